From an optimization exercise on the open Yosys and OpenROAD flow, aimed at small area; shortcuts taken in it are not production practice. RTL that was checked went through simulation tests only; none was proved equivalent to the original. The runs stand in the order in which they began. Some may have run side by side, so a run need not build on the results above it, and the first need not be the original design. Not every run is shown, and edits may drop behaviour that the tests do not exercise. No functional check of the RTL was part of run 7. Power is estimated from default activity; no workload was simulated.

$ cat design.v
package icache_ctrl_mb_pkg;
    localparam logic [5:0] REG_ENABLE    = 6'h00;
    localparam logic [5:0] REG_FLUSH     = 6'h01;
    localparam logic [5:0] REG_SEL_FLUSH = 6'h02;
    localparam logic [5:0] REG_STATUS    = 6'h03;
    localparam logic [5:0] REG_CLEAR     = 6'h04;
    localparam logic [5:0] REG_CNT_EN    = 6'h05;
    localparam logic [1:0] REG_HIT_PAGE   = 2'b01;
    localparam logic [1:0] REG_TRANS_PAGE = 2'b10;
    localparam logic [31:0] BADD_DATA = 32'hBADD_A555;
    typedef enum logic [2:0] {
        IDLE,
        WAIT_BYP,
        WAIT_FL,
        WAIT_SEL,
        DONE
    } state_e;
endpackage
module icache_stat_cnt_bank #(
    parameter int NB_CORES  = 8,
    parameter int CNT_WIDTH = 32
) (
    input  logic                clk_i,
    input  logic                rst_ni,
    input  logic                clear,
    input  logic                enable,
    input  logic [NB_CORES-1:0] hit_evt,
    input  logic [NB_CORES-1:0] trans_evt,
    input  logic [3:0]          rd_core,
    output logic [31:0]         hit_rdata,
    output logic [31:0]         trans_rdata
);
    localparam logic [CNT_WIDTH-1:0] CNT_MAX = '1;
    logic [CNT_WIDTH-1:0] hit_cnt   [NB_CORES];
    logic [CNT_WIDTH-1:0] trans_cnt [NB_CORES];
    always_ff @(posedge clk_i or negedge rst_ni) begin
        if (!rst_ni) begin
            for (int c = 0; c < NB_CORES; c++) begin
                hit_cnt[c]   <= '0;
                trans_cnt[c] <= '0;
            end
        end else if (clear) begin
            for (int c = 0; c < NB_CORES; c++) begin
                hit_cnt[c]   <= '0;
                trans_cnt[c] <= '0;
            end
        end else if (enable) begin
            for (int c = 0; c < NB_CORES; c++) begin
                if (hit_evt[c] && hit_cnt[c] != CNT_MAX) begin
                    hit_cnt[c] <= hit_cnt[c] + CNT_WIDTH'(1);
                end
                if (trans_evt[c] && trans_cnt[c] != CNT_MAX) begin
                    trans_cnt[c] <= trans_cnt[c] + CNT_WIDTH'(1);
                end
            end
        end
    end
    always_comb begin
        hit_rdata   = '0;
        trans_rdata = '0;
        for (int c = 0; c < NB_CORES; c++) begin
            if (rd_core == 4'(c)) begin
                hit_rdata   = 32'(hit_cnt[c]);
                trans_rdata = 32'(trans_cnt[c]);
            end
        end
    end
endmodule
module icache_ctrl_unit_mb #(
    parameter int NB_BANKS  = 8,
    parameter int NB_CORES  = 8,
    parameter int ID_WIDTH  = 9,
    parameter int CNT_WIDTH = 16
) (
    input  logic                  clk_i,
    input  logic                  rst_ni,
    input  logic                  bus_req_i,
    input  logic [31:0]           bus_add_i,
    input  logic                  bus_wen_i,
    input  logic [31:0]           bus_wdata_i,
    input  logic [3:0]            bus_be_i,
    input  logic [ID_WIDTH-1:0]   bus_id_i,
    output logic                  bus_gnt_o,
    output logic                  bus_r_valid_o,
    output logic                  bus_r_opc_o,
    output logic [ID_WIDTH-1:0]   bus_r_id_o,
    output logic [31:0]           bus_r_rdata_o,
    output logic [NB_BANKS-1:0]   bypass_req_o,
    input  logic [NB_BANKS-1:0]   bypass_ack_i,
    output logic [NB_BANKS-1:0]   flush_req_o,
    input  logic [NB_BANKS-1:0]   flush_ack_i,
    output logic                  sel_flush_req_o,
    output logic [31:0]           sel_flush_addr_o,
    input  logic                  sel_flush_ack_i,
    input  logic [NB_CORES-1:0]   hit_evt_i,
    input  logic [NB_CORES-1:0]   trans_evt_i,
    output logic [2:0]            state_dbg
);
    icache_ctrl_mb_pkg::state_e               state;
    logic [NB_BANKS-1:0]  en_mask;
    logic [NB_BANKS-1:0]  pending;
    logic [NB_BANKS-1:0]  pending_next;
    logic [NB_BANKS-1:0]  status;
    logic                 cnt_en;
    logic                 r_valid_q;
    logic                 r_opc_q;
    logic [ID_WIDTH-1:0]  r_id_q;
    logic [31:0]          r_rdata_q;
    logic [31:0]          rd_word;
    logic [31:0]          hit_rdata;
    logic [31:0]          trans_rdata;
    logic [5:0]           idx;
    logic [3:0]           core;
    logic                 core_ok;
    logic                 is_hit;
    logic                 is_trans;
    logic                 grant;
    logic                 clear_cnt;
    logic                 unused_bits;
    assign idx          = bus_add_i[7:2];
    assign core         = idx[3:0];
    assign core_ok      = int'(core) < NB_CORES;
    assign is_hit       = (idx[5:4] == icache_ctrl_mb_pkg::REG_HIT_PAGE) && core_ok;
    assign is_trans     = (idx[5:4] == icache_ctrl_mb_pkg::REG_TRANS_PAGE) && core_ok;
    assign grant        = bus_req_i && (state == icache_ctrl_mb_pkg::IDLE);
    assign clear_cnt    = grant && !bus_wen_i && (idx == icache_ctrl_mb_pkg::REG_CLEAR);
    assign status       = ~bypass_ack_i;
    assign pending_next = pending & ~flush_ack_i;
    assign unused_bits  = ^{bus_be_i, bus_add_i[31:8], bus_add_i[1:0]};
    assign bus_gnt_o     = grant;
    assign bus_r_valid_o = r_valid_q;
    assign bus_r_opc_o   = r_opc_q;
    assign bus_r_id_o    = r_id_q;
    assign bus_r_rdata_o = r_rdata_q;
    assign state_dbg   = state;
    always_comb begin
        rd_word = icache_ctrl_mb_pkg::BADD_DATA;
        if (is_hit) begin
            rd_word = hit_rdata;
        end else if (is_trans) begin
            rd_word = trans_rdata;
        end else begin
            case (idx)
                icache_ctrl_mb_pkg::REG_ENABLE: rd_word = 32'(en_mask);
                icache_ctrl_mb_pkg::REG_STATUS: rd_word = 32'(status);
                icache_ctrl_mb_pkg::REG_CNT_EN: rd_word = {31'b0, cnt_en};
                default:    rd_word = icache_ctrl_mb_pkg::BADD_DATA;
            endcase
        end
    end
    always_ff @(posedge clk_i or negedge rst_ni) begin
        if (!rst_ni) begin
            state            <= icache_ctrl_mb_pkg::IDLE;
            en_mask          <= '0;
            bypass_req_o     <= '1;
            flush_req_o      <= '0;
            pending          <= '0;
            sel_flush_req_o  <= 1'b0;
            sel_flush_addr_o <= '0;
            cnt_en           <= 1'b0;
            r_valid_q        <= 1'b0;
            r_opc_q          <= 1'b0;
            r_id_q           <= '0;
            r_rdata_q        <= '0;
        end else begin
            r_valid_q <= 1'b0;
            case (state)
                icache_ctrl_mb_pkg::IDLE: begin
                    if (grant) begin
                        r_id_q <= bus_id_i;
                        if (bus_wen_i) begin
                            r_valid_q <= 1'b1;
                            r_opc_q   <= 1'b0;
                            r_rdata_q <= rd_word;
                        end else begin
                            r_rdata_q <= '0;
                            case (idx)
                                icache_ctrl_mb_pkg::REG_ENABLE: begin
                                    en_mask      <= bus_wdata_i[NB_BANKS-1:0];
                                    bypass_req_o <= ~bus_wdata_i[NB_BANKS-1:0];
                                    state        <= icache_ctrl_mb_pkg::WAIT_BYP;
                                end
                                icache_ctrl_mb_pkg::REG_FLUSH: begin
                                    flush_req_o <= bus_wdata_i[NB_BANKS-1:0];
                                    pending     <= bus_wdata_i[NB_BANKS-1:0];
                                    state       <= icache_ctrl_mb_pkg::WAIT_FL;
                                end
                                icache_ctrl_mb_pkg::REG_SEL_FLUSH: begin
                                    sel_flush_addr_o <= bus_wdata_i;
                                    sel_flush_req_o  <= 1'b1;
                                    state            <= icache_ctrl_mb_pkg::WAIT_SEL;
                                end
                                icache_ctrl_mb_pkg::REG_CLEAR: begin
                                    r_valid_q <= 1'b1;
                                    r_opc_q   <= 1'b0;
                                end
                                icache_ctrl_mb_pkg::REG_CNT_EN: begin
                                    cnt_en    <= bus_wdata_i[0];
                                    r_valid_q <= 1'b1;
                                    r_opc_q   <= 1'b0;
                                end
                                default: begin
                                    r_valid_q <= 1'b1;
                                    r_opc_q   <= 1'b1;
                                end
                            endcase
                        end
                    end
                end
                icache_ctrl_mb_pkg::WAIT_BYP: begin
                    if (bypass_ack_i == bypass_req_o) begin
                        state     <= icache_ctrl_mb_pkg::DONE;
                        r_valid_q <= 1'b1;
                        r_opc_q   <= 1'b0;
                    end
                end
                icache_ctrl_mb_pkg::WAIT_FL: begin
                    flush_req_o <= flush_req_o & ~flush_ack_i;
                    pending     <= pending_next;
                    if (pending_next == '0) begin
                        state     <= icache_ctrl_mb_pkg::DONE;
                        r_valid_q <= 1'b1;
                        r_opc_q   <= 1'b0;
                    end
                end
                icache_ctrl_mb_pkg::WAIT_SEL: begin
                    if (sel_flush_ack_i) begin
                        sel_flush_req_o <= 1'b0;
                        state           <= icache_ctrl_mb_pkg::DONE;
                        r_valid_q       <= 1'b1;
                        r_opc_q         <= 1'b0;
                    end
                end
                icache_ctrl_mb_pkg::DONE:    state <= icache_ctrl_mb_pkg::IDLE;
                default: state <= icache_ctrl_mb_pkg::IDLE;
            endcase
        end
    end
    icache_stat_cnt_bank #(
        .NB_CORES  (NB_CORES),
        .CNT_WIDTH (CNT_WIDTH)
    ) u_cnt (
        .clk_i       (clk_i),
        .rst_ni      (rst_ni),
        .clear       (clear_cnt),
        .enable      (cnt_en),
        .hit_evt     (hit_evt_i),
        .trans_evt   (trans_evt_i),
        .rd_core     (core),
        .hit_rdata   (hit_rdata),
        .trans_rdata (trans_rdata)
    );
endmodule
$ cat run.sh
#!/bin/bash
# synth_recipe.tcl (not shown) runs the flow's synth.tcl, then flattens the netlist and writes it again
# the make line also repeats each setting of config.mk as NAME=value (left out here)
make -C /OpenROAD-flow-scripts/flow DESIGN_CONFIG=/design/flow/config.mk WORK_HOME=/design/flow/orfs CLKGATE_MAP_FILE= SYNTH_SCRIPT=/design/flow/synth_recipe.tcl finish
$ cat config.mk
export PLATFORM = sky130hd
export DESIGN_NAME = icache_ctrl_unit_mb
export DESIGN_NICKNAME = icache_ctrl_unit_mb
export VERILOG_FILES = /design/flow/design.v
export SDC_FILE = /design/flow/constraint.sdc
export NUM_CORES = 4
export LEC_CHECK = 0
export CAP_MARGIN = 20
export CORE_MARGIN = 2
export CORE_UTILIZATION = 40
export SLEW_MARGIN = 20
$ cat constraint.sdc
create_clock -name core_clock -period 6.0 [get_ports {clk_i}]
set_input_delay 1.2000 -clock core_clock [delete_from_list [all_inputs] [get_ports {clk_i}]]
set_output_delay 1.2000 -clock core_clock [all_outputs]
set_load 0.01 [all_outputs]
==> key figures, run 1 <==
Synth
  • Distinct cell type count after synthesis: 84
  • Post-synth ARST share: between 90% and 100%
  • Multiplexer area fraction after synthesis: 6.369%
  • Syn_area_per_cell: 9.335 um2
  • Post-synthesis sequential area ratio: 43.50%
  • Simple-gate area share of the yosys netlist: 23.52%
  • Post-synthesis compound-gate area fraction: 13.34%
  • Post-Synthesis Cells: 2178
  • Adder-cell share of the synthesized area: 0.9846%
  • Top_reg_cell synth: dfrtp_1
  • Synth warn: 4
  • Post-synth EDFFs: 0
  • XOR/XNOR share of the synthesized area: under 10%
  • Number of synthesized register bits: 353
  • Combinational family with the most area after synthesis: simple AND/OR/NAND/NOR gates
  • Mapped Area: slightly above 20000 um2

Global route
  • Initial antenna violation count: 1
  • Vias in the first global route: ~17000
  • Overall Global Routing Usage: 24.98%
  • First-pass GRT wire length: 103000 um
  • Total gr overflow: 0
  • Pin count of the biggest net entering global routing: 94

Flow run
  • Max-cap violation count: 0

Critical path
  • Worst Setup End Kind: output port
  • CP Data Required Time: roughly 4.8 ns
  • Startpoint types: primary input
  • Critical path type: in -> out
  • CP Max Fanout: 13
  • Worst endpoint data arrival time: 2.77 ns

Detailed routing
  • Met1 WL: 29050 um
  • WL final: 66300 um
  • Wire per inst: 22.06 um
  • DRC violations left: 0
  • Detailed-router iteration count before antenna repair: 5
  • DR iter-0 viols: 1815
  • Antenna-violating nets left: 0
  • Top layer in use: met5
  • Met3 Wirelength: around 4300 um
  • Vias per cell: 5.932
  • Via count: 17832
  • Met2 routed WL: 30670 um

Timing
  • Setup_tns: 0 ns
  • Final Critical Period: slightly below 4 ns
  • Final Hold Fails: 0
  • Max Fclk: 251.9 MHz
  • RSZ-0062 raised after global routing: false
  • Worst-Margin Slew: approximately 1.1 ns
  • Period utilization: approximately two thirds
  • Setup violators final: 0
  • Slew headroom: 27.88%
  • Final slew viol count: 0
  • Final setup skew: 0.01766 ns

Clock network
  • Largest buffer count on any clock path: 3
  • # resized after CTS: 0
  • CTS tree: built
  • H-Tree Depth: 2
  • Root buffer cell: clkbuf_16
  • Post-CTS Setup Inserts: 0
  • Clock sink total: 353
  • CTS Hold Buffers Added: 0
  • CTS clock-pin slew for the worst setup and hold paths: approximately 0.06 ns
  • CTS buffer count: 43
  • Clk Latency, worst-skew pair: roughly 0.58 ns

Die
  • Die H: between 200 and 250 um
  • CORE AREA: 50170 um2
  • Die width: 229.5 um
  • # rows: 82
  • IO Count: 210
  • Die area: approximately 53000 um2
  • Starting density of the core: 40.53%

Cells and area
  • Area grow syn2layout: 18.19%
  • Util after Layout: 47.90%
  • Share of cells above drive strength 1: between 8 and 9%
  • Nets: between 2000 and 2500

Place
  • Final GP Congestion: between 0.9 and 1
  • Post-DP HPWL: 48130 um
  • IO buf count: 174

Min path
  • Hold Path Class: reg -> reg

Power
  • P_leak: 10.08 nW
  • VDD IR max: 0.2062 mV
  • PD cells: 253.7 nW/um2

Run status
  • Outcome: no timing/DRC/antenna violations
-- power breakdown --
group	internal [mW]	total, mW	switching (mW)	leakage (nW)
combinational	0.374	0.783	0.409	4.53
sequential	2.50	2.63	0.135	4.83
clock	1.62	2.68	1.06	0.712
-- cell type report --
class                      count  area (um2)
clock inverter                17       193.9
timing repair buffer         209        2034
sequential                   353        8843
multi-input combinational   1660       10740
inverter                      36       135.1
clock buffer                  58        1245
tap                          672       840.8
fill                        4705       26140
antenna                        1       2.502
-- cells in the final DEF (no fill, tap or decap), types with 18 or more instances in the layout --
cell and count:
xnor2_1 124, nand2_1 164, nor3_1 74, clkbuf_16 45
a211oi_1 22, and3_1 47, inv_1 35, mux2i_1 45
o21ai_0 84, mux2_2 55, xor2_1 70, nor4_1 30
o211ai_1 26, a21oi_1 89, buf_4 33, dfrtp_1 345
nand3_1 108, nor2b_1 18, a22o_1 27, nor2_1 261
clkdlybuf4s50_1 170, and4_1 31, nand4_1 73, or3_1 35
-- sequential cells by signal, summed over array words and instances, names as in the netlist --
register          count
bypass_req_o          8
cnt_en                1
en_mask               8
flush_req_o           8
pending               8
r_id_q                9
r_opc_q               1
r_rdata_q            17
r_valid_q             1
sel_flush_addr_o     32
sel_flush_req_o       1
state                 3
u_cnt.hit_cnt       128
u_cnt.trans_cnt     128
-- cells in the mapped netlist (all sizes together), types with 12 or more instances --
cell	n	area [um2]
ha	16	200.2
nand2b	17	106.4
nor2	264	998.5
a22o	27	236.5
a31oi	16	100.1
nand2	164	615.6
o21ai	86	430.4
a211oi	22	165.2
nand4	74	469.2
and2	17	106.4
dfrtp	345	8633
a21oi	89	445.4
o211ai	26	195.2
and4	31	271.5
nor4	36	262.8
nor3b	16	130.1
xor2	70	613.1
xnor2	124	1086
nor3	76	385.4
buf	84	476.7
mux2	55	619.3
inv	35	131.4
a2111oi	12	106.4
or3	35	219.0
mux2i	45	450.4
and3	49	311.6
nor2b	18	112.6
a22oi	12	90.09
nand3	108	540.5
clkbuf	49	183.9
-- metal layers --
layer | global-route usage [%] | vias to the layer above
li1 | - | 8207
met1 | 34.95 | 8890
met2 | 39.16 | 605
met3 | 4.320 | 128
met4 | 8.279 | 2
met5 | 0 | -
-- logic make-up after synthesis --
family / Yosys count
and+or+nand+nor: 937
AOI/OAI and AO/OA: 398
DFF: 353
xor gates and xnor gates: 194
buffers and inverters: 169
muxes: 110
adders and majority gates: 16
other: 1
-- metrics by stage --
step / hold WS (ns) / worst slack [ns] / cell area [um2] / cells / power, mW
finish: 0.4824 / 2.030 / 24030 / 3006 / 6.096
global route: 0.4955 / 1.920 / 24030 / 3005 / 6.337
CTS: 0.4842 / 2.014 / 24010 / 3005 / 6.159
detailed placement: 0.4700 / 1.874 / 22570 / 2930 / 3.459
global placement: 0.4622 / 1.893 / 22570 / 2930 / 3.451
floorplan: 0.4582 / 3.122 / 20350 / 2182 / 3.000
-- critical path: stages --
cell and delay, ns:
clkdlybuf4s50_1 0.50, nand3b_1 0.10, inv_1 0.34, clkdlybuf4s50_1 0.62
-- worst paths after layout --
check | start | end | slack, ns | cells after the start
hold / removal | r_id_q[5]$_DFFE_PN0P_ | r_id_q[5]$_DFFE_PN0P_ | 0.48 | 2
setup / recovery | bus_req_i | bus_gnt_o | 2.03 | 4
min in group asynchronous | rst_ni | u_cnt.hit_cnt[3][2]$_DFFE_PN0P_ | 0.65 | 1
max in group asynchronous | rst_ni | u_cnt.trans_cnt[5][8]$_DFFE_PN0P_ | 4.00 | 2
setup reg to reg | state[0]$_DFFE_PN0P_ | u_cnt.hit_cnt[2][0]$_DFFE_PN0P_ | 2.97 | 7
hold reg to reg | r_id_q[5]$_DFFE_PN0P_ | r_id_q[5]$_DFFE_PN0P_ | 0.48 | 2
==> run 2: changes to the inputs <==
==> design.v (replaced) <==
package icache_ctrl_mb_pkg;
    localparam logic [5:0] REG_ENABLE    = 6'h00;
    localparam logic [5:0] REG_FLUSH     = 6'h01;
    localparam logic [5:0] REG_SEL_FLUSH = 6'h02;
    localparam logic [5:0] REG_STATUS    = 6'h03;
    localparam logic [5:0] REG_CLEAR     = 6'h04;
    localparam logic [5:0] REG_CNT_EN    = 6'h05;
    localparam logic [1:0] REG_HIT_PAGE   = 2'b01;
    localparam logic [1:0] REG_TRANS_PAGE = 2'b10;
    localparam logic [31:0] BADD_DATA = 32'hBADD_A555;
    typedef enum logic [2:0] {
        IDLE,
        WAIT_BYP,
        WAIT_FL,
        WAIT_SEL,
        DONE
    } state_e;
endpackage
module icache_stat_cnt_bank #(
    parameter int NB_CORES  = 8,
    parameter int CNT_WIDTH = 16
) (
    input  logic                 clk_i,
    input  logic                 clear,
    input  logic                 enable,
    input  logic [NB_CORES-1:0]  hit_evt,
    input  logic [NB_CORES-1:0]  trans_evt,
    input  logic [3:0]           rd_sel,      
    output logic [CNT_WIDTH-1:0] rd_data
);
    localparam int N = 2 * NB_CORES;
    logic [CNT_WIDTH-1:0] cnt [N];
    logic [N-1:0]         evt;
    assign evt = {trans_evt, hit_evt};
    for (genvar c = 0; c < N; c++) begin : g_cnt
        logic [CNT_WIDTH:0]   t;
        logic [CNT_WIDTH-1:0] d;
        assign t[0] = enable & evt[c];
        for (genvar i = 0; i < CNT_WIDTH; i++) begin : g_bit
            assign t[i+1] = t[i] & cnt[c][i];
            assign d[i]   = ~clear & ((cnt[c][i] ^ t[i]) | t[CNT_WIDTH]);
        end
        always_ff @(posedge clk_i) begin
            cnt[c] <= d;
        end
    end
    assign rd_data = cnt[rd_sel];
endmodule
module icache_ctrl_unit_mb #(
    parameter int NB_BANKS  = 8,
    parameter int NB_CORES  = 8,
    parameter int ID_WIDTH  = 9,
    parameter int CNT_WIDTH = 16
) (
    input  logic                  clk_i,
    input  logic                  rst_ni,
    input  logic                  bus_req_i,
    input  logic [31:0]           bus_add_i,
    input  logic                  bus_wen_i,
    input  logic [31:0]           bus_wdata_i,
    input  logic [3:0]            bus_be_i,
    input  logic [ID_WIDTH-1:0]   bus_id_i,
    output logic                  bus_gnt_o,
    output logic                  bus_r_valid_o,
    output logic                  bus_r_opc_o,
    output logic [ID_WIDTH-1:0]   bus_r_id_o,
    output logic [31:0]           bus_r_rdata_o,
    output logic [NB_BANKS-1:0]   bypass_req_o,
    input  logic [NB_BANKS-1:0]   bypass_ack_i,
    output logic [NB_BANKS-1:0]   flush_req_o,
    input  logic [NB_BANKS-1:0]   flush_ack_i,
    output logic                  sel_flush_req_o,
    output logic [31:0]           sel_flush_addr_o,
    input  logic                  sel_flush_ack_i,
    input  logic [NB_CORES-1:0]   hit_evt_i,
    input  logic [NB_CORES-1:0]   trans_evt_i,
    output logic [2:0]            state_dbg
);
    logic [2:0]           state;
    logic                 cnt_en;
    logic                 r_valid_q;
    logic                 r_opc_q;
    logic                 r_bad_q;
    logic [ID_WIDTH-1:0]  r_id_q;
    logic [15:0]          r_lo_q;
    logic [15:0]          lo_d;
    logic [CNT_WIDTH-1:0] cnt_rdata;
    logic [5:0]           idx;
    logic                 idle, w_byp, w_fl, w_sel, done;
    logic                 wr, rd;
    logic                 wr_en, wr_fl, wr_sel, wr_clr, wr_cen, wr_hs;
    logic                 cnt_page, rd_en, rd_stat, rd_cen, bad;
    logic                 byp_match, fl_done;
    logic [NB_BANKS-1:0]  fl_next;
    logic                 clear_cnt;
    logic                 unused_bits;
    assign idx   = bus_add_i[7:2];
    assign idle  = ~(state[2] | state[1] | state[0]);
    assign w_byp = state[0] & ~state[1];
    assign w_fl  = state[1] & ~state[0];
    assign w_sel = state[1] & state[0];
    assign done  = state[2];
    assign wr     = idle & bus_req_i & ~bus_wen_i;
    assign rd     = idle & bus_wen_i;
    assign wr_en  = wr & (idx == 6'h00);
    assign wr_fl  = wr & (idx == 6'h01);
    assign wr_sel = wr & (idx == 6'h02);
    assign wr_clr = wr & (idx == 6'h04);
    assign wr_cen = wr & (idx == 6'h05);
    assign wr_hs  = wr_en | wr_fl | wr_sel;
    assign byp_match = (bypass_ack_i == bypass_req_o);
    assign fl_next   = flush_req_o & ~flush_ack_i;
    assign fl_done   = (fl_next == '0);
    assign cnt_page = (idx[5] ^ idx[4]) & ~idx[3];
    assign rd_en    = (idx == 6'h00);
    assign rd_stat  = (idx == 6'h03);
    assign rd_cen   = (idx == 6'h05);
    assign bad      = ~(cnt_page | rd_en | rd_stat | rd_cen);
    always_comb begin
        lo_d = 16'h0;
        if (rd) begin
            if (cnt_page)     lo_d = 16'(cnt_rdata);
            else if (rd_en)   lo_d = {8'h0, ~bypass_req_o};
            else if (rd_stat) lo_d = {8'h0, ~bypass_ack_i};
            else if (rd_cen)  lo_d = 16'(cnt_en);
            else              lo_d = 16'hA555;
        end
    end
    assign clear_cnt   = wr_clr | ~rst_ni;
    assign unused_bits = ^{bus_be_i, bus_add_i[31:8], bus_add_i[1:0]};
    assign bus_gnt_o       = idle & bus_req_i;
    assign bus_r_valid_o   = r_valid_q;
    assign bus_r_opc_o     = r_opc_q;
    assign bus_r_id_o      = r_id_q;
    assign bus_r_rdata_o   = {r_bad_q ? 16'hBADD : 16'h0, r_lo_q};
    assign sel_flush_req_o = w_sel;
    assign state_dbg       = state;
    always_ff @(posedge clk_i or negedge rst_ni) begin
        if (!rst_ni) begin
            state        <= 3'd0;
            bypass_req_o <= '1;
            flush_req_o  <= '0;
            cnt_en       <= 1'b0;
            r_valid_q    <= 1'b0;
        end else begin
            state[2]  <= (w_byp & byp_match) | (w_fl & fl_done) | (w_sel & sel_flush_ack_i);
            state[1]  <= (wr_fl | wr_sel) | (w_fl & ~fl_done) | (w_sel & ~sel_flush_ack_i);
            state[0]  <= (wr_en | wr_sel) | (w_byp & ~byp_match) | (w_sel & ~sel_flush_ack_i);
            r_valid_q <= (idle & bus_req_i & ~wr_hs) | (w_byp & byp_match) | (w_fl & fl_done)
                       | (w_sel & sel_flush_ack_i);
            if (wr_en) bypass_req_o <= ~bus_wdata_i[NB_BANKS-1:0];
            flush_req_o <= wr_fl ? bus_wdata_i[NB_BANKS-1:0] : fl_next;
            if (wr_cen) cnt_en <= bus_wdata_i[0];
        end
    end
    always_ff @(posedge clk_i) begin
        r_opc_q <= wr & ~(wr_hs | wr_clr | wr_cen);
        r_bad_q <= rd & bad;
        r_lo_q  <= lo_d;
        if (idle) r_id_q <= bus_id_i;
        if (!w_sel) sel_flush_addr_o <= bus_wdata_i;
    end
    icache_stat_cnt_bank #(
        .NB_CORES  (NB_CORES),
        .CNT_WIDTH (CNT_WIDTH)
    ) u_cnt (
        .clk_i     (clk_i),
        .clear     (clear_cnt),
        .enable    (cnt_en),
        .hit_evt   (hit_evt_i),
        .trans_evt (trans_evt_i),
        .rd_sel    ({idx[5], idx[2:0]}),
        .rd_data   (cnt_rdata)
    );
endmodule
--- a/config.mk
+++ b/config.mk
@@ -7,2 +7,3 @@
 export LEC_CHECK = 0
+export ABC_AREA = 1
 export CAP_MARGIN = 20
==> key figures, run 2 <==
Cells and area
  • Util after Layout: 48.42% (+0.52 points)
  • Commonest non-fill, non-tap cells in the layout: 385 x nand2_1, 376 x nor2_1, 274 x dfxtp_1, 242 x a21oi_1, 241 x ha_1
  • Most common cell after layout, fill and taps aside: nand2_1
  • Nets: 2456 (+0.95%)
  • Share of cells above drive strength 1: 4.974% (-3.8 points)
  • Most flop-heavy register: u_cnt.cnt
  • Diodes inserted: 0 (-1)
  • Area grow syn2layout: 19.63%
  • Biggest regs: u_cnt.cnt (256), sel_flush_addr_o (32), r_lo_q (16)
  • Max reg flops: around 260
  • Final instance area: 19730 um2 (-18%)

Synth
  • Mapped Area: 16490 um2 (-19%)
  • Post-synth EDFFs: 41 (+41)
  • Yosys top cell area share: 33.27% (-9.2 points)
  • Post-synth ARST share: 6.250% (-94 points)
  • Syn_area_per_cell: 8.195 um2 (-12%)
  • Top_reg_cell synth: dfxtp_1
  • Count leader, synth: nand2_1
  • Number of synthesized register bits: 336 (-4.8%)
  • Post-Synthesis Cells: 2012 (-7.6%)
  • Yosys top cell by area: dfxtp_1
  • Largest cells by area after synthesis: dfxtp_1 33%, ha_1 18%, nand2_1 8.8%
  • Distinct cell type count after synthesis: 30 (-64%)
  • Synth top cells by count: 386 x nand2_1, 381 x nor2_1, 274 x dfxtp_1
  • Post-synthesis sequential area ratio: 43.98% (+0.49 points)
  • Synth warn: 3 (-1)

Critical path
  • Crit-path max cell delay: 0.44 ns (-0.18 ns)
  • CP Buf/Inv Count: 2 (-1)
  • Worst-path cell chain: clkdlybuf4s50_1 > nand2_1 > inv_1 > ha_1 > ha_1 > ha_1 > ha_1 > ha_1 > ha_1 > ha_1 > ha_1 > ha_1 > ha_1 > ha_1 > ha_1 > ha_1 > ha_1 > ha_1 > a21oi_1 > nor2_1
  • Crit-path leading delay family: adder cells
  • Most common cell on crit path: ha_1
  • Critical path type: in -> reg
  • Worst path slowest cell: ha_1
  • CP Data Required Time: 6.43 ns (+1.63 ns)
  • Reg2reg setup slack: 1.29 ns (-1.68 ns)
  • Worst endpoint data arrival time: 5.42 ns (+2.65 ns)
  • Startpoint types: primary input
  • CP Max Fanout: 16 (+3)
  • Worst Setup End Kind: flip-flop

Die
  • # rows: 74 (-9.8%)
  • CORE AREA: 40740 um2 (-19%)
  • Die area: 42860 um2 (-19%)
  • Starting density of the core: 40.47% (-0.053 points)
  • Die H: 207.0 um (-9.8%)
  • Die width: 207.0 um (-9.8%)
  • IO Count: 210 (unchanged)

Power
  • P_leak: 9.742 nW (-3.3%)
  • Total power: 5.413 mW (-11%)
  • PD cells: 274.4 nW/um2 (+8.2%)
  • VDD IR max: 0.2151 mV (+4.3%)

Detailed routing
  • DRC violations left: 0 (unchanged)
  • Detailed-router iteration count before antenna repair: 5 (unchanged)
  • Vias per cell: 5.071 (-15%)
  • WL final: 48060 um (-28%)
  • Wire per inst: 18.05 um (-18%)
  • Antenna-violating nets left: 0 (unchanged)
  • Via count: 13505 (-24%)
  • DR iter-0 viols: 1058 (-42%)

Clock network
  • CTS clock-pin slew for the worst setup and hold paths: 0.06 ns (about the same)
  • Clock sink total: 336 (-4.8%)
  • H-Tree Depth: 2 (unchanged)
  • CTS tree: built
  • CTS Hold Buffers Added: 0 (unchanged)
  • Root buffer cell: clkbuf_16
  • Post-CTS Setup Inserts: 0 (unchanged)
  • # resized after CTS: 0 (unchanged)
  • Largest buffer count on any clock path: 3 (unchanged)
  • CTS buffer count: 40 (-7.0%)
  • Clk Latency, worst-skew pair: 0.56 ns (-0.02 ns)

Timing
  • Worst-Margin Slew: 0.9999 ns (-0.07962 ns)
  • Final Critical Period: 4.992 ns (+1.023 ns)
  • Max Fclk: 200.3 MHz (-20%)
  • Final Hold Fails: 0 (unchanged)
  • Setup violators final: 0 (unchanged)
  • Final slew viol count: 0 (unchanged)
  • Setup_tns: 0 ns (unchanged)
  • RSZ-0062 raised after global routing: false
  • Final setup skew: 0.02613 ns (+0.008468 ns)
  • Final worst slack: 1.008 ns (-1.023 ns)
  • Period utilization: 83.20% (+17 points)
  • Slew headroom: 33.27% (+5.4 points)

Place
  • IO buf count: 174 (unchanged)
  • Setup Slack @ Placement: 0.4859 ns (-1.388 ns)
  • Post-DP HPWL: 35560 um (-26%)
  • Final GP Congestion: 0.8860 (-6.2%)
  • Placed Area: 18320 um2 (-19%)

Flow run
  • Max-cap violation count: 0 (unchanged)

Global route
  • Total gr overflow: 0 (unchanged)
  • Initial antenna violation count: 0 (-1)
  • Vias in the first global route: 12919 (-24%)
  • Pin count of the biggest net entering global routing: 122 (+30%)
  • Overall Global Routing Usage: 21.92% (-3.1 points)
  • First-pass GRT wire length: 73510 um (-29%)

Run status
  • Outcome: no timing/DRC/antenna violations

Min path
  • Hold Path Class: reg -> reg
[run 2: changes by cell type in the layout (fill, tap and decap cells not counted), moves of 70 or more]
cell / delta
a21oi_1: +153
dfrtp_1: -332
nor3_1: -70
nand2_1: +221
xnor2_1: -120
nor2_1: +115
dfxtp_1: +274
nand4_1: -71
ha_1: +225
[run 2: area by class of cell]
cell class	instances	area (um2)
clock buffers	63	1250
clock inverters	9	157.7
fillers	3981	21010
inverters	81	304.0
multi-input cells	1455	8232
flip-flops and latches	336	7252
well taps	532	665.6
repair buffers	187	1864
[run 2: kinds of logic after synthesis]
kind of cell / Yosys count / share of synthesized area (%)
buf+inv: 225 / 6.367
other cells: 1 / 0.02274
simple gates: 921 / 22.29
flops: 336 / 43.98
fa+ha+maj: 241 / 18.29
compound gates: 280 / 8.620
xor+xnor: 8 / 0.4249
[run 2: worst paths after layout]
path	startpoint	depth (start not counted)	to
max	trans_evt_i[0]	20	u_cnt.cnt[8][11]$_DFF_P_
min reg2reg	bypass_req_o[2]$_DFFE_PN1P_	2	bypass_req_o[2]$_DFFE_PN1P_
min in group asynchronous	rst_ni	2	flush_req_o[4]$_DFF_PN0_
min	bypass_req_o[2]$_DFFE_PN1P_	2	bypass_req_o[2]$_DFFE_PN1P_
max in group asynchronous	rst_ni	2	bypass_req_o[0]$_DFFE_PN1P_
max reg2reg	cnt_en$_DFFE_PN0P_	20	u_cnt.cnt[11][1]$_DFF_P_
[run 2: worst register-to-register path: cells and delay by family (launching register included)]
kind | cells | cell delay (ns)
flops | 1 | 0.57
simple gates | 2 | 0.16
fa+ha+maj | 15 | 3.29
compound gates | 1 | 0.22
buf+inv | 2 | 0.36
[run 2: where the power goes]
group | switching, mW | internal, mW | total (mW) | leakage (nW)
Sequential | 0.0416 | 2.36 | 2.40 | 2.90
Clock | 0.954 | 1.60 | 2.55 | 0.689
Combinational | 0.253 | 0.208 | 0.460 | 6.15
[run 2: stage by stage]
stage	hold slack, ns	cells
floorplan	0.4932	2016
global placement	0.5112	2591
detailed placement	0.5136	2591
CTS	0.5218	2663
global route	0.5608	2663
finish	0.5189	2663
[run 2: routing by layer]
metal | part of all wire, % | GRT usage (%) | routed length [um]
met1 | 45 | 28.36 | 21450
met2 | 46 | 35.95 | 21960
met3 | 6.3 | 4.397 | 3020
met4 | 3.4 | 8.571 | 1618
met5 | 0 | 0 | 0
==> run 3: changes to the inputs <==
--- a/config.mk
+++ b/config.mk
@@ -11,2 +11,3 @@
 export CORE_UTILIZATION = 40
+export CTS_BUF_LIST = sky130_fd_sc_hd__clkbuf_2
 export SLEW_MARGIN = 20
==> key figures, run 3 <==
Run status
  • Outcome: no timing/DRC/antenna violations

Global route
  • First-pass GRT wire length: 74690 um (+1.6%)
  • Vias in the first global route: 13429 (+3.9%)
  • Overall Global Routing Usage: 22.18% (+0.26 points)
  • Pin count of the biggest net entering global routing: 122 (unchanged)
  • Total gr overflow: 0 (unchanged)
  • Initial antenna violation count: 1 (+1)

Detailed routing
  • Vias per cell: 5.055 (-0.33%)
  • Antenna-violating nets left: 0 (unchanged)
  • Detailed-router iteration count before antenna repair: 7 (+2)
  • DR iter-0 viols: 954 (-9.8%)
  • WL final: 48590 um (+1.1%)
  • DRC violations left: 0 (unchanged)
  • Wire per inst: 17.64 um (-2.3%)
  • Via count: 13926 (+3.1%)

Critical path
  • Worst path slowest cell: dfrtp_1
  • FF-to-FF Start: cnt_en$_DFFE_PN0P_
  • Startpoint types: flip-flop
  • Setup crit end: u_cnt.cnt[3][7]$_DFF_P_
  • Crit-path max cell delay: 0.57 ns (+0.13 ns)
  • Crit-path leading delay family: adder cells
  • Worst reg2reg path endpoint: u_cnt.cnt[3][7]$_DFF_P_
  • Worst endpoint data arrival time: 5.51 ns (+0.09 ns)
  • Critical path type: reg -> reg
  • Most common cell on crit path: ha_1
  • R2R cell count: 20 (unchanged)
  • Worst Setup SP: cnt_en$_DFFE_PN0P_
  • CP Max Fanout: 16 (unchanged)
  • Reg2reg setup slack: 1.32 ns (+0.03 ns)
  • Worst-path cell chain: buf_4 > nand2_1 > inv_1 > ha_1 > ha_1 > ha_1 > ha_1 > ha_1 > ha_1 > ha_1 > ha_1 > ha_1 > ha_1 > ha_1 > ha_1 > ha_1 > ha_1 > ha_1 > a21oi_1 > nor2_1
  • CP Data Required Time: 6.83 ns (+0.40 ns)
  • Worst path depth: 20 (unchanged)
  • CP Buf/Inv Count: 2 (unchanged)
  • Worst Setup End Kind: flip-flop

Flow run
  • Max-cap violation count: 0 (unchanged)

Clock network
  • Post-CTS Setup Inserts: 0 (unchanged)
  • # resized after CTS: 0 (unchanged)
  • Root buffer cell: clkbuf_2
  • CTS clock-pin slew for the worst setup and hold paths: 0.10 ns (+0.04 ns)
  • Largest buffer count on any clock path: 3 (unchanged)
  • H-Tree Depth: 3 (+1)
  • Clk Latency, worst-skew pair: 1.01 ns (+0.45 ns)
  • CTS Hold Buffers Added: 0 (unchanged)
  • Clock sink total: 336 (unchanged)
  • CTS buffer count: 90 (+130%)
  • CTS tree: built

Synth
  • Post-synth ARST share: 6.250% (unchanged)
  • Count leader, synth: nand2_1
  • Synth warn: 3 (unchanged)
  • Synth top cells by count: 386 x nand2_1, 381 x nor2_1, 274 x dfxtp_1
  • Number of synthesized register bits: 336 (unchanged)
  • Post-synthesis sequential area ratio: 43.98% (unchanged)
  • Syn_area_per_cell: 8.195 um2 (unchanged)
  • Largest cells by area after synthesis: dfxtp_1 33%, ha_1 18%, nand2_1 8.8%
  • Post-synth EDFFs: 41 (unchanged)
  • Mapped Area: 16490 um2 (unchanged)
  • Distinct cell type count after synthesis: 30 (unchanged)
  • Yosys top cell by area: dfxtp_1
  • Post-Synthesis Cells: 2012 (unchanged)
  • Yosys top cell area share: 33.27% (unchanged)
  • Top_reg_cell synth: dfxtp_1

Die
  • IO Count: 210 (unchanged)
  • CORE AREA: 40740 um2 (unchanged)
  • Die width: 207.0 um (unchanged)
  • Die H: 207.0 um (unchanged)
  • Die area: 42860 um2 (unchanged)
  • # rows: 74 (unchanged)
  • Starting density of the core: 40.47% (unchanged)

Timing
  • Setup violators final: 0 (unchanged)
  • Slew headroom: 33.55% (+0.28 points)
  • Final setup skew: 0.08627 ns (+0.06014 ns)
  • Final Hold Fails: 0 (unchanged)
  • Setup_tns: 0 ns (unchanged)
  • Max Fclk: 213.6 MHz (+6.6%)
  • RSZ-0062 raised after global routing: false
  • Final slew viol count: 0 (unchanged)
  • Final Critical Period: 4.682 ns (-0.3099 ns)
  • Period utilization: 78.04% (-5.2 points)
  • Worst-Margin Slew: 0.9957 ns (-0.004169 ns)

Power
  • P_leak: 9.698 nW (-0.46%)
  • VDD IR max: 0.1220 mV (-43%)
  • PD cells: 234.3 nW/um2 (-15%)

Cells and area
  • Most flop-heavy register: u_cnt.cnt
  • Biggest regs: u_cnt.cnt (256), sel_flush_addr_o (32), r_lo_q (16)
  • Max reg flops: 256 (unchanged)
  • Commonest non-fill, non-tap cells in the layout: 385 x nand2_1, 376 x nor2_1, 274 x dfxtp_1, 242 x a21oi_1, 241 x ha_1
  • Area grow syn2layout: 16.08%
  • Most common cell after layout, fill and taps aside: nand2_1
  • Nets: 2506 (+2.0%)
  • Non-Filler Instances: 2755 (+3.5%)
  • Share of cells above drive strength 1: 8.686% (+3.7 points)

Place
  • Placed cells: 2591 (unchanged)
  • Post-DP HPWL: 35560 um (unchanged)
  • IO buf count: 174 (unchanged)
  • Final GP Congestion: 0.8860 (unchanged)

Min path
  • Hold Path Class: reg -> reg
run 3: cell families (layout without fill, tap and decap cells):
family                     after synthesis  after routing  share of synthesized area, %
xor gates and xnor gates                 8              8                        0.4249
buffers and inverters                  225            431                         6.367
AOI/OAI and AO/OA                      280            280                         8.620
and+or+nand+nor                        921            921                         22.29
DFF                                    336            336                         43.98
adders and majority gates              241            241                         18.29
other                                    1              6                       0.02274
run 3: layout make-up:
type                            instances  area [um2]
Sequential cell                       336        7252
Multi-Input combinational cell       1455        8232
Clock inverter                         22       113.9
Clock buffer                          141       705.7
Tap cell                              532       665.6
Antenna cell                            1       2.502
Fill cell                            4111       21600
Inverter                               81       304.0
Timing Repair Buffer                  187        1864
run 3: how the worst min path moves through the flow:
stage	from	end	depth (start not counted)
final	bypass_req_o[6]$_DFFE_PN1P_	bypass_req_o[6]$_DFFE_PN1P_	2
after global routing	rst_ni	flush_req_o[3]$_DFF_PN0_	2
after CTS	rst_ni	flush_req_o[7]$_DFF_PN0_	2
after detailed placement	bypass_req_o[2]$_DFFE_PN1P_	bypass_req_o[2]$_DFFE_PN1P_	2
after global placement	bypass_req_o[6]$_DFFE_PN1P_	bypass_req_o[6]$_DFFE_PN1P_	2
after floorplan	bypass_req_o[6]$_DFFE_PN1P_	bypass_req_o[6]$_DFFE_PN1P_	2
run 3: routing by layer:
metal	wire length [um]	vias up	share of wire (%)	global-route usage [%]
li1	-	6936	-	-
met1	21310	6432	44	28.21
met2	22360	455	46	36.31
met3	3266	103	6.7	4.912
met4	1651	0	3.4	9.360
met5	0	-	0	0
run 3: report_power, final:
part	internal [mW]	total [mW]	switching, mW
sequential	2.35	2.39	0.0414
clock	0.661	1.63	0.968
combinational	0.208	0.461	0.253
total	3.22	4.48	1.26
run 3: stage by stage:
stage          area [um2]  hold slack (ns)  util, %  setup WS, ns  power, mW
3_5_place_dp        18320           0.5136    44.96        0.4859      2.911
6_report            19140           0.5266    46.98         1.318      4.484
5_1_grt             19140           0.5427    46.98         1.071      4.715
4_1_cts             19140           0.4847    46.97         1.324      4.559
3_3_place_gp        18320           0.5112    44.96        0.5652      2.902
2_1_floorplan       16500           0.4932        -         1.245      2.672
run 3: tightest hold or removal path: stages (launching register included):
cell and delay (ns):
dfstp_2 0.40, nand2_1 0.07, o21ai_1 0.06
==> run 4: changes to the inputs <==
--- a/design.v
+++ b/design.v
@@ -24,2 +24,3 @@
     input  logic                 clear,
+    input  logic                 clear_n,
     input  logic                 enable,
@@ -27,7 +28,9 @@
     input  logic [NB_CORES-1:0]  trans_evt,
-    input  logic [3:0]           rd_sel,      
-    output logic [CNT_WIDTH-1:0] rd_data
+    input  logic [2*NB_CORES-1:0] rd_sel,     
+    input  logic [2*NB_CORES-1:0] rd_sel_n,   
+    output logic [CNT_WIDTH-1:0] rd_x,
+    output logic [CNT_WIDTH-1:0] rd_y
 );
     localparam int N = 2 * NB_CORES;
-    logic [CNT_WIDTH-1:0] cnt [N];
+    logic [CNT_WIDTH-1:0] st [N];
     logic [N-1:0]         evt;
@@ -35,14 +38,72 @@
     for (genvar c = 0; c < N; c++) begin : g_cnt
-        logic [CNT_WIDTH:0]   t;
+        logic [CNT_WIDTH:0]   cy;    
         logic [CNT_WIDTH-1:0] d;
-        assign t[0] = enable & evt[c];
+        logic                 sat, sat_n;
+        icg_nand2 u_c0 (.a(enable), .b(evt[c]), .y(cy[0]));
         for (genvar i = 0; i < CNT_WIDTH; i++) begin : g_bit
-            assign t[i+1] = t[i] & cnt[c][i];
-            assign d[i]   = ~clear & ((cnt[c][i] ^ t[i]) | t[CNT_WIDTH]);
-        end
+            logic s;
+            if (i % 2 == 0) begin : g_inv
+                icg_nor2  u_t (.a(cy[i]), .b(st[c][i]), .y(cy[i+1]));
+                icg_a21oi u_s (.a1(st[c][i]), .a2(cy[i]), .b1(cy[i+1]), .y(s));
+                icg_o21ai u_d (.a1(s), .a2(sat), .b1(clear_n), .y(d[i]));
+            end else begin : g_true
+                icg_nand2 u_t (.a(st[c][i]), .b(cy[i]), .y(cy[i+1]));
+                icg_o21ai u_s (.a1(st[c][i]), .a2(cy[i]), .b1(cy[i+1]), .y(s));
+                icg_a21oi u_d (.a1(s), .a2(sat_n), .b1(clear), .y(d[i]));
+            end
+        end
+        assign sat_n = cy[CNT_WIDTH];
+        icg_inv u_sat (.a(sat_n), .y(sat));
         always_ff @(posedge clk_i) begin
-            cnt[c] <= d;
-        end
-    end
-    assign rd_data = cnt[rd_sel];
+            st[c] <= d;
+        end
+    end
+    for (genvar i = 0; i < CNT_WIDTH; i++) begin : g_rd
+        if (i % 2 == 0) begin : g_inv
+            logic [7:0] w;
+            for (genvar k = 0; k < 8; k++) begin : g_pair
+                icg_o22ai u_m (.a1(st[2*k][i]), .a2(rd_sel_n[2*k]), .b1(st[2*k+1][i]),
+                               .b2(rd_sel_n[2*k+1]), .y(w[k]));
+            end
+            icg_nor4 u_ga (.a(w[0]), .b(w[1]), .c(w[2]), .d(w[3]), .y(rd_x[i]));
+            icg_nor4 u_gb (.a(w[4]), .b(w[5]), .c(w[6]), .d(w[7]), .y(rd_y[i]));
+        end else begin : g_true
+            logic [5:0] z;
+            for (genvar k = 0; k < 5; k++) begin : g_tri
+                icg_a222oi u_m (.a1(st[3*k][i]), .a2(rd_sel[3*k]), .b1(st[3*k+1][i]),
+                                .b2(rd_sel[3*k+1]), .c1(st[3*k+2][i]), .c2(rd_sel[3*k+2]), .y(z[k]));
+            end
+            icg_nand2 u_m15 (.a(st[15][i]), .b(rd_sel[15]), .y(z[5]));
+            icg_nand3 u_ga (.a(z[0]), .b(z[1]), .c(z[2]), .y(rd_x[i]));
+            icg_nand3 u_gb (.a(z[3]), .b(z[4]), .c(z[5]), .y(rd_y[i]));
+        end
+    end
+endmodule
+module icg_inv (input logic a, output logic y);
+    assign y = ~a;
+endmodule
+module icg_nand2 (input logic a, input logic b, output logic y);
+    assign y = ~(a & b);
+endmodule
+module icg_nor2 (input logic a, input logic b, output logic y);
+    assign y = ~(a | b);
+endmodule
+module icg_nand3 (input logic a, input logic b, input logic c, output logic y);
+    assign y = ~(a & b & c);
+endmodule
+module icg_nor4 (input logic a, input logic b, input logic c, input logic d, output logic y);
+    assign y = ~(a | b | c | d);
+endmodule
+module icg_a21oi (input logic a1, input logic a2, input logic b1, output logic y);
+    assign y = ~((a1 & a2) | b1);
+endmodule
+module icg_o21ai (input logic a1, input logic a2, input logic b1, output logic y);
+    assign y = ~((a1 | a2) & b1);
+endmodule
+module icg_o22ai (input logic a1, input logic a2, input logic b1, input logic b2, output logic y);
+    assign y = ~((a1 | a2) & (b1 | b2));
+endmodule
+module icg_a222oi (input logic a1, input logic a2, input logic b1, input logic b2, input logic c1,
+                   input logic c2, output logic y);
+    assign y = ~((a1 & a2) | (b1 & b2) | (c1 & c2));
 endmodule
@@ -87,2 +148,4 @@
     logic [CNT_WIDTH-1:0] cnt_rdata;
+    logic [CNT_WIDTH-1:0] cnt_rd_x, cnt_rd_y;
+    logic [2*NB_CORES-1:0] cnt_sel;
     logic [5:0]           idx;
@@ -94,3 +157,3 @@
     logic [NB_BANKS-1:0]  fl_next;
-    logic                 clear_cnt;
+    logic                 clear_cnt, clear_cnt_n;
     logic                 unused_bits;
@@ -118,2 +181,12 @@
     assign bad      = ~(cnt_page | rd_en | rd_stat | rd_cen);
+    for (genvar k = 0; k < 2 * NB_CORES; k++) begin : g_sel
+        assign cnt_sel[k] = rd & cnt_page & ({idx[5], idx[2:0]} == 4'(k));
+    end
+    for (genvar i = 0; i < CNT_WIDTH; i++) begin : g_rdat
+        if (i % 2 == 0) begin : g_even
+            assign cnt_rdata[i] = ~(cnt_rd_x[i] & cnt_rd_y[i]);
+        end else begin : g_odd
+            assign cnt_rdata[i] = cnt_rd_x[i] | cnt_rd_y[i];
+        end
+    end
     always_comb begin
@@ -121,3 +194,3 @@
         if (rd) begin
-            if (cnt_page)     lo_d = 16'(cnt_rdata);
+            if (cnt_page)     lo_d = 16'h0;
             else if (rd_en)   lo_d = {8'h0, ~bypass_req_o};
@@ -129,2 +202,3 @@
     assign clear_cnt   = wr_clr | ~rst_ni;
+    assign clear_cnt_n = ~clear_cnt;
     assign unused_bits = ^{bus_be_i, bus_add_i[31:8], bus_add_i[1:0]};
@@ -158,3 +232,3 @@
         r_bad_q <= rd & bad;
-        r_lo_q  <= lo_d;
+        r_lo_q  <= lo_d | 16'(cnt_rdata);
         if (idle) r_id_q <= bus_id_i;
@@ -168,2 +242,3 @@
         .clear     (clear_cnt),
+        .clear_n   (clear_cnt_n),
         .enable    (cnt_en),
@@ -171,4 +246,6 @@
         .trans_evt (trans_evt_i),
-        .rd_sel    ({idx[5], idx[2:0]}),
-        .rd_data   (cnt_rdata)
+        .rd_sel    (cnt_sel),
+        .rd_sel_n  (~cnt_sel),
+        .rd_x      (cnt_rd_x),
+        .rd_y      (cnt_rd_y)
     );
==> flow/run.sh (new file) <==
#!/bin/bash
# The standard layout (bash standard.sh), with three changes to how it is made:
#  - synthesis maps with an area-only ABC script (flow/abc_area.script: amap, no buffering or
#    upsizing), so the single-gate modules of the RTL map onto single cells;
#  - the port buffers are buf_1 cells;
#  - the clock tree is built from small clock buffers.
# Each step's output goes to a log file of its own in this folder.
set -euo pipefail
here=$(pwd)
rm -rf "$here/scripts_own"
cp -r "$FLOW_HOME/scripts" "$here/scripts_own"
cp "$here/flow/abc_area.script" "$here/scripts_own/abc_area.script"
export SCRIPTS_DIR="$here/scripts_own"
export BUFFER_PORTS_ARGS="-buffer_cell sky130_fd_sc_hd__buf_1"
export CTS_ARGS="-sink_clustering_enable -repair_clock_nets -buf_list sky130_fd_sc_hd__clkbuf_4"
bash standard.sh > "$here/standard_flow.log" 2>&1
==> flow/abc_area.script (new file) <==
strash
dch
amap
topo
stime -c
==> standard.sh (new file) <==
#!/bin/bash
# synth_recipe.tcl (not shown) runs the flow's synth.tcl, then flattens the netlist and writes it again
# the make line also repeats each setting of config.mk as NAME=value (left out here)
make -C /OpenROAD-flow-scripts/flow DESIGN_CONFIG=/design/flow/config.mk WORK_HOME=/design/flow/orfs CLKGATE_MAP_FILE= SYNTH_SCRIPT=/design/flow/synth_recipe.tcl "${@:-finish}"
--- a/config.mk
+++ b/config.mk
@@ -11,3 +11,3 @@
 export CORE_UTILIZATION = 40
-export CTS_BUF_LIST = sky130_fd_sc_hd__clkbuf_2
 export SLEW_MARGIN = 20
+export SYNTH_HIERARCHICAL = 1
removed: run.sh
==> key figures, run 4 <==
Global route
  • Grt peak-use layer: met2
  • First-pass GRT wire length: 59340 um (-21%)
  • Met1 usage: 30.97% (+2.8 points)
  • Met3 Use GR: 4.735% (-0.18 points)
  • Overall Global Routing Usage: 22.64% (+0.46 points)
  • Total gr overflow: 0 (unchanged)
  • Vias in the first global route: 10848 (-19%)
  • Pin count of the biggest net entering global routing: 73 (-40%)
  • Initial antenna violation count: 1 (unchanged)
  • Met2 Use GR: 35.43% (-0.88 points)

Cells and area
  • Area grow syn2layout: 17.91%
  • Util after Layout: 48.22% (+1.2 points)
  • Fill cell count: 3170 (-23%)
  • Commonest non-fill, non-tap cells in the layout: 274 x dfxtp_1, 265 x o21ai_0, 259 x a21oi_1, 174 x buf_1, 170 x nand2_1
  • Share of cells above drive strength 1: 9.273% (+0.59 points)
  • Sequential cell area: 7252 um2 (unchanged)
  • Most flop-heavy register: u_cnt.st
  • Area of the multi-input gates: 5396 um2 (-34%)
  • Max reg flops: 256 (unchanged)
  • Nets: 1854 (-26%)
  • Most common cell after layout, fill and taps aside: dfxtp_1
  • Biggest regs: u_cnt.st (256), sel_flush_addr_o (32), r_lo_q (16)

Timing
  • Period utilization: 71.06% (-7.0 points)
  • Final Critical Period: 4.263 ns (-0.4189 ns)
  • Setup_tns: 0 ns (unchanged)
  • Worst-Margin Slew: 1.025 ns (+0.02916 ns)
  • Slew headroom: 31.04% (-2.5 points)
  • Final slew viol count: 0 (unchanged)
  • Max Fclk: 234.6 MHz (+9.8%)
  • RSZ-0062 raised after global routing: false
  • Final Hold Fails: 0 (unchanged)
  • Final setup skew: 0.05275 ns (-0.03353 ns)
  • Setup violators final: 0 (unchanged)

Clock network
  • CTS clock-pin slew for the worst setup and hold paths: 0.07 ns (-0.03 ns)
  • # resized after CTS: 0 (unchanged)
  • CTS buffer count: 86 (-4.4%)
  • CTS tree: built
  • H-Tree Depth: 3 (unchanged)
  • CTS Hold Buffers Added: 0 (unchanged)
  • Largest buffer count on any clock path: 3 (unchanged)
  • Clk Latency, worst-skew pair: 0.73 ns (-0.28 ns)
  • Root buffer cell: clkbuf_4
  • Clock sink total: 336 (unchanged)
  • Post-CTS Setup Inserts: 0 (unchanged)

Detailed routing
  • Wire per inst: 17.91 um (+1.6%)
  • Detailed-router iteration count before antenna repair: 9 (+2)
  • Antenna-violating nets left: 0 (unchanged)
  • DRC violations left: 0 (unchanged)
  • Via count: 12112 (-13%)
  • WL final: 39480 um (-19%)
  • Vias per cell: 5.495 (+8.7%)
  • DR iter-0 viols: 1075 (+13%)

Synth
  • Count leader, synth: dfxtp_1
  • Post-synth ARST share: 6.250% (unchanged)
  • Distinct cell type count after synthesis: 33 (+10%)
  • Mapped Area: 12970 um2 (-21%)
  • Post-synth EDFFs: 41 (unchanged)
  • Synth warn: 10 (+7)
  • Post-Synthesis Cells: 1477 (-27%)
  • Number of synthesized register bits: 336 (unchanged)
  • Yosys top cell area share: 42.28% (+9.0 points)
  • Post-synthesis sequential area ratio: 55.90% (+12 points)
  • Top_reg_cell synth: dfxtp_1
  • Yosys top cell by area: dfxtp_1
  • Largest cells by area after synthesis: dfxtp_1 42%, o21ai_0 10%, a21oi_1 10%
  • Syn_area_per_cell: 8.783 um2 (+7.2%)
  • Synth top cells by count: 274 x dfxtp_1, 266 x o21ai_0, 259 x a21oi_1

Min path
  • Hold Path Class: in -> async

Critical path
  • CP Max Fanout: 18 (+2)
  • Worst path slowest cell: dfrtp_1
  • Worst-path cell chain: nand2_1 > nor2_1 > nand2_1 > nor2_1 > nand2_1 > nor2_1 > nand2_1 > nor2_1 > nand2_1 > nor2_1 > nand2_1 > nor2_1 > nand2_1 > nor2_1 > nand2_1 > nor2_1 > nand2_1 > clkinv_1 > o21ai_0
  • Worst endpoint data arrival time: 4.79 ns (-0.72 ns)
  • CP Data Required Time: 6.52 ns (-0.31 ns)
  • Worst Setup End Kind: flip-flop
  • Critical path type: reg -> reg
  • Most common cell on crit path: nand2_1
  • Crit-path max cell delay: 0.99 ns (+0.42 ns)
  • Startpoint types: flip-flop

Place
  • IO buf count: 174 (unchanged)
  • Post-DP HPWL: 28280 um (-20%)
  • Final GP Congestion: 0.8302 (-6.3%)

Die
  • CORE AREA: 31720 um2 (-22%)
  • Starting density of the core: 40.90% (+0.43 points)
  • IO Count: 210 (unchanged)
  • Die H: 184.1 um (-11%)
  • Die area: 33890 um2 (-21%)
  • # rows: 65 (-12%)
  • Die width: 184.1 um (-11%)

Flow run
  • Max-cap violation count: 0 (unchanged)

Power
  • Total power: 4.670 mW (+4.2%)
  • VDD IR max: 0.1695 mV (+39%)
  • P_leak: 5.154 nW (-47%)
  • PD cells: 305.3 nW/um2 (+30%)

Run status
  • Outcome: no timing/DRC/antenna violations
run 4: cell types whose count changed in the layout (fill, tap and decap cells not counted), sizes merged, moves of 84 or more:
cell	before	now
nand2	388	170
nor2	391	158
buf	13	187
clkdlybuf4s50	174	0
o21ai	27	266
ha	241	1
inv	85	1
nand3	132	17
run 4: cell families (layout without fill, tap and decap cells):
logic type | Yosys count | in the layout | synth area share [%]
buffers and inverters | 78 | 398 | 2.749
other | 1 | 6 | 0.02891
and+or+nand+nor | 400 | 400 | 12.81
adders and majority gates | 1 | 1 | 0.09644
DFF | 336 | 336 | 55.90
AOI/OAI and AO/OA | 661 | 661 | 28.41
run 4: cell type report:
class | count | share of cell area, %
clock inverters | 12 | 0.8180
flip-flops and latches | 336 | 47.41
diodes | 1 | 0.01636
well taps | 402 | 3.288
repair buffers | 187 | 4.908
multi-input cells | 1067 | 35.28
clock buffers | 138 | 6.773
inverters | 61 | 1.505
run 4: final timing paths:
check                                               to  cells past startpoint  slack, ns                   startpoint
max                             u_cnt.st[7][4]$_DFF_P_                     19       1.74           cnt_en$_DFFE_PN0P_
min                           flush_req_o[1]$_DFF_PN0_                      2       0.45                       rst_ni
max reg2reg                     u_cnt.st[7][4]$_DFF_P_                     19       1.74           cnt_en$_DFFE_PN0P_
min reg2reg                bypass_req_o[2]$_DFFE_PN1P_                      2       0.52  bypass_req_o[2]$_DFFE_PN1P_
max in group asynchronous  bypass_req_o[2]$_DFFE_PN1P_                      2       5.22                       rst_ni
min in group core_clock    bypass_req_o[2]$_DFFE_PN1P_                      2       0.52  bypass_req_o[2]$_DFFE_PN1P_
run 4: layer usage:
layer / vias up / routed length (um)
li1: 6129 / -
met1: 5583 / 17910
met3: 58 / 2339
met5: - / 0
met4: 0 / 958
met2: 342 / 18270
run 4: report_power, final:
group	switching [mW]	leakage, nW	internal, mW
Sequential	0.0364	2.91	2.34
Combinational	0.159	1.55	0.0699
Clock	0.906	0.694	1.16
Total	1.10	5.15	3.57
run 4: critical path, delay by kind of cell, from the launching register on:
kind                   cells  cell delay, ns
buffers and inverters      1            0.26
AO/OA/AOI/OAI              1            0.12
flip-flops                 1            0.99
AND/OR/NAND/NOR           17            2.69
run 4: through the flow:
step	hold WS (ns)	worst slack [ns]	area [um2]	std cells
2_1_floorplan	0.5035	0.03301	13000	1481
3_3_place_gp	0.5035	1.474	14130	2053
3_5_place_dp	0.5101	1.401	14130	2053
4_1_cts	0.3824	1.648	15290	2203
5_1_grt	0.4251	1.121	15300	2204
6_report	0.4548	1.737	15300	2204
run 4: Yosys stat by module, one instance, submodules excluded, excerpt:
module               copies in the design  area (um2)
icg_o21ai                             256       5.005
icg_inv                                16       3.754
icg_a222oi                             40       10.01
icg_a21oi                             256       5.005
icg_nor4                               16       6.256
icg_nor2                              128       3.754
icache_ctrl_unit_mb                     1        3193
icg_nand3                              16       5.005
icg_o22ai                              64       6.256
icg_nand2                             152       3.754
==> run 5: changes to the inputs <==
--- a/design.v
+++ b/design.v
@@ -143,5 +143,5 @@
     logic                 r_opc_q;
-    logic                 r_bad_q;
     logic [ID_WIDTH-1:0]  r_id_q;
-    logic [15:0]          r_lo_q;
+    logic [31:0]          x_q;
+    logic [31:0]          x_d;
     logic [15:0]          lo_d;
@@ -208,3 +208,4 @@
     assign bus_r_id_o      = r_id_q;
-    assign bus_r_rdata_o   = {r_bad_q ? 16'hBADD : 16'h0, r_lo_q};
+    assign bus_r_rdata_o   = x_q;
+    assign sel_flush_addr_o = x_q;
     assign sel_flush_req_o = w_sel;
@@ -229,8 +230,8 @@
     end
+    assign x_d = ({32{wr_sel}} & bus_wdata_i)
+               | {(rd & bad) ? 16'hBADD : 16'h0, lo_d | 16'(cnt_rdata)};
     always_ff @(posedge clk_i) begin
         r_opc_q <= wr & ~(wr_hs | wr_clr | wr_cen);
-        r_bad_q <= rd & bad;
-        r_lo_q  <= lo_d | 16'(cnt_rdata);
         if (idle) r_id_q <= bus_id_i;
-        if (!w_sel) sel_flush_addr_o <= bus_wdata_i;
+        if (!(w_sel && !sel_flush_ack_i)) x_q <= x_d;
     end
--- a/flow/run.sh
+++ b/flow/run.sh
@@ -14,3 +14,3 @@
 export BUFFER_PORTS_ARGS="-buffer_cell sky130_fd_sc_hd__buf_1"
-export CTS_ARGS="-sink_clustering_enable -repair_clock_nets -buf_list sky130_fd_sc_hd__clkbuf_4"
+export CTS_ARGS="-sink_clustering_enable -repair_clock_nets -dont_use_dummy_load -buf_list sky130_fd_sc_hd__clkbuf_8 -sink_clustering_size 16 -sink_clustering_max_diameter 50"
 bash standard.sh > "$here/standard_flow.log" 2>&1
--- a/config.mk
+++ b/config.mk
@@ -10,3 +10,4 @@
 export CORE_MARGIN = 2
-export CORE_UTILIZATION = 40
+export CORE_UTILIZATION = 60
+export PLACE_DENSITY = 0.72
 export SLEW_MARGIN = 20
==> key figures, run 5 <==
Critical path
  • CP Data Required Time: 6.35 ns (-0.17 ns)
  • Critical path type: reg -> reg
  • Worst endpoint data arrival time: 4.67 ns (-0.12 ns)
  • R2R cell count: 19 (unchanged)
  • FF-to-FF Start: cnt_en$_DFFE_PN0P_
  • Reg2reg setup slack: 1.68 ns (-0.05 ns)
  • Worst reg2reg path endpoint: u_cnt.st[3][0]$_DFF_P_
  • CP Max Fanout: 18 (unchanged)
  • Worst Setup End Kind: flip-flop
  • Startpoint types: flip-flop

Synth
  • Post-synthesis compound-gate area fraction: 28.87% (+0.46 points)
  • Simple-gate area share of the yosys netlist: 13.64% (+0.83 points)
  • Top_reg_cell synth: dfxtp_1
  • Post-synthesis sequential area ratio: 53.39% (-2.5 points)
  • XOR/XNOR share of the synthesized area: 0% (unchanged)
  • Multiplexer area fraction after synthesis: 0% (unchanged)
  • Distinct cell type count after synthesis: 32 (-3.0%)
  • Yosys top cell by area: dfxtp_1
  • Synth top cells by count: 268 x o21ai_0, 266 x a21oi_1, 257 x dfxtp_1
  • Post-synth EDFFs: 41 (unchanged)
  • Number of synthesized register bits: 319 (-5.1%)
  • Synth warn: 10 (unchanged)
  • Combinational family with the most area after synthesis: compound AO/OA/AOI/OAI gates
  • Syn_area_per_cell: 8.494 um2 (-3.3%)
  • Count leader, synth: o21ai_0
  • Post-Synthesis Cells: 1524 (+3.2%)
  • Yosys top cell area share: 39.74% (-2.5 points)
  • Mapped Area: 12940 um2 (-0.21%)
  • Adder-cell share of the synthesized area: 0.09666% (+0.00021 points)
  • Largest cells by area after synthesis: dfxtp_1 40%, o21ai_0 10%, a21oi_1 10%
  • Post-synth ARST share: 6.583% (+0.33 points)

Detailed routing
  • DRC violations left: 0 (unchanged)
  • Vias per cell: 6.130 (+12%)
  • Wire per inst: 19.19 um (+7.2%)
  • WL final: 38170 um (-3.3%)
  • Via count: 12192 (+0.66%)
  • Antenna-violating nets left: 0 (unchanged)
  • DR iter-0 viols: 1214 (+13%)
  • Detailed-router iteration count before antenna repair: 9 (unchanged)

Cells and area
  • Diodes inserted: 0 (-1)
  • Area of the multi-input gates: 5535 um2 (+2.6%)
  • Area grow syn2layout: 10.43%
  • Share of cells above drive strength 1: 3.326% (-5.9 points)
  • Most common cell after layout, fill and taps aside: o21ai_0
  • Non-Filler Instances: 1989 (-9.8%)
  • Sequential cell area: 6912 um2 (-4.7%)
  • Biggest regs: u_cnt.st (256), x_q (32), r_id_q (9)
  • Final instance area: 14300 um2 (-6.5%)
  • Nets: 1831 (-1.2%)
  • Most flop-heavy register: u_cnt.st
  • Commonest non-fill, non-tap cells in the layout: 268 x o21ai_0, 266 x a21oi_1, 257 x dfxtp_1, 197 x nand2_1, 179 x buf_1
  • Max reg flops: 256 (unchanged)
  • Fill cell count: 1837 (-42%)

Clock network
  • CTS Hold Buffers Added: 0 (unchanged)
  • # resized after CTS: 0 (unchanged)
  • CTS tree: built
  • Clk Latency, worst-skew pair: 0.55 ns (-0.18 ns)
  • Root buffer cell: clkbuf_8
  • H-Tree Depth: 2 (-1)
  • CTS clock-pin slew for the worst setup and hold paths: 0.08 ns (about the same)
  • Largest buffer count on any clock path: 3 (unchanged)
  • CTS buffer count: 36 (-58%)
  • Post-CTS Setup Inserts: 0 (unchanged)
  • Clock sink total: 319 (-5.1%)

Place
  • IO buf count: 179 (+2.9%)
  • Placed cells: 1953 (-4.9%)
  • Post-DP HPWL: 28150 um (-0.46%)
  • Final GP Congestion: 0.8830 (+6.4%)
  • Setup Slack @ Placement: 1.407 ns (+0.006640 ns)
  • Placed Area: 13800 um2 (-2.4%)

Timing
  • Final Hold Fails: 0 (unchanged)
  • Final Critical Period: 4.317 ns (+0.05367 ns)
  • Final slew viol count: 0 (unchanged)
  • Worst-Margin Slew: 1.006 ns (-0.01841 ns)
  • Slew headroom: 32.54% (+1.5 points)
  • Final setup skew: 0.04412 ns (-0.008627 ns)
  • Final worst slack: 1.683 ns (-0.05367 ns)
  • Setup violators final: 0 (unchanged)
  • RSZ-0062 raised after global routing: false
  • Period utilization: 71.95% (+0.89 points)
  • Setup_tns: 0 ns (unchanged)
  • Max Fclk: 231.6 MHz (-1.2%)

Die
  • Die width: 150.9 um (-18%)
  • Die H: 150.9 um (-18%)
  • IO Count: 210 (unchanged)
  • Die area: 22770 um2 (-33%)
  • # rows: 53 (-18%)
  • CORE AREA: 21090 um2 (-34%)
  • Starting density of the core: 61.39% (+20 points)

Min path
  • Hold Path Class: reg -> reg
  • Hold Path Origin: bypass_req_o[7]$_DFFE_PN1P_
  • Hold Path Sink: bypass_req_o[7]$_DFFE_PN1P_
  • Hold path depth: 2

Flow run
  • Max-cap violation count: 0 (unchanged)

Global route
  • Initial antenna violation count: 0 (-1)
  • Vias in the first global route: 10774 (-0.68%)
  • First-pass GRT wire length: 57010 um (-3.9%)
  • Pin count of the biggest net entering global routing: 129 (+77%)
  • Total gr overflow: 0 (unchanged)
  • Overall Global Routing Usage: 32.64% (+10 points)

Power
  • VDD IR max: 0.1855 mV (+9.4%)
  • PD cells: 262.5 nW/um2 (-14%)
  • P_leak: 4.687 nW (-9.1%)

Run status
  • Outcome: no timing/DRC/antenna violations
-- run 5: area by class of cell --
cell class / instances / area share, %
inverters: 72 / 1.908
clock buffers: 36 / 3.466
well taps: 275 / 2.407
multi-input cells: 1100 / 38.72
repair buffers: 187 / 5.147
flip-flops and latches: 319 / 48.35
-- run 5: layer usage --
| metal | wire length (um) | track usage, % | share of wire (%) |
|---|---|---|---|
| met1 | 16420 | 45.11 | 43 |
| met2 | 17060 | 51.98 | 45 |
| met3 | 3448 | 5.753 | 9.0 |
| met4 | 1237 | 11.31 | 3.2 |
| met5 | 0 | 0 | 0 |
-- run 5: cells by family (layout without fill, tap and decap cells) --
group / after synthesis / count (layout)
compound gates: 673 / 673
fa+ha+maj: 1 / 1
buf+inv: 105 / 295
flops: 319 / 319
simple gates: 426 / 426
-- run 5: Yosys stat by module (local to each module, per instance), excerpt --
module,cell area [um2],times used,cells inside
icg_a222oi,10.01,40,1
icg_o22ai,6.256,64,1
icg_nand3,5.005,16,1
icache_ctrl_unit_mb,3166,1,324
icg_a21oi,5.005,256,1
icg_o21ai,5.005,256,1
icg_nand2,3.754,152,1
icg_nor2,3.754,128,1
icg_nor4,6.256,16,1
icg_inv,3.754,16,1
-- run 5: worst max-delay path by stage --
stage	start	endpoint	slack (ns)
2_1_floorplan	bus_req_i	u_cnt.st[0][11]$_DFF_P_	0.60
3_3_place_gp	bus_add_i[7]	x_q[12]$_DFFE_PN_	1.50
3_5_place_dp	bus_add_i[7]	x_q[12]$_DFFE_PN_	1.41
4_1_cts	cnt_en$_DFFE_PN0P_	u_cnt.st[3][0]$_DFF_P_	1.75
5_1_grt	cnt_en$_DFFE_PN0P_	u_cnt.st[0][6]$_DFF_P_	1.11
6_report	cnt_en$_DFFE_PN0P_	u_cnt.st[3][0]$_DFF_P_	1.68
-- run 5: critical path: stages, from the launching register on --
cell and delay [ns]:
dfrtp_1 0.97, nand2_1 0.22, nor2_1 0.22, nand2_1 0.11, nor2_1 0.22, nand2_1 0.14
nor2_1 0.18, nand2_1 0.11, nor2_1 0.17, nand2_1 0.10, nor2_1 0.16, nand2_1 0.10
nor2_1 0.19, nand2_1 0.13, nor2_1 0.21, nand2_1 0.13, nor2_1 0.18, nand2_1 0.27
clkinv_1 0.24, o21ai_0 0.11
-- run 5: power by group --
part	total, mW	leakage, nW	switching [mW]	internal, mW
Combinational	0.255	1.62	0.176	0.0784
Clock	1.22	0.259	0.688	0.535
Sequential	2.27	2.81	0.0433	2.23
Total	3.75	4.69	0.908	2.85
-- run 5: through the flow --
stage / hold slack (ns) / power (mW) / util [%]
after floorplan: 0.5117 / 2.471 / -
after global placement: 0.5002 / 2.570 / 65.42
after detailed placement: 0.5163 / 2.575 / 65.42
after CTS: 0.5278 / 3.774 / 67.77
after global routing: 0.5384 / 3.899 / 67.79
final: 0.5285 / 3.753 / 67.79
==> run 6: changes to the inputs <==
--- a/flow/run.sh
+++ b/flow/run.sh
@@ -14,3 +14,3 @@
 export BUFFER_PORTS_ARGS="-buffer_cell sky130_fd_sc_hd__buf_1"
-export CTS_ARGS="-sink_clustering_enable -repair_clock_nets -dont_use_dummy_load -buf_list sky130_fd_sc_hd__clkbuf_8 -sink_clustering_size 16 -sink_clustering_max_diameter 50"
+export CTS_ARGS="-sink_clustering_enable -repair_clock_nets -dont_use_dummy_load -buf_list sky130_fd_sc_hd__clkbuf_4 -sink_clustering_size 10 -sink_clustering_max_diameter 40"
 bash standard.sh > "$here/standard_flow.log" 2>&1
==> key figures, run 6 <==
Run status
  • Outcome: no timing/DRC/antenna violations

Cells and area
  • Fill cell count: 1852 (+0.82%)
  • Final instance area: 14120 um2 (-1.2%)
  • Biggest regs: u_cnt.st (256), x_q (32), r_id_q (9)
  • Nets: 1837 (+0.33%)
  • Most common cell after layout, fill and taps aside: o21ai_0
  • Non-Filler Instances: 1996 (+0.35%)
  • Max reg flops: 256 (unchanged)
  • Commonest non-fill, non-tap cells in the layout: 268 x o21ai_0, 266 x a21oi_1, 257 x dfxtp_1, 197 x nand2_1, 179 x buf_1
  • Most flop-heavy register: u_cnt.st
  • Area grow syn2layout: 9.057%
  • Util after Layout: 66.95% (-0.84 points)
  • Share of cells above drive strength 1: 3.663% (+0.34 points)

Critical path
  • CP Max Fanout: 18 (unchanged)
  • Worst reg2reg path endpoint: u_cnt.st[3][2]$_DFF_P_
  • Critical path type: reg -> reg
  • Worst endpoint data arrival time: 4.84 ns (+0.17 ns)
  • R2R cell count: 19 (unchanged)
  • Setup crit end: u_cnt.st[3][2]$_DFF_P_
  • Reg2reg setup slack: 1.64 ns (-0.05 ns)
  • Worst Setup End Kind: flip-flop
  • FF-to-FF Start: cnt_en$_DFFE_PN0P_
  • Worst Setup SP: cnt_en$_DFFE_PN0P_
  • CP Data Required Time: 6.48 ns (+0.13 ns)
  • Startpoint types: flip-flop

Clock network
  • Post-CTS Setup Inserts: 0 (unchanged)
  • CTS clock-pin slew for the worst setup and hold paths: 0.11 ns (+0.03 ns)
  • H-Tree Depth: 2 (unchanged)
  • # resized after CTS: 0 (unchanged)
  • CTS Hold Buffers Added: 0 (unchanged)
  • CTS tree: built
  • Clk Latency, worst-skew pair: 0.69 ns (+0.14 ns)
  • CTS buffer count: 42 (+17%)
  • Largest buffer count on any clock path: 3 (unchanged)
  • Clock sink total: 319 (unchanged)
  • Root buffer cell: clkbuf_4

Timing
  • Final setup skew: 0.06865 ns (+0.02453 ns)
  • Final slew viol count: 0 (unchanged)
  • Final Critical Period: 4.362 ns (+0.04525 ns)
  • RSZ-0062 raised after global routing: false
  • Period utilization: 72.71% (+0.75 points)
  • Slew headroom: 32.25% (-0.29 points)
  • Final Hold Fails: 0 (unchanged)
  • Worst-Margin Slew: 1.007 ns (+0.0005330 ns)
  • Setup violators final: 0 (unchanged)
  • Final worst slack: 1.638 ns (-0.04525 ns)
  • Max Fclk: 229.2 MHz (-1.0%)
  • Setup_tns: 0 ns (unchanged)

Power
  • PD cells: 249.8 nW/um2 (-4.8%)
  • P_leak: 4.622 nW (-1.4%)
  • VDD IR max: 0.1668 mV (-10%)
  • Switch Pwr: 895.5 uW (-1.3%)
  • Switching part of the total: 25.39% (+1.2 points)
  • Clk pwr share: 28.3% (-4.3 points)
  • Comb pwr share: 7.2% (+0.4 points)
  • Int Power: 2.631 mW (-7.5%)
  • Sequential fraction of design power: 64.5% (+3.9 points)

Global route
  • Vias in the first global route: 10844 (+0.65%)
  • Pin count of the biggest net entering global routing: 129 (unchanged)
  • Overall Global Routing Usage: 32.70% (+0.065 points)
  • Total gr overflow: 0 (unchanged)
  • Initial antenna violation count: 1 (+1)
  • First-pass GRT wire length: 57130 um (+0.21%)

Detailed routing
  • Vias per cell: 6.135 (about the same)
  • DRC violations left: 0 (unchanged)
  • Wire per inst: 19.23 um (+0.19%)
  • DR iter-0 viols: 1188 (-2.1%)
  • Via count: 12246 (+0.44%)
  • WL final: 38380 um (+0.54%)
  • Antenna-violating nets left: 0 (unchanged)
  • Detailed-router iteration count before antenna repair: 14 (+5)

Die
  • Die width: 150.9 um (unchanged)
  • # rows: 53 (unchanged)
  • Die area: 22770 um2 (unchanged)
  • Die H: 150.9 um (unchanged)
  • CORE AREA: 21090 um2 (unchanged)
  • Starting density of the core: 61.39% (unchanged)
  • IO Count: 210 (unchanged)

Synth
  • XOR/XNOR share of the synthesized area: 0% (unchanged)
  • Distinct cell type count after synthesis: 32 (unchanged)
  • Top_reg_cell synth: dfxtp_1
  • Count leader, synth: o21ai_0
  • Post-synthesis compound-gate area fraction: 28.87% (unchanged)
  • Number of synthesized register bits: 319 (unchanged)
  • Post-synthesis sequential area ratio: 53.39% (unchanged)
  • Synth warn: 10 (unchanged)
  • Largest cells by area after synthesis: dfxtp_1 40%, o21ai_0 10%, a21oi_1 10%
  • Multiplexer area fraction after synthesis: 0% (unchanged)
  • Synth top cells by count: 268 x o21ai_0, 266 x a21oi_1, 257 x dfxtp_1
  • Post-synth ARST share: 6.583% (unchanged)
  • Adder-cell share of the synthesized area: 0.09666% (unchanged)
  • Yosys top cell by area: dfxtp_1
  • Mapped Area: 12940 um2 (unchanged)
  • Simple-gate area share of the yosys netlist: 13.64% (unchanged)
  • Yosys top cell area share: 39.74% (unchanged)
  • Syn_area_per_cell: 8.494 um2 (unchanged)
  • Post-Synthesis Cells: 1524 (unchanged)
  • Combinational family with the most area after synthesis: compound AO/OA/AOI/OAI gates
  • Post-synth EDFFs: 41 (unchanged)

Min path
  • Hold Path Class: in -> async

Place
  • Setup Slack @ Placement: 1.407 ns (unchanged)
  • Final GP Congestion: 0.8830 (unchanged)
  • Placed Area: 13800 um2 (unchanged)
  • Placed cells: 1953 (unchanged)
  • IO buf count: 179 (unchanged)
  • Post-DP HPWL: 28150 um (unchanged)

Flow run
  • Max-cap violation count: 0 (unchanged)
==> run 6: cell count changes in the layout (fill, tap and decap cells not counted) <==
cell | previous run | this run
clkbuf_4 | 0 | 42
clkbuf_8 | 36 | 0
diode_2 | 0 | 1
==> run 6: worst min path at each step <==
stage                                  endpoint  slack (ns)  cells past startpoint
floorplan           bypass_req_o[3]$_DFFE_PN1P_        0.51                      2
global placement    bypass_req_o[4]$_DFFE_PN1P_        0.50                      2
detailed placement  bypass_req_o[7]$_DFFE_PN1P_        0.52                      2
CTS                    flush_req_o[1]$_DFF_PN0_        0.48                      2
global route                 cnt_en$_DFFE_PN0P_        0.51                      2
finish                       cnt_en$_DFFE_PN0P_        0.51                      2
==> run 6: cell type report <==
cell class | instances | area (um2) | share of cell area [%]
repair buffers | 187 | 735.7 | 5.211
inverters | 72 | 272.8 | 1.932
diodes | 1 | 2.502 | 0.01773
multi-input cells | 1100 | 5535 | 39.21
well taps | 275 | 344.1 | 2.437
flip-flops and latches | 319 | 6912 | 48.96
clock buffers | 42 | 315.3 | 2.233
==> run 6: logic make-up (layout without fill, tap and decap cells) <==
logic type	count (synthesis)	count (layout)
compound gates	673	673
fa+ha+maj	1	1
buf+inv	105	301
flops	319	319
other cells	0	1
simple gates	426	426
==> run 6: power groups by stage <==
stage | clock network (mW) | registers [mW] | logic, mW
after global placement | 0 | 2.32 | 0.250
after CTS | 1.01 | 2.27 | 0.254
after detailed placement | 0 | 2.32 | 0.253
after floorplan | 0 | 2.33 | 0.138
final | 0.998 | 2.27 | 0.255
after global routing | 1.10 | 2.28 | 0.281
==> run 6: routing by layer <==
layer | share of wire [%] | track usage [%] | vias up
met5 | 0 | 0 | -
met4 | 3.8 | 12.99 | 0
met3 | 9.5 | 6.054 | 82
met2 | 44 | 51.34 | 543
met1 | 42 | 44.95 | 5615
li1 | - | - | 6006
==> run 6: Yosys stat by module, one instance, submodules excluded, a selection <==
module,area [um2],flip-flops and latches,cells inside,copies in the design
icg_o21ai,5.005,0,1,256
icg_nand2,3.754,0,1,152
icg_nor2,3.754,0,1,128
icg_nand3,5.005,0,1,16
icg_o22ai,6.256,0,1,64
icg_inv,3.754,0,1,16
icg_nor4,6.256,0,1,16
icg_a21oi,5.005,0,1,256
icg_a222oi,10.01,0,1,40
icache_ctrl_unit_mb,3166,63,324,1
==> run 6: worst max-delay path, cell delays in order (launching register included) <==
cell	delay, ns
dfrtp_1	0.98
nand2_1	0.23
nor2_1	0.23
nand2_1	0.12
nor2_1	0.21
nand2_1	0.13
nor2_1	0.18
nand2_1	0.11
nor2_1	0.17
nand2_1	0.10
nor2_1	0.16
nand2_1	0.10
nor2_1	0.18
nand2_1	0.13
nor2_1	0.19
nand2_1	0.12
nor2_1	0.19
nand2_1	0.28
clkinv_1	0.25
o21ai_0	0.11
==> run 6: per-stage QoR <==
step / hold slack [ns] / power, mW
5_1_grt: 0.5140 / 3.658
6_report: 0.5080 / 3.526
3_3_place_gp: 0.5002 / 2.570
4_1_cts: 0.4828 / 3.542
3_5_place_dp: 0.5163 / 2.575
2_1_floorplan: 0.5117 / 2.471
==> run 7: changes to the inputs <==
--- a/design.v
+++ b/design.v
@@ -235,3 +235,3 @@
         if (idle) r_id_q <= bus_id_i;
-        if (!(w_sel && !sel_flush_ack_i)) x_q <= x_d;
+        x_q <= x_d | ({32{w_sel & ~sel_flush_ack_i}} & x_q);
     end
==> key figures, run 7 <==
Run status
  • Outcome: no timing/DRC/antenna violations

Place
  • Final GP Congestion: 0.9062 (+2.6%)
  • Placed Area: 13640 um2 (-1.1%)
  • IO buf count: 179 (unchanged)
  • Post-DP HPWL: 27600 um (-2.0%)

Min path
  • Hold Path Class: reg -> reg
  • Hold Path Origin: x_q[15]$_DFF_P_
  • Hold Path Sink: x_q[15]$_DFF_P_
  • Hold path depth: 2

Die
  • CORE AREA: 20960 um2 (-0.63%)
  • # rows: 53 (unchanged)
  • Starting density of the core: 60.87% (-0.51 points)
  • Die H: 149.8 um (-0.71%)
  • Die area: 22440 um2 (-1.4%)
  • IO Count: 210 (unchanged)
  • Die width: 149.8 um (-0.71%)

Cells and area
  • Nets: 1846 (+0.49%)
  • Most common cell after layout, fill and taps aside: dfxtp_1
  • Share of cells above drive strength 1: 3.817% (+0.15 points)
  • Commonest non-fill, non-tap cells in the layout: 289 x dfxtp_1, 264 x o21ai_0, 259 x a21oi_1, 187 x nand2_1, 179 x buf_1
  • Area grow syn2layout: 9.465%
  • Max reg flops: 256 (unchanged)
  • Util after Layout: 66.63% (-0.31 points)
  • Most flop-heavy register: u_cnt.st
  • Fill cell count: 1862 (+0.54%)
  • Biggest regs: u_cnt.st (256), x_q (32), r_id_q (9)
  • Final instance area: 13960 um2 (-1.1%)

Synth
  • Mapped Area: 12760 um2 (-1.5%)
  • Number of synthesized register bits: 319 (unchanged)
  • Synth top cells by count: 289 x dfxtp_1, 264 x o21ai_0, 259 x a21oi_1
  • Count leader, synth: dfxtp_1
  • Multiplexer area fraction after synthesis: 0% (unchanged)
  • Top_reg_cell synth: dfxtp_1
  • Yosys top cell by area: dfxtp_1
  • Distinct cell type count after synthesis: 29 (-9.4%)
  • Synth warn: 10 (unchanged)
  • Post-synthesis sequential area ratio: 51.67% (-1.7 points)
  • Adder-cell share of the synthesized area: 0.09809% (+0.0014 points)
  • Simple-gate area share of the yosys netlist: 13.49% (-0.15 points)
  • Post-Synthesis Cells: 1530 (+0.39%)
  • Combinational family with the most area after synthesis: compound AO/OA/AOI/OAI gates
  • Largest cells by area after synthesis: dfxtp_1 45%, o21ai_0 10%, a21oi_1 10%
  • XOR/XNOR share of the synthesized area: 0% (unchanged)
  • Yosys top cell area share: 45.36% (+5.6 points)
  • Post-synth EDFFs: 9 (-78%)
  • Syn_area_per_cell: 8.337 um2 (-1.8%)
  • Post-synthesis compound-gate area fraction: 30.71% (+1.8 points)
  • Post-synth ARST share: 6.583% (unchanged)

Critical path
  • Worst reg2reg path endpoint: u_cnt.st[7][6]$_DFF_P_
  • CP Data Required Time: 6.47 ns (about the same)
  • Worst Setup End Kind: flip-flop
  • Startpoint types: flip-flop
  • FF-to-FF Start: cnt_en$_DFFE_PN0P_
  • Reg2reg setup slack: 1.58 ns (-0.06 ns)
  • CP Max Fanout: 18 (unchanged)
  • Worst endpoint data arrival time: 4.89 ns (+0.05 ns)
  • R2R cell count: 19 (unchanged)
  • Critical path type: reg -> reg

Power
  • Switching part of the total: 25.63% (+0.23 points)
  • Switch Pwr: 900.0 uW (+0.50%)
  • PD cells: 251.5 nW/um2 (+0.69%)
  • Int Power: 2.612 mW (-0.72%)
  • VDD IR max: 0.1819 mV (+9.0%)
  • Clk pwr share: 28.7% (+0.4 points)
  • Sequential fraction of design power: 63.8% (-0.7 points)
  • P_leak: 4.529 nW (-2.0%)
  • Comb pwr share: 7.6% (+0.4 points)

Clock network
  • H-Tree Depth: 2 (unchanged)
  • Clock sink total: 319 (unchanged)
  • # resized after CTS: 0 (unchanged)
  • CTS Hold Buffers Added: 0 (unchanged)
  • Largest buffer count on any clock path: 3 (unchanged)
  • CTS buffer count: 43 (+2.4%)
  • Root buffer cell: clkbuf_4
  • Clk Latency, worst-skew pair: 0.67 ns (-0.02 ns)
  • CTS clock-pin slew for the worst setup and hold paths: 0.10 ns (about the same)
  • Post-CTS Setup Inserts: 0 (unchanged)
  • CTS tree: built

Timing
  • Final Critical Period: 4.419 ns (+0.05684 ns)
  • Final slew viol count: 0 (unchanged)
  • Max Fclk: 226.3 MHz (-1.3%)
  • Final Hold Fails: 0 (unchanged)
  • Worst-Margin Slew: 1.062 ns (+0.05512 ns)
  • Final setup skew: 0.06199 ns (-0.006665 ns)
  • Setup violators final: 0 (unchanged)
  • Period utilization: 73.65% (+0.95 points)
  • Slew headroom: 29.19% (-3.1 points)
  • RSZ-0062 raised after global routing: false
  • Setup_tns: 0 ns (unchanged)

Detailed routing
  • Vias per cell: 6.169 (+0.55%)
  • Via count: 12369 (+1.0%)
  • Detailed-router iteration count before antenna repair: 7 (-7)
  • WL final: 37600 um (-2.0%)
  • DR iter-0 viols: 1239 (+4.3%)
  • Antenna-violating nets left: 0 (unchanged)
  • DRC violations left: 0 (unchanged)
  • Wire per inst: 18.75 um (-2.5%)

Global route
  • Overall Global Routing Usage: 32.43% (-0.27 points)
  • Pin count of the biggest net entering global routing: 129 (unchanged)
  • First-pass GRT wire length: 56920 um (-0.37%)
  • Initial antenna violation count: 1 (unchanged)
  • Vias in the first global route: 10900 (+0.52%)
  • Total gr overflow: 0 (unchanged)

Flow run
  • Max-cap violation count: 0 (unchanged)
==> run 7: cell count changes after synthesis, moves of 4 or more <==
| cell | delta |
|---|---|
| nor2b_1 | -5 |
| edfxtp_1 | -32 |
| a21oi_1 | -7 |
| a2111oi_0 | +5 |
| a22oi_1 | +4 |
| dfxtp_1 | +32 |
| o21ai_0 | -4 |
| a221o_1 | +15 |
| o221ai_1 | +4 |
| o2111ai_1 | -4 |
| a22o_1 | +5 |
| nor2_1 | +8 |
| nand2_1 | -10 |
==> run 7: area by class of cell <==
cell class                 count  area (um2)  share of cell area (%)
sequential                   319        6591                   47.20
clock buffer                  43       322.8                   2.312
antenna                        1       2.502                 0.01792
timing repair buffer         189       759.5                   5.439
tap                          275       344.1                   2.464
multi-input combinational   1107        5675                   40.65
inverter                      71       267.8                   1.918
==> run 7: cells by family (layout without fill, tap and decap cells) <==
| group | count (synthesis) | count (layout) |
|---|---|---|
| buf+inv | 104 | 303 |
| other cells | 0 | 1 |
| compound gates | 688 | 688 |
| fa+ha+maj | 1 | 1 |
| flops | 319 | 319 |
| simple gates | 418 | 418 |
==> run 7: through the flow <==
stage / power, mW / setup WS [ns] / hold slack, ns / cells
2_1_floorplan: 2.443 / 0.6009 / 0.4749 / 1530
4_1_cts: 3.535 / 1.731 / 0.4712 / 2004
3_3_place_gp: 2.547 / 1.528 / 0.4395 / 1961
3_5_place_dp: 2.552 / 1.509 / 0.4516 / 1961
5_1_grt: 3.650 / 1.024 / 0.4872 / 2005
6_report: 3.512 / 1.581 / 0.4672 / 2005
==> run 7: per-module statistics from Yosys (local to each module, per instance), a selection <==
| module | times used | flip-flops and latches |
|---|---|---|
| icache_ctrl_unit_mb | 1 | 63 |
| icg_a21oi | 256 | 0 |
| icg_a222oi | 40 | 0 |
| icg_inv | 16 | 0 |
| icg_nand2 | 152 | 0 |
| icg_nand3 | 16 | 0 |
| icg_nor2 | 128 | 0 |
| icg_nor4 | 16 | 0 |
| icg_o21ai | 256 | 0 |
| icg_o22ai | 64 | 0 |
==> run 7: worst max-delay path: stages (launching register included) <==
cell and delay [ns]:
dfrtp_1 1.06, nand2_1 0.25, nor2_1 0.24, nand2_1 0.13
nor2_1 0.16, nand2_1 0.10, nor2_1 0.15, nand2_1 0.10
nor2_1 0.21, nand2_1 0.13, nor2_1 0.17, nand2_1 0.11
nor2_1 0.19, nand2_1 0.12, nor2_1 0.17, nand2_1 0.11
nor2_1 0.16, nand2_1 0.28, clkinv_1 0.26, o21ai_0 0.12
==> run 7: power by group through the flow <==
stage / clock network, mW / logic, mW / registers [mW]
2_1_floorplan: 0 / 0.145 / 2.30
3_3_place_gp: 0 / 0.262 / 2.29
3_5_place_dp: 0 / 0.264 / 2.29
4_1_cts: 1.03 / 0.266 / 2.24
5_1_grt: 1.11 / 0.294 / 2.25
6_report: 1.01 / 0.265 / 2.24
==> run 7: worst max-delay path by stage <==
stage,startpoint,end,slack (ns),cells after the start
2_1_floorplan,bus_req_i,u_cnt.st[0][11]$_DFF_P_,0.60,6
3_3_place_gp,bus_add_i[7],x_q[0]$_DFF_P_,1.53,13
3_5_place_dp,bus_add_i[7],x_q[0]$_DFF_P_,1.51,13
4_1_cts,cnt_en$_DFFE_PN0P_,u_cnt.st[7][6]$_DFF_P_,1.73,19
5_1_grt,cnt_en$_DFFE_PN0P_,u_cnt.st[6][4]$_DFF_P_,1.02,19
6_report,cnt_en$_DFFE_PN0P_,u_cnt.st[7][6]$_DFF_P_,1.58,19
==> run 7: metal layers <==
| layer | global-route usage (%) | routed length, um |
|---|---|---|
| met1 | 43.98 | 16250 |
| met2 | 52.15 | 16870 |
| met3 | 6.128 | 3296 |
| met4 | 11.27 | 1178 |
| met5 | 0 | 0 |
==> run 8: changes to the inputs <==
--- a/design.v
+++ b/design.v
@@ -109,2 +109,30 @@
 endmodule
+module icg_nor3 (input logic a, input logic b, input logic c, output logic y);
+    assign y = ~(a | b | c);
+endmodule
+module icg_nand4 (input logic a, input logic b, input logic c, input logic d, output logic y);
+    assign y = ~(a & b & c & d);
+endmodule
+module icg_xnor2 (input logic a, input logic b, output logic y);
+    assign y = ~(a ^ b);
+endmodule
+module icg_a22oi (input logic a1, input logic a2, input logic b1, input logic b2, output logic y);
+    assign y = ~((a1 & a2) | (b1 & b2));
+endmodule
+module icg_a22o (input logic a1, input logic a2, input logic b1, input logic b2, output logic y);
+    assign y = (a1 & a2) | (b1 & b2);
+endmodule
+module icg_a221o (input logic a1, input logic a2, input logic b1, input logic b2, input logic c1,
+                  output logic y);
+    assign y = (a1 & a2) | (b1 & b2) | c1;
+endmodule
+module icg_a21o (input logic a1, input logic a2, input logic b1, output logic y);
+    assign y = (a1 & a2) | b1;
+endmodule
+module icg_o21a (input logic a1, input logic a2, input logic b1, output logic y);
+    assign y = (a1 | a2) & b1;
+endmodule
+module icg_nor2b (input logic a, input logic b_n, output logic y);
+    assign y = ~a & b_n;
+endmodule
 module icache_ctrl_unit_mb #(
@@ -139,22 +167,23 @@
 );
-    logic [2:0]           state;
-    logic                 cnt_en;
-    logic                 r_valid_q;
-    logic                 r_opc_q;
-    logic [ID_WIDTH-1:0]  r_id_q;
-    logic [31:0]          x_q;
-    logic [31:0]          x_d;
-    logic [15:0]          lo_d;
-    logic [CNT_WIDTH-1:0] cnt_rdata;
-    logic [CNT_WIDTH-1:0] cnt_rd_x, cnt_rd_y;
-    logic [2*NB_CORES-1:0] cnt_sel;
-    logic [5:0]           idx;
-    logic                 idle, w_byp, w_fl, w_sel, done;
-    logic                 wr, rd;
-    logic                 wr_en, wr_fl, wr_sel, wr_clr, wr_cen, wr_hs;
-    logic                 cnt_page, rd_en, rd_stat, rd_cen, bad;
-    logic                 byp_match, fl_done;
-    logic [NB_BANKS-1:0]  fl_next;
-    logic                 clear_cnt, clear_cnt_n;
-    logic                 unused_bits;
+    localparam logic [15:0] BADD_HI = 16'hBADD;
+    localparam logic [15:0] BADD_LO = 16'hA555;
+    logic [2:0]            state;
+    logic                  cnt_en;
+    logic                  r_valid_q;
+    logic                  r_opc_q;
+    logic [ID_WIDTH-1:0]   r_id_q;
+    logic [31:0]           x_q;
+    logic [31:0]           x_d;
+    logic [CNT_WIDTH-1:0]  cnt_rd_x, cnt_rd_y;
+    logic [2*NB_CORES-1:0] cnt_sel, cnt_sel_n;
+    logic [5:0]            idx;
+    logic                  idle, w_byp, w_fl, w_sel, hold;
+    logic                  wr, rd;
+    logic                  wr_en, wr_fl, wr_sel, wr_clr, wr_cen, wr_hs;
+    logic                  rd_en, rd_stat, rd_cen, rd_hit, rd_trans, bad_rd, bad_rd_n;
+    logic                  sel_en_n, sel_st_n, sel_ce;
+    logic                  byp_match, fl_done;
+    logic [NB_BANKS-1:0]   byp_eq, fl_next, byp_d, byp_ld_n, fl_d;
+    logic                  clear_cnt, clear_cnt_n;
+    logic                  unused_bits;
     assign idx   = bus_add_i[7:2];
@@ -164,3 +193,3 @@
     assign w_sel = state[1] & state[0];
-    assign done  = state[2];
+    assign hold  = w_sel & ~sel_flush_ack_i;
     assign wr     = idle & bus_req_i & ~bus_wen_i;
@@ -173,30 +202,87 @@
     assign wr_hs  = wr_en | wr_fl | wr_sel;
-    assign byp_match = (bypass_ack_i == bypass_req_o);
-    assign fl_next   = flush_req_o & ~flush_ack_i;
-    assign fl_done   = (fl_next == '0);
-    assign cnt_page = (idx[5] ^ idx[4]) & ~idx[3];
-    assign rd_en    = (idx == 6'h00);
-    assign rd_stat  = (idx == 6'h03);
-    assign rd_cen   = (idx == 6'h05);
-    assign bad      = ~(cnt_page | rd_en | rd_stat | rd_cen);
+    assign rd_hit   = rd & (idx[5:3] == 3'b010);
+    assign rd_trans = rd & (idx[5:3] == 3'b100);
+    assign rd_en    = rd & (idx == 6'h00);
+    assign rd_stat  = rd & (idx == 6'h03);
+    assign rd_cen   = rd & (idx == 6'h05);
+    assign bad_rd   = rd & ~((idx[5:3] == 3'b010) | (idx[5:3] == 3'b100) | (idx == 6'h00)
+                             | (idx == 6'h03) | (idx == 6'h05));
+    assign bad_rd_n = ~bad_rd;
+    assign sel_en_n = ~rd_en;
+    assign sel_st_n = ~rd_stat;
+    assign sel_ce   = rd_cen & cnt_en;
+    logic [3:0] dec_a, dec_a_n, dec_b, dec_b_n;
+    logic [1:0] idx_n;
+    icg_inv u_ia0 (.a(idx[0]), .y(idx_n[0]));
+    icg_inv u_ia1 (.a(idx[1]), .y(idx_n[1]));
+    icg_nor2  u_da0 (.a(idx[1]),   .b(idx[0]),   .y(dec_a[0]));
+    icg_nor2  u_da1 (.a(idx[1]),   .b(idx_n[0]), .y(dec_a[1]));
+    icg_nor2  u_da2 (.a(idx_n[1]), .b(idx[0]),   .y(dec_a[2]));
+    icg_nor2  u_da3 (.a(idx_n[1]), .b(idx_n[0]), .y(dec_a[3]));
+    icg_nand2 u_dn0 (.a(idx_n[1]), .b(idx_n[0]), .y(dec_a_n[0]));
+    icg_nand2 u_dn1 (.a(idx_n[1]), .b(idx[0]),   .y(dec_a_n[1]));
+    icg_nand2 u_dn2 (.a(idx[1]),   .b(idx_n[0]), .y(dec_a_n[2]));
+    icg_nand2 u_dn3 (.a(idx[1]),   .b(idx[0]),   .y(dec_a_n[3]));
+    assign dec_b   = {rd_trans & idx[2], rd_trans & ~idx[2], rd_hit & idx[2], rd_hit & ~idx[2]};
+    assign dec_b_n = ~dec_b;
     for (genvar k = 0; k < 2 * NB_CORES; k++) begin : g_sel
-        assign cnt_sel[k] = rd & cnt_page & ({idx[5], idx[2:0]} == 4'(k));
-    end
-    for (genvar i = 0; i < CNT_WIDTH; i++) begin : g_rdat
-        if (i % 2 == 0) begin : g_even
-            assign cnt_rdata[i] = ~(cnt_rd_x[i] & cnt_rd_y[i]);
-        end else begin : g_odd
-            assign cnt_rdata[i] = cnt_rd_x[i] | cnt_rd_y[i];
-        end
-    end
-    always_comb begin
-        lo_d = 16'h0;
-        if (rd) begin
-            if (cnt_page)     lo_d = 16'h0;
-            else if (rd_en)   lo_d = {8'h0, ~bypass_req_o};
-            else if (rd_stat) lo_d = {8'h0, ~bypass_ack_i};
-            else if (rd_cen)  lo_d = 16'(cnt_en);
-            else              lo_d = 16'hA555;
-        end
-    end
+        icg_nor2  u_s (.a(dec_a_n[k%4]), .b(dec_b_n[k/4]), .y(cnt_sel[k]));
+        icg_nand2 u_n (.a(dec_a[k%4]),   .b(dec_b[k/4]),   .y(cnt_sel_n[k]));
+    end
+    for (genvar i = 0; i < 32; i++) begin : g_x
+        logic wh_n;    
+        if (i >= 16) begin : g_hi
+            if (BADD_HI[i-16]) begin : g_one
+                icg_a221o u_x (.a1(wr_sel), .a2(bus_wdata_i[i]), .b1(hold), .b2(x_q[i]),
+                               .c1(bad_rd), .y(x_d[i]));
+            end else begin : g_zero
+                icg_a22o u_x (.a1(wr_sel), .a2(bus_wdata_i[i]), .b1(hold), .b2(x_q[i]),
+                              .y(x_d[i]));
+            end
+        end else begin : g_lo
+            icg_a22oi u_wh (.a1(wr_sel), .a2(bus_wdata_i[i]), .b1(hold), .b2(x_q[i]), .y(wh_n));
+            if (i < NB_BANKS) begin : g_bank
+                logic t_en, t_st;
+                icg_nor2 u_te (.a(bypass_req_o[i]), .b(sel_en_n), .y(t_en));
+                icg_nor2 u_ts (.a(bypass_ack_i[i]), .b(sel_st_n), .y(t_st));
+                if (i % 2 == 1) begin : g_odd
+                    logic m_n;
+                    icg_nor4  u_m (.a(t_en), .b(t_st), .c(cnt_rd_x[i]), .d(cnt_rd_y[i]), .y(m_n));
+                    icg_nand2 u_x (.a(m_n), .b(wh_n), .y(x_d[i]));
+                end else begin : g_even
+                    logic m_n;
+                    if (i == 0) begin : g_b0
+                        icg_nor4 u_m (.a(t_en), .b(t_st), .c(bad_rd), .d(sel_ce), .y(m_n));
+                    end else begin : g_bn
+                        icg_nor3 u_m (.a(t_en), .b(t_st), .c(bad_rd), .y(m_n));
+                    end
+                    icg_nand4 u_x (.a(m_n), .b(wh_n), .c(cnt_rd_x[i]), .d(cnt_rd_y[i]), .y(x_d[i]));
+                end
+            end else if (i % 2 == 1) begin : g_odd
+                logic m_n;
+                if (BADD_LO[i]) begin : g_one
+                    icg_nor3 u_m (.a(cnt_rd_x[i]), .b(cnt_rd_y[i]), .c(bad_rd), .y(m_n));
+                end else begin : g_zero
+                    icg_nor2 u_m (.a(cnt_rd_x[i]), .b(cnt_rd_y[i]), .y(m_n));
+                end
+                icg_nand2 u_x (.a(m_n), .b(wh_n), .y(x_d[i]));
+            end else begin : g_even
+                if (BADD_LO[i]) begin : g_one
+                    icg_nand4 u_x (.a(wh_n), .b(cnt_rd_x[i]), .c(cnt_rd_y[i]), .d(bad_rd_n),
+                                   .y(x_d[i]));
+                end else begin : g_zero
+                    icg_nand3 u_x (.a(wh_n), .b(cnt_rd_x[i]), .c(cnt_rd_y[i]), .y(x_d[i]));
+                end
+            end
+        end
+    end
+    for (genvar b = 0; b < NB_BANKS; b++) begin : g_bank
+        icg_nand2 u_bl (.a(wr_en), .b(bus_wdata_i[b]), .y(byp_ld_n[b]));
+        icg_o21a  u_bd (.a1(bypass_req_o[b]), .a2(wr_en), .b1(byp_ld_n[b]), .y(byp_d[b]));
+        icg_xnor2 u_be (.a(bypass_req_o[b]), .b(bypass_ack_i[b]), .y(byp_eq[b]));
+        icg_nor2b u_fn (.a(flush_ack_i[b]), .b_n(flush_req_o[b]), .y(fl_next[b]));
+        icg_a21o  u_fd (.a1(wr_fl), .a2(bus_wdata_i[b]), .b1(fl_next[b]), .y(fl_d[b]));
+    end
+    assign byp_match = &byp_eq;
+    assign fl_done   = ~|fl_next;
     assign clear_cnt   = wr_clr | ~rst_ni;
@@ -204,10 +290,10 @@
     assign unused_bits = ^{bus_be_i, bus_add_i[31:8], bus_add_i[1:0]};
-    assign bus_gnt_o       = idle & bus_req_i;
-    assign bus_r_valid_o   = r_valid_q;
-    assign bus_r_opc_o     = r_opc_q;
-    assign bus_r_id_o      = r_id_q;
-    assign bus_r_rdata_o   = x_q;
+    assign bus_gnt_o        = idle & bus_req_i;
+    assign bus_r_valid_o    = r_valid_q;
+    assign bus_r_opc_o      = r_opc_q;
+    assign bus_r_id_o       = r_id_q;
+    assign bus_r_rdata_o    = x_q;
     assign sel_flush_addr_o = x_q;
-    assign sel_flush_req_o = w_sel;
-    assign state_dbg       = state;
+    assign sel_flush_req_o  = w_sel;
+    assign state_dbg        = state;
     always_ff @(posedge clk_i or negedge rst_ni) begin
@@ -221,8 +307,8 @@
             state[2]  <= (w_byp & byp_match) | (w_fl & fl_done) | (w_sel & sel_flush_ack_i);
-            state[1]  <= (wr_fl | wr_sel) | (w_fl & ~fl_done) | (w_sel & ~sel_flush_ack_i);
-            state[0]  <= (wr_en | wr_sel) | (w_byp & ~byp_match) | (w_sel & ~sel_flush_ack_i);
+            state[1]  <= (wr_fl | wr_sel) | (w_fl & ~fl_done) | hold;
+            state[0]  <= (wr_en | wr_sel) | (w_byp & ~byp_match) | hold;
             r_valid_q <= (idle & bus_req_i & ~wr_hs) | (w_byp & byp_match) | (w_fl & fl_done)
                        | (w_sel & sel_flush_ack_i);
-            if (wr_en) bypass_req_o <= ~bus_wdata_i[NB_BANKS-1:0];
-            flush_req_o <= wr_fl ? bus_wdata_i[NB_BANKS-1:0] : fl_next;
+            bypass_req_o <= byp_d;
+            flush_req_o  <= fl_d;
             if (wr_cen) cnt_en <= bus_wdata_i[0];
@@ -230,4 +316,2 @@
     end
-    assign x_d = ({32{wr_sel}} & bus_wdata_i)
-               | {(rd & bad) ? 16'hBADD : 16'h0, lo_d | 16'(cnt_rdata)};
     always_ff @(posedge clk_i) begin
@@ -235,3 +319,3 @@
         if (idle) r_id_q <= bus_id_i;
-        x_q <= x_d | ({32{w_sel & ~sel_flush_ack_i}} & x_q);
+        x_q <= x_d;
     end
@@ -248,3 +332,3 @@
         .rd_sel    (cnt_sel),
-        .rd_sel_n  (~cnt_sel),
+        .rd_sel_n  (cnt_sel_n),
         .rd_x      (cnt_rd_x),
==> key figures, run 8 <==
Cells and area
  • Final instance area: 13940 um2 (-0.20%)
  • Max reg flops: 256 (unchanged)
  • Most common cell after layout, fill and taps aside: dfxtp_1
  • Biggest regs: u_cnt.st (256), x_q (32), r_id_q (9)
  • Non-Filler Instances: 2001 (-0.20%)
  • Most flop-heavy register: u_cnt.st
  • Share of cells above drive strength 1: 3.947% (+0.13 points)
  • Area grow syn2layout: 9.626%
  • Commonest non-fill, non-tap cells in the layout: 289 x dfxtp_1, 266 x o21ai_0, 256 x a21oi_1, 202 x nand2_1, 179 x buf_1
  • Nets: 1839 (-0.38%)
  • Util after Layout: 66.71% (+0.080 points)

Synth
  • Number of synthesized register bits: 319 (unchanged)
  • Distinct cell type count after synthesis: 30 (+3.4%)
  • Yosys top cell area share: 45.51% (+0.16 points)
  • Syn_area_per_cell: 8.336 um2 (about the same)
  • Post-Synthesis Cells: 1525 (-0.33%)
  • Post-synth EDFFs: 9 (unchanged)
  • Mapped Area: 12710 um2 (-0.34%)
  • Synth warn: 10 (unchanged)
  • Yosys top cell by area: dfxtp_1
  • Count leader, synth: dfxtp_1
  • Post-synthesis sequential area ratio: 51.85% (+0.18 points)
  • Post-synth ARST share: 6.583% (unchanged)
  • Synth top cells by count: 289 x dfxtp_1, 266 x o21ai_0, 256 x a21oi_1
  • Top_reg_cell synth: dfxtp_1
  • Largest cells by area after synthesis: dfxtp_1 46%, o21ai_0 10%, a21oi_1 10%

Critical path
  • Startpoint types: flip-flop
  • Reg2reg setup slack: 1.80 ns (+0.22 ns)
  • Worst reg2reg path endpoint: u_cnt.st[1][12]$_DFF_P_
  • Crit-path max cell delay: 0.77 ns (-0.29 ns)
  • Critical path type: reg -> reg
  • FF-to-FF Start: cnt_en$_DFFE_PN0P_
  • Worst Setup End Kind: flip-flop
  • Worst endpoint data arrival time: 4.69 ns (-0.20 ns)
  • CP Data Required Time: 6.50 ns (+0.03 ns)
  • Worst Setup SP: cnt_en$_DFFE_PN0P_
  • Worst path slowest cell: dfrtp_1
  • Worst-path cell chain: buf_4 > nand2_1 > nor2_1 > nand2_1 > nor2_1 > nand2_1 > nor2_1 > nand2_1 > nor2_1 > nand2_1 > nor2_1 > nand2_1 > nor2_1 > nand2_1 > nor2_1 > nand2_1 > nor2_1 > nand2_1 > clkinv_1 > o21ai_0
  • CP Buf/Inv Count: 2 (+1)
  • R2R cell count: 20 (+1)
  • CP Max Fanout: 12 (-6)
  • Most common cell on crit path: nand2_1
  • Crit-path leading delay family: simple AND/OR/NAND/NOR gates

Detailed routing
  • DRC violations left: 0 (unchanged)
  • WL final: 39540 um (+5.1%)
  • Vias per cell: 6.252 (+1.3%)
  • Antenna-violating nets left: 0 (unchanged)
  • Wire per inst: 19.76 um (+5.4%)
  • Via count: 12510 (+1.1%)
  • Detailed-router iteration count before antenna repair: 11 (+4)
  • DR iter-0 viols: 1366 (+10%)

Min path
  • Hold path depth: 2 (unchanged)
  • Hold Path Origin: x_q[13]$_DFF_P_
  • Hold Path Class: reg -> reg
  • Hold Path Sink: x_q[13]$_DFF_P_

Timing
  • Worst-Margin Slew: 1.178 ns (+0.1161 ns)
  • Final slew viol count: 0 (unchanged)
  • Final setup skew: 0.04965 ns (-0.01234 ns)
  • Final Critical Period: 4.196 ns (-0.2236 ns)
  • Setup violators final: 0 (unchanged)
  • Period utilization: 69.93% (-3.7 points)
  • Setup_tns: 0 ns (unchanged)
  • Final Hold Fails: 0 (unchanged)
  • Slew headroom: 20.73% (-8.5 points)
  • WHS: 0.4991 ns (+0.03191 ns)
  • Max Fclk: 238.3 MHz (+5.3%)
  • Final worst slack: 1.804 ns (+0.2236 ns)
  • RSZ-0062 raised after global routing: false

Clock network
  • Root buffer cell: clkbuf_4
  • H-Tree Depth: 2 (unchanged)
  • CTS Hold Buffers Added: 0 (unchanged)
  • CTS tree: built
  • Clk Latency, worst-skew pair: 0.68 ns (about the same)
  • Post-CTS Setup Inserts: 0 (unchanged)
  • CTS buffer count: 42 (-2.3%)
  • Clock sink total: 319 (unchanged)
  • CTS clock-pin slew for the worst setup and hold paths: 0.10 ns (about the same)
  • # resized after CTS: 0 (unchanged)
  • Largest buffer count on any clock path: 3 (unchanged)

Die
  • Die width: 149.6 um (-0.17%)
  • Starting density of the core: 60.86% (about the same)
  • # rows: 53 (unchanged)
  • CORE AREA: 20890 um2 (-0.32%)
  • IO Count: 210 (unchanged)
  • Die area: 22370 um2 (-0.34%)
  • Die H: 149.6 um (-0.17%)

Place
  • Placed Area: 13610 um2 (-0.23%)
  • Final GP Congestion: 1.072 (+18%)
  • IO buf count: 179 (unchanged)
  • Post-DP HPWL: 29020 um (+5.1%)
  • Placed cells: 1956 (-0.25%)
  • Setup Slack @ Placement: 1.582 ns (+0.07316 ns)

Power
  • Total power: 3.554 mW (+1.2%)
  • VDD IR max: 0.2057 mV (+13%)
  • PD cells: 255.0 nW/um2 (+1.4%)
  • P_leak: 4.654 nW (+2.8%)

Flow run
  • Max-cap violation count: 0 (unchanged)

Global route
  • Met1 usage: 45.47% (+1.5 points)
  • Met3 Use GR: 7.744% (+1.6 points)
  • Overall Global Routing Usage: 34.02% (+1.6 points)
  • Pin count of the biggest net entering global routing: 74 (-43%)
  • Vias in the first global route: 11064 (+1.5%)
  • Total gr overflow: 0 (unchanged)
  • Initial antenna violation count: 3 (+2)
  • Met2 Use GR: 55.53% (+3.4 points)
  • Grt peak-use layer: met2
  • First-pass GRT wire length: 59040 um (+3.7%)

Run status
  • Outcome: no timing/DRC/antenna violations
-- run 8: changes by cell type after synthesis, sizes merged, moves of 5 or more --
cell and delta:
a22oi +11, nand2 +15, a221o -5, nor2 +20
clkinv -40, nand4 +9, o22ai -15, o21a +8
a21o +7, o221ai -6, a2111oi -5
-- run 8: worst min-delay path, delay by kind of cell (launching register included) --
family           cells  cell delay, ns
flip-flops           1            0.36
AND/OR/NAND/NOR      1            0.05
AO/OA/AOI/OAI        1            0.07
-- run 8: cells by family after synthesis --
| logic type | after synthesis | share of synthesized area [%] |
|---|---|---|
| AOI/OAI and AO/OA | 679 | 30.27 |
| and+or+nand+nor | 464 | 15.08 |
| DFF | 319 | 51.85 |
| buffers and inverters | 63 | 2.805 |
-- run 8: layout make-up --
class                           count  area [um2]
Sequential cell                   319        6591
Tap cell                          275       344.1
Inverter                           31       116.4
Multi-Input combinational cell   1143        5822
Clock buffer                       42       315.3
Timing Repair Buffer              188       739.5
Fill cell                        1825        6953
Antenna cell                        3       7.507
-- run 8: worst max path at each step --
stage / depth (start not counted) / end / slack (ns)
finish: 20 / u_cnt.st[1][12]$_DFF_P_ / 1.80
global route: 20 / u_cnt.st[1][12]$_DFF_P_ / 1.28
CTS: 20 / u_cnt.st[4][6]$_DFF_P_ / 1.89
detailed placement: 20 / u_cnt.st[9][8]$_DFF_P_ / 1.58
global placement: 20 / u_cnt.st[9][12]$_DFF_P_ / 1.76
floorplan: 5 / u_cnt.st[0][0]$_DFF_P_ / -1.14
-- run 8: report_power, final --
group | switching, mW | total [mW] | internal [mW]
clock network | 0.673 | 0.996 | 0.323
registers | 0.0565 | 2.26 | 2.20
logic | 0.202 | 0.298 | 0.0954
total | 0.932 | 3.55 | 2.62
-- run 8: modules after synthesis, one instance, submodules excluded, excerpt --
module,cells inside,times used,cell area (um2),flops+latches
icg_a221o,1,11,10.01,0
icg_a22o,1,5,8.758,0
icg_a22oi,1,16,7.507,0
icg_a21o,1,8,7.507,0
icg_nor2b,1,8,6.256,0
icg_o22ai,1,64,6.256,0
icg_a21oi,1,256,5.005,0
icg_nand2,1,188,3.754,0
icg_nor2,1,166,3.754,0
icg_inv,1,18,3.754,0
-- run 8: per-layer routing --
layer	vias to the layer above	part of all wire (%)
met4	2	2.2
met1	5786	42
met2	573	45
met5	-	0.033
li1	6072	-
met3	77	10
==> run 9: changes to the inputs <==
--- a/config.mk
+++ b/config.mk
@@ -10,4 +10,4 @@
 export CORE_MARGIN = 2
-export CORE_UTILIZATION = 60
-export PLACE_DENSITY = 0.72
+export CORE_UTILIZATION = 70
+export PLACE_DENSITY = 0.8
 export SLEW_MARGIN = 20
==> key figures, run 9 <==
Clock network
  • # resized after CTS: 0 (unchanged)
  • Clock sink total: 319 (unchanged)
  • Post-CTS Setup Inserts: 0 (unchanged)
  • H-Tree Depth: 2 (unchanged)
  • CTS tree: built
  • Clk Latency, worst-skew pair: 0.67 ns (about the same)
  • CTS clock-pin slew for the worst setup and hold paths: 0.11 ns (about the same)
  • CTS buffer count: 40 (-4.8%)
  • Largest buffer count on any clock path: 3 (unchanged)
  • Root buffer cell: clkbuf_4
  • CTS Hold Buffers Added: 0 (unchanged)

Flow run
  • Max-cap violation count: 0 (unchanged)

Global route
  • Overall Global Routing Usage: 39.52% (+5.5 points)
  • Pin count of the biggest net entering global routing: 69 (-6.8%)
  • Total gr overflow: 0 (unchanged)
  • Initial antenna violation count: 1 (-2)
  • Vias in the first global route: 11652 (+5.3%)
  • First-pass GRT wire length: 60740 um (+2.9%)

Die
  • Starting density of the core: 71.01% (+10 points)
  • Die width: 138.8 um (-7.2%)
  • CORE AREA: 17900 um2 (-14%)
  • # rows: 49 (-7.5%)
  • IO Count: 210 (unchanged)
  • Die area: 19250 um2 (-14%)
  • Die H: 138.8 um (-7.2%)

Critical path
  • Startpoint types: flip-flop
  • Worst Setup End Kind: flip-flop
  • CP Data Required Time: 6.52 ns (+0.02 ns)
  • CP Max Fanout: 17 (+5)
  • Critical path type: reg -> reg
  • Worst endpoint data arrival time: 4.78 ns (+0.09 ns)

Power
  • Total power: 3.551 mW (-0.10%)
  • VDD IR max: 0.2063 mV (+0.30%)
  • PD cells: 256.5 nW/um2 (+0.55%)
  • P_leak: 4.641 nW (-0.30%)

Synth
  • Post-synth ARST share: 6.583% (unchanged)
  • Syn_area_per_cell: 8.336 um2 (unchanged)
  • Post-synth EDFFs: 9 (unchanged)
  • Number of synthesized register bits: 319 (unchanged)
  • Synth warn: 10 (unchanged)
  • Post-Synthesis Cells: 1525 (unchanged)
  • Yosys top cell area share: 45.51% (unchanged)
  • Yosys top cell by area: dfxtp_1
  • Top_reg_cell synth: dfxtp_1
  • Largest cells by area after synthesis: dfxtp_1 46%, o21ai_0 10%, a21oi_1 10%
  • Synth top cells by count: 289 x dfxtp_1, 266 x o21ai_0, 256 x a21oi_1
  • Post-synthesis sequential area ratio: 51.85% (unchanged)
  • Distinct cell type count after synthesis: 30 (unchanged)
  • Mapped Area: 12710 um2 (unchanged)
  • Count leader, synth: dfxtp_1

Cells and area
  • Biggest regs: u_cnt.st (256), x_q (32), r_id_q (9)
  • Most flop-heavy register: u_cnt.st
  • Commonest non-fill, non-tap cells in the layout: 289 x dfxtp_1, 266 x o21ai_0, 256 x a21oi_1, 202 x nand2_1, 179 x buf_1
  • Final instance area: 13850 um2 (-0.65%)
  • Area grow syn2layout: 8.917%
  • Nets: 1836 (-0.16%)
  • Share of cells above drive strength 1: 3.779% (-0.17 points)
  • Max reg flops: 256 (unchanged)
  • Most common cell after layout, fill and taps aside: dfxtp_1

Min path
  • Hold Path Class: in -> async

Timing
  • Worst-Margin Slew: 1.094 ns (-0.08440 ns)
  • Period utilization: 70.99% (+1.1 points)
  • Final setup skew: 0.07873 ns (+0.02908 ns)
  • Final Critical Period: 4.259 ns (+0.06364 ns)
  • Final Hold Fails: 0 (unchanged)
  • Slew headroom: 26.40% (+5.7 points)
  • Setup violators final: 0 (unchanged)
  • Final slew viol count: 0 (unchanged)
  • RSZ-0062 raised after global routing: false
  • Max Fclk: 234.8 MHz (-1.5%)

Place
  • IO buf count: 179 (unchanged)
  • Placed Area: 13540 um2 (-0.52%)
  • Final GP Congestion: 0.9504 (-11%)
  • Post-DP HPWL: 29360 um (+1.2%)

Detailed routing
  • DRC violations left: 0 (unchanged)
  • WL final: 39340 um (-0.49%)
  • Vias per cell: 6.495 (+3.9%)
  • Detailed-router iteration count before antenna repair: 7 (-4)
  • Antenna-violating nets left: 0 (unchanged)
  • DR iter-0 viols: 1625 (+19%)
  • Via count: 12666 (+1.2%)
  • Wire per inst: 20.17 um (+2.1%)

Run status
  • Outcome: no timing/DRC/antenna violations
-- run 9: cell types whose count changed in the layout (fill, tap and decap cells not counted), sizes merged --
cell and delta:
diode -2, buf -1, clkbuf -2
-- run 9: layout make-up --
class	count	area (um2)
tap	229	286.5
antenna	1	2.502
sequential	319	6591
clock buffer	40	300.3
multi-input combinational	1143	5817
fill	1342	4056
inverter	31	116.4
timing repair buffer	187	732.0
-- run 9: through the flow --
step	util, %	hold WS (ns)	setup slack, ns	cells	TNS [ns]
global placement	75.62	0.4889	1.849	1909	0
CTS	77.29	0.4950	1.848	1949	0
detailed placement	75.62	0.4922	1.648	1909	0
floorplan	-	0.5265	-1.136	1525	-145.41
finish	77.34	0.5049	1.741	1950	0
global route	77.34	0.5250	1.221	1950	0
-- run 9: cell families (layout without fill, tap and decap cells) --
group	after synthesis	in the layout	synth area share, %
simple gates	464	464	15.08
buf+inv	63	258	2.805
compound gates	679	679	30.27
other cells	0	1	0
flops	319	319	51.85
-- run 9: metal layers --
layer | global-route usage, % | vias to the layer above | share of wire (%)
li1 | - | 6083 | -
met1 | 49.44 | 5756 | 37
met2 | 62.04 | 708 | 45
met3 | 13.40 | 117 | 13
met4 | 17.86 | 2 | 4.8
met5 | 3.258 | - | 0.15
-- run 9: modules after synthesis (local to each module, per instance), a selection --
module	times used	cell area, um2	cells inside
icg_nor2	166	3.754	1
icg_a21oi	256	5.005	1
icg_a22o	5	8.758	1
icg_nand4	6	6.256	1
icg_inv	18	3.754	1
icg_a21o	8	7.507	1
icg_nor3	5	5.005	1
icg_a222oi	40	10.01	1
icache_ctrl_unit_mb	1	2029	159
icg_nand2	188	3.754	1
icg_a22oi	16	7.507	1
-- run 9: power breakdown --
part	leakage (nW)	internal [mW]	switching [mW]	total, mW
clock network	0.184	0.308	0.671	0.979
logic	1.77	0.0946	0.211	0.305
registers	2.69	2.20	0.0614	2.27
-- run 9: final timing paths --
check                                   start                   endpoint  slack, ns  depth (start not counted)
setup / recovery           cnt_en$_DFFE_PN0P_    u_cnt.st[2][12]$_DFF_P_       1.74                         19
hold / removal                         rst_ni   flush_req_o[7]$_DFF_PN0_       0.50                          2
setup reg to reg           cnt_en$_DFFE_PN0P_    u_cnt.st[2][12]$_DFF_P_       1.74                         19
hold reg to reg               x_q[19]$_DFF_P_            x_q[19]$_DFF_P_       0.52                          1
max in group asynchronous              rst_ni  bypass_req_o[0]$_DFF_PN1_       5.16                          2
min in group core_clock       x_q[19]$_DFF_P_            x_q[19]$_DFF_P_       0.52                          1
-- run 9: critical path: stages (launching register included) --
cell	delay, ns
dfrtp_1	0.97
nand2_1	0.24
nor2_1	0.22
nand2_1	0.12
nor2_1	0.19
nand2_1	0.13
nor2_1	0.17
nand2_1	0.11
nor2_1	0.18
nand2_1	0.12
nor2_1	0.20
nand2_1	0.12
nor2_1	0.16
nand2_1	0.11
nor2_1	0.18
nand2_1	0.11
nor2_1	0.18
nand2_1	0.27
clkinv_1	0.25
o21ai_0	0.13
==> run 10: changes to the inputs <==
--- a/flow/run.sh
+++ b/flow/run.sh
@@ -14,3 +14,3 @@
 export BUFFER_PORTS_ARGS="-buffer_cell sky130_fd_sc_hd__buf_1"
-export CTS_ARGS="-sink_clustering_enable -repair_clock_nets -dont_use_dummy_load -buf_list sky130_fd_sc_hd__clkbuf_4 -sink_clustering_size 10 -sink_clustering_max_diameter 40"
+export CTS_ARGS="-sink_clustering_enable -repair_clock_nets -dont_use_dummy_load -buf_list sky130_fd_sc_hd__clkbuf_8 -sink_clustering_size 18 -sink_clustering_max_diameter 45"
 bash standard.sh > "$here/standard_flow.log" 2>&1
--- a/config.mk
+++ b/config.mk
@@ -10,4 +10,4 @@
 export CORE_MARGIN = 2
-export CORE_UTILIZATION = 70
-export PLACE_DENSITY = 0.8
+export CORE_UTILIZATION = 60
+export PLACE_DENSITY = 0.72
 export SLEW_MARGIN = 20
==> key figures, run 10 <==
Critical path
  • Critical path type: reg -> reg
  • CP Data Required Time: 6.37 ns (-0.15 ns)
  • Worst path slowest cell: dfrtp_1
  • Startpoint types: flip-flop
  • FF-to-FF Start: cnt_en$_DFFE_PN0P_
  • R2R cell count: 20 (+1)
  • Most common cell on crit path: nand2_1
  • Crit-path max cell delay: 0.79 ns (-0.18 ns)
  • CP Buf/Inv Count: 2 (+1)
  • Worst endpoint data arrival time: 4.59 ns (-0.19 ns)
  • CP Max Fanout: 12 (-5)
  • Worst Setup End Kind: flip-flop
  • Reg2reg setup slack: 1.78 ns (+0.04 ns)
  • Worst-path cell chain: buf_4 > nand2_1 > nor2_1 > nand2_1 > nor2_1 > nand2_1 > nor2_1 > nand2_1 > nor2_1 > nand2_1 > nor2_1 > nand2_1 > nor2_1 > nand2_1 > nor2_1 > nand2_1 > nor2_1 > nand2_1 > clkinv_1 > o21ai_0
  • Crit-path leading delay family: simple AND/OR/NAND/NOR gates
  • Worst reg2reg path endpoint: u_cnt.st[1][12]$_DFF_P_

Cells and area
  • Fill cell count: 1794 (+34%)
  • Area of the multi-input gates: 5822 um2 (about the same)
  • Area grow syn2layout: 10.98%
  • Sequential cell area: 6591 um2 (unchanged)
  • Share of cells above drive strength 1: 3.611% (-0.17 points)
  • Commonest non-fill, non-tap cells in the layout: 289 x dfxtp_1, 266 x o21ai_0, 256 x a21oi_1, 202 x nand2_1, 179 x buf_1
  • Max reg flops: 256 (unchanged)
  • Diodes inserted: 0 (-1)
  • Biggest regs: u_cnt.st (256), x_q (32), r_id_q (9)
  • Most flop-heavy register: u_cnt.st
  • Most common cell after layout, fill and taps aside: dfxtp_1
  • Nets: 1833 (-0.16%)

Synth
  • Largest cells by area after synthesis: dfxtp_1 46%, o21ai_0 10%, a21oi_1 10%
  • Mapped Area: 12710 um2 (unchanged)
  • Count leader, synth: dfxtp_1
  • Multiplexer area fraction after synthesis: 0% (unchanged)
  • Post-synthesis compound-gate area fraction: 30.27% (unchanged)
  • Synth top cells by count: 289 x dfxtp_1, 266 x o21ai_0, 256 x a21oi_1
  • Distinct cell type count after synthesis: 30 (unchanged)
  • Adder-cell share of the synthesized area: 0% (unchanged)
  • Post-synth EDFFs: 9 (unchanged)
  • Top_reg_cell synth: dfxtp_1
  • Syn_area_per_cell: 8.336 um2 (unchanged)
  • XOR/XNOR share of the synthesized area: 0% (unchanged)
  • Post-synthesis sequential area ratio: 51.85% (unchanged)
  • Simple-gate area share of the yosys netlist: 15.08% (unchanged)
  • Post-Synthesis Cells: 1525 (unchanged)
  • Combinational family with the most area after synthesis: compound AO/OA/AOI/OAI gates
  • Yosys top cell by area: dfxtp_1
  • Number of synthesized register bits: 319 (unchanged)
  • Yosys top cell area share: 45.51% (unchanged)
  • Synth warn: 10 (unchanged)
  • Post-synth ARST share: 6.583% (unchanged)

Power
  • VDD IR max: 0.2202 mV (+6.7%)
  • PD cells: 268.5 nW/um2 (+4.7%)
  • P_leak: 4.720 nW (+1.7%)
  • Total power: 3.788 mW (+6.7%)

Detailed routing
  • Detailed-router iteration count before antenna repair: 12 (+5)
  • Vias per cell: 6.232 (-4.1%)
  • DR iter-0 viols: 1180 (-27%)
  • Wire per inst: 19.68 um (-2.5%)
  • Antenna-violating nets left: 0 (unchanged)
  • Via count: 12414 (-2.0%)
  • DRC violations left: 0 (unchanged)
  • WL final: 39200 um (-0.37%)

Die
  • Die width: 149.6 um (+7.8%)
  • Starting density of the core: 60.86% (-10 points)
  • IO Count: 210 (unchanged)
  • Die H: 149.6 um (+7.8%)
  • Die area: 22370 um2 (+16%)
  • # rows: 53 (+8.2%)
  • CORE AREA: 20890 um2 (+17%)

Place
  • Post-DP HPWL: 29020 um (-1.2%)
  • Final GP Congestion: 1.072 (+13%)
  • IO buf count: 179 (unchanged)

Timing
  • Final Critical Period: 4.219 ns (-0.04032 ns)
  • Setup violators final: 0 (unchanged)
  • Period utilization: 70.31% (-0.67 points)
  • Slew headroom: 17.55% (-8.9 points)
  • Worst-Margin Slew: 1.225 ns (+0.1316 ns)
  • Final slew viol count: 0 (unchanged)
  • Final setup skew: 0.06847 ns (-0.01025 ns)
  • Final Hold Fails: 0 (unchanged)
  • Max Fclk: 237.0 MHz (+0.96%)
  • RSZ-0062 raised after global routing: false
  • WHS: 0.4901 ns (-0.01480 ns)

Clock network
  • # resized after CTS: 0 (unchanged)
  • Clock sink total: 319 (unchanged)
  • H-Tree Depth: 2 (unchanged)
  • CTS buffer count: 36 (-10%)
  • CTS clock-pin slew for the worst setup and hold paths: 0.07 ns (-0.04 ns)
  • Clk Latency, worst-skew pair: 0.57 ns (-0.10 ns)
  • Post-CTS Setup Inserts: 0 (unchanged)
  • CTS tree: built
  • Root buffer cell: clkbuf_8
  • Largest buffer count on any clock path: 3 (unchanged)
  • CTS Hold Buffers Added: 0 (unchanged)

Flow run
  • Max-cap violation count: 0 (unchanged)

Min path
  • Hold Path Sink: x_q[13]$_DFF_P_
  • Hold Path Origin: x_q[13]$_DFF_P_
  • Hold path depth: 2
  • Hold Path Class: reg -> reg

Global route
  • Overall Global Routing Usage: 33.93% (-5.6 points)
  • First-pass GRT wire length: 58470 um (-3.7%)
  • Pin count of the biggest net entering global routing: 74 (+7.2%)
  • Total gr overflow: 0 (unchanged)
  • Vias in the first global route: 11057 (-5.1%)
  • Initial antenna violation count: 0 (-1)

Run status
  • Outcome: no timing/DRC/antenna violations
[run 10: cell types whose count changed in the layout (fill, tap and decap cells not counted)]
cell	delta
nor2_4	+1
nor2_2	-1
buf_4	+1
clkbuf_8	+36
clkbuf_4	-40
diode_2	-1
[run 10: stage by stage]
step,std cells,worst slack [ns],setup TNS [ns],area [um2],util [%]
2_1_floorplan,1525,-1.136,-145.41,12740,-
5_1_grt,1992,1.267,0,14110,67.54
3_5_place_dp,1956,1.582,0,13610,65.14
6_report,1992,1.781,0,14110,67.54
3_3_place_gp,1956,1.758,0,13610,65.14
4_1_cts,1992,1.911,0,14100,67.51
[run 10: where the power goes]
| group | internal, mW | switching [mW] | total (mW) |
|---|---|---|---|
| sequential | 2.21 | 0.0562 | 2.26 |
| combinational | 0.0954 | 0.200 | 0.296 |
| clock | 0.536 | 0.695 | 1.23 |
[run 10: area by class of cell]
class | instances | area share (%)
multi-input cells | 1143 | 41.26
repair buffers | 188 | 5.241
well taps | 275 | 2.439
clock buffers | 36 | 3.512
inverters | 31 | 0.8248
flip-flops and latches | 319 | 46.72
[run 10: cell families after synthesis]
group | after synthesis
AOI/OAI and AO/OA | 679
and+or+nand+nor | 464
DFF | 319
buffers and inverters | 63
[run 10: tightest hold or removal path, stage by stage, from the launching register on]
cell and delay (ns):
dfxtp_1 0.34, a22oi_1 0.07, nand2_1 0.05
[run 10: modules after synthesis (local to each module, per instance), a selection]
| module | copies in the design | cell area, um2 | flops+latches |
|---|---|---|---|
| icg_a22oi | 16 | 7.507 | 0 |
| icg_nor2b | 8 | 6.256 | 0 |
| icg_a21o | 8 | 7.507 | 0 |
| icg_o21a | 8 | 7.507 | 0 |
| icg_nor2 | 166 | 3.754 | 0 |
| icg_nand2 | 188 | 3.754 | 0 |
| icg_a222oi | 40 | 10.01 | 0 |
| icg_a21oi | 256 | 5.005 | 0 |
[run 10: how the worst max path moves through the flow]
stage	endpoint	cells past startpoint	slack [ns]	startpoint
2_1_floorplan	u_cnt.st[0][0]$_DFF_P_	5	-1.14	bus_add_i[6]
3_3_place_gp	u_cnt.st[9][12]$_DFF_P_	20	1.76	trans_evt_i[1]
6_report	u_cnt.st[1][12]$_DFF_P_	20	1.78	cnt_en$_DFFE_PN0P_
3_5_place_dp	u_cnt.st[9][8]$_DFF_P_	20	1.58	trans_evt_i[1]
5_1_grt	u_cnt.st[1][0]$_DFF_P_	20	1.27	cnt_en$_DFFE_PN0P_
4_1_cts	u_cnt.st[4][4]$_DFF_P_	20	1.91	cnt_en$_DFFE_PN0P_
[run 10: routing by layer]
metal	up-vias	GRT usage (%)	wire (um)
met1	5702	44.11	16220
met5	-	0	0
met2	564	53.76	17400
met4	0	13.14	1395
met3	84	9.451	4185
li1	6064	-	-

## static timing again, ports no longer ideal
The flow's constraints put no driver on any port. The routed layouts listed below were extracted and timed again, unchanged, in two steps.
Step 1 (the two cells are an assumption about what drives the block):
set clk [get_ports {clk_i}]
set_driving_cell -lib_cell sky130_fd_sc_hd__clkbuf_16 $clk
set_driving_cell -lib_cell sky130_fd_sc_hd__buf_2 [delete_from_list [all_inputs] $clk]
Step 2 times the ports against the registers' clock, not the clock port: input delays grow and output delays shrink by t, the midpoint of the rising clock arrivals with the driver on.
Slacks: ideal ports / drivers / drivers and shift; pairs: ideal ports / drivers.
| run | shift t [ns] | setup slack, ns | worst hold slack (ns) | worst setup path at the end |
|---|---|---|---|---|
| run 1 | 0.630 | 2.030 / 1.973 / 1.754 | 0.482 / 0.482 / 0.482 | input to register |
| run 2 | 0.601 | 1.008 / 1.042 / 0.441 | 0.519 / 0.519 / 0.519 | input to register |
| run 3 | 1.020 | 1.318 / 1.318 / 0.433 | 0.527 / 0.527 / 0.527 | input to register |
| run 4 | 0.750 | 1.737 / 1.737 / 1.184 | 0.455 / 0.448 / 0.522 | input to register |
| run 5 | 0.564 | 1.683 / 1.683 / 1.187 | 0.528 / 0.528 / 0.528 | input to register |
| run 6 | 0.699 | 1.638 / 1.638 / 1.173 | 0.508 / 0.485 / 0.530 | input to register |
| run 7 | 0.681 | 1.581 / 1.581 / 1.371 | 0.467 / 0.467 / 0.467 | input to register |
| run 8 | 0.699 | 1.804 / 1.804 / 1.388 | 0.499 / 0.490 / 0.499 | input to register |
| run 9 | 0.667 | 1.741 / 1.741 / 1.488 | 0.505 / 0.494 / 0.522 | input to register |
| run 10 | 0.579 | 1.781 / 1.781 / 1.389 | 0.490 / 0.490 / 0.490 | input to register |
After both steps setup and hold are still met in every run listed. For run 3, which loses most, drivers alone change the setup slack by 0.000 ns; drivers and shift together by -0.885 ns.
